Background: an optimization exercise with open tools, aiming at a short achievable clock period and few clock cycles. Do not read the settings as production practice. Function was checked by simulation only, so behaviour that the tests miss may differ from the original. Order is by start time. A run may have started before the one above it ended, and the first run may already hold edits. Not every run is shown, and edits may drop behaviour that the tests do not exercise. No activity file was given, so power comes from the tool's default toggle rates.

==> flow/design.v <==
`default_nettype none
package icache_pkg;
   localparam int FETCH_ADDR_WIDTH = 32;
   localparam int FETCH_DATA_WIDTH = 32;
   localparam int NB_WAYS          = 2;
   localparam int NB_SETS          = 16;
   localparam int SET_ID_WIDTH     = 4;
   localparam int OFFSET_WIDTH     = 2;
   localparam int SET_ID_LSB       = 2;
   localparam int SET_ID_MSB       = 5;
   localparam int TAG_LSB          = 6;
   localparam int TAG_WIDTH        = 26;
   localparam int RESP_BUF_DEPTH   = 2;
   localparam int RESP_PTR_WIDTH   = 1;
   localparam int RESP_CNT_WIDTH   = 2;
   typedef enum logic [2:0] {
      IDLE,
      LOOKUP,
      REFILL_REQ,
      REFILL_WAIT,
      FLUSH
   } ctrl_state_e;
endpackage
`default_nettype wire
`timescale 1ns/1ps
`default_nettype none
import icache_pkg::*;
module icache_data_store
(
   input  wire logic                             clk_i,
   input  wire logic                             rd_en_i,
   input  wire logic [SET_ID_WIDTH-1:0]          set_id_i,
   input  wire logic [NB_WAYS-1:0]               way_we_i,
   input  wire logic [FETCH_DATA_WIDTH-1:0]      data_wdata_i,
   output logic [NB_WAYS-1:0][FETCH_DATA_WIDTH-1:0] data_rdata_o
);
   logic [FETCH_DATA_WIDTH-1:0] data_mem_q [NB_WAYS][NB_SETS];
   always_ff @(posedge clk_i)
   begin
      for (int w = 0; w < NB_WAYS; w++)
      begin
         if (way_we_i[w])
            data_mem_q[w][set_id_i] <= data_wdata_i;
         if (rd_en_i)
            data_rdata_o[w] <= data_mem_q[w][set_id_i];
      end
   end
endmodule
`default_nettype wire
`timescale 1ns/1ps
`default_nettype none
import icache_pkg::*;
module icache_tag_store
(
   input  wire logic                        clk_i,
   input  wire logic                        rst_n_i,
   input  wire logic                        rd_en_i,
   input  wire logic [SET_ID_WIDTH-1:0]     set_id_i,
   input  wire logic [NB_WAYS-1:0]          way_we_i,
   input  wire logic [TAG_WIDTH-1:0]        tag_wdata_i,
   input  wire logic                        flush_all_i,
   output logic [NB_WAYS-1:0][TAG_WIDTH-1:0] tag_rdata_o,
   output logic [NB_WAYS-1:0]               valid_rdata_o,
   output logic [$clog2(NB_WAYS)-1:0]       victim_way_o
);
   logic [TAG_WIDTH-1:0]                      tag_mem_q [NB_WAYS][NB_SETS];
   logic [NB_WAYS-1:0][NB_SETS-1:0]           valid_q;
   logic [NB_SETS-1:0][$clog2(NB_WAYS)-1:0]   victim_q;
   always_ff @(posedge clk_i)
   begin
      if (!rst_n_i)
      begin
         valid_q  <= '0;
         victim_q <= '0;
      end
      else if (flush_all_i)
         valid_q <= '0;
      else if (|way_we_i)
      begin
         for (int w = 0; w < NB_WAYS; w++)
            if (way_we_i[w])
               valid_q[w][set_id_i] <= 1'b1;
         victim_q[set_id_i] <= victim_q[set_id_i] + 1'b1;
      end
   end
   always_ff @(posedge clk_i)
   begin
      for (int w = 0; w < NB_WAYS; w++)
         if (way_we_i[w])
            tag_mem_q[w][set_id_i] <= tag_wdata_i;
   end
   always_ff @(posedge clk_i)
   begin
      if (rd_en_i)
      begin
         for (int w = 0; w < NB_WAYS; w++)
         begin
            tag_rdata_o[w]   <= tag_mem_q[w][set_id_i];
            valid_rdata_o[w] <= valid_q[w][set_id_i];
         end
         victim_way_o <= victim_q[set_id_i];
      end
   end
endmodule
`default_nettype wire
`timescale 1ns/1ps
`default_nettype none
import icache_pkg::*;
module refill_resp_buffer
(
   input  wire logic                        clk_i,
   input  wire logic                        rst_n_i,
   input  wire logic                        push_valid_i,
   input  wire logic [FETCH_DATA_WIDTH-1:0] push_data_i,
   input  wire logic                        resp_pop_i,
   output logic                             resp_valid_o,
   output logic [FETCH_DATA_WIDTH-1:0]      resp_data_o
);
   logic [FETCH_DATA_WIDTH-1:0] buf_mem_q [RESP_BUF_DEPTH];
   logic [RESP_PTR_WIDTH-1:0]   head_q;
   logic [RESP_PTR_WIDTH-1:0]   tail_q;
   logic [RESP_CNT_WIDTH-1:0]   count_q;
   logic                        full;
   assign full         = (count_q == RESP_CNT_WIDTH'(RESP_BUF_DEPTH));
   assign resp_valid_o = (count_q != '0);
   assign resp_data_o  = buf_mem_q[head_q];
   always_ff @(posedge clk_i)
   begin
      if (!rst_n_i)
      begin
         head_q  <= '0;
         tail_q  <= '0;
         count_q <= '0;
      end
      else
      begin
         if (push_valid_i)
            tail_q <= tail_q + 1'b1;
         if (resp_pop_i)
            head_q <= head_q + 1'b1;
         case ({push_valid_i, resp_pop_i})
            2'b10:   count_q <= count_q + 1'b1;
            2'b01:   count_q <= count_q - 1'b1;
            default: count_q <= count_q;
         endcase
      end
   end
   always_ff @(posedge clk_i)
   begin
      if (push_valid_i)
         buf_mem_q[tail_q] <= push_data_i;
   end
endmodule
`default_nettype wire
`timescale 1ns/1ps
`default_nettype none
import icache_pkg::*;
module icache_ctrl
(
   input  wire logic                                 clk_i,
   input  wire logic                                 rst_n_i,
   input  wire logic                                 fetch_req_i,
   input  wire logic [FETCH_ADDR_WIDTH-1:0]          fetch_addr_i,
   output logic                                      fetch_gnt_o,
   output logic                                      fetch_rvalid_o,
   output logic [FETCH_DATA_WIDTH-1:0]               fetch_rdata_o,
   input  wire logic                                 flush_icache_i,
   output logic                                      cache_is_flushed_o,
   output logic                                      refill_req_o,
   input  wire logic                                 refill_gnt_i,
   output logic [FETCH_ADDR_WIDTH-1:0]               refill_addr_o,
   output logic                                      rd_en_o,
   output logic [SET_ID_WIDTH-1:0]                   set_id_o,
   output logic [NB_WAYS-1:0]                        way_we_o,
   output logic [TAG_WIDTH-1:0]                      tag_wdata_o,
   output logic [FETCH_DATA_WIDTH-1:0]               data_wdata_o,
   output logic                                      flush_all_o,
   input  wire logic [NB_WAYS-1:0][TAG_WIDTH-1:0]    tag_rdata_i,
   input  wire logic [NB_WAYS-1:0]                   valid_rdata_i,
   input  wire logic [$clog2(NB_WAYS)-1:0]           victim_way_i,
   input  wire logic [NB_WAYS-1:0][FETCH_DATA_WIDTH-1:0] data_rdata_i,
   input  wire logic                                 resp_valid_i,
   input  wire logic [FETCH_DATA_WIDTH-1:0]          resp_data_i,
   output logic                                      resp_pop_o
);
   icache_pkg::ctrl_state_e     state_q;
   icache_pkg::ctrl_state_e               state_d;
   logic [FETCH_ADDR_WIDTH-1:0] addr_q;
   logic                        refill_done_q;
   logic [FETCH_DATA_WIDTH-1:0] refill_data_q;
   logic [NB_WAYS-1:0]          hit_way;
   logic                        hit;
   logic [FETCH_DATA_WIDTH-1:0] hit_data;
   always_comb
   begin
      hit_data = '0;
      for (int w = 0; w < NB_WAYS; w++)
      begin
         hit_way[w] = valid_rdata_i[w] && (tag_rdata_i[w] == addr_q[TAG_LSB +: TAG_WIDTH]);
         if (hit_way[w])
            hit_data = hit_data | data_rdata_i[w];
      end
   end
   assign hit = |hit_way;
   assign fetch_rvalid_o = ((state_q == LOOKUP) && hit) || refill_done_q;
   assign fetch_rdata_o  = refill_done_q ? refill_data_q : hit_data;
   assign refill_addr_o  = {addr_q[FETCH_ADDR_WIDTH-1:OFFSET_WIDTH], {OFFSET_WIDTH{1'b0}}};
   assign tag_wdata_o    = addr_q[TAG_LSB +: TAG_WIDTH];
   assign data_wdata_o   = resp_data_i;
   always_comb
   begin
      state_d            = state_q;
      fetch_gnt_o        = 1'b0;
      rd_en_o            = 1'b0;
      set_id_o           = addr_q[SET_ID_MSB:SET_ID_LSB];
      way_we_o           = '0;
      flush_all_o        = 1'b0;
      resp_pop_o         = 1'b0;
      refill_req_o       = 1'b0;
      cache_is_flushed_o = 1'b0;
      case (state_q)
         IDLE:
         begin
            if (flush_icache_i)
            begin
               flush_all_o = 1'b1;
               state_d     = FLUSH;
            end
            else
            begin
               fetch_gnt_o = 1'b1;
               set_id_o    = fetch_addr_i[SET_ID_MSB:SET_ID_LSB];
               if (fetch_req_i)
               begin
                  rd_en_o = 1'b1;
                  state_d = LOOKUP;
               end
            end
         end
         LOOKUP:
         begin
            state_d = hit ? IDLE : REFILL_REQ;
         end
         REFILL_REQ:
         begin
            refill_req_o = 1'b1;
            if (refill_gnt_i)
               state_d = REFILL_WAIT;
         end
         REFILL_WAIT:
         begin
            if (resp_valid_i)
            begin
               resp_pop_o = 1'b1;
               way_we_o   = NB_WAYS'(1) << victim_way_i;
               state_d    = IDLE;
            end
         end
         FLUSH:
         begin
            cache_is_flushed_o = 1'b1;
            state_d            = IDLE;
         end
         default:
         begin
            state_d = IDLE;
         end
      endcase
   end
   always_ff @(posedge clk_i)
   begin
      if (!rst_n_i)
      begin
         state_q       <= IDLE;
         refill_done_q <= 1'b0;
      end
      else
      begin
         state_q       <= state_d;
         refill_done_q <= resp_pop_o;
      end
   end
   always_ff @(posedge clk_i)
   begin
      if (fetch_req_i && fetch_gnt_o)
         addr_q <= fetch_addr_i;
      if (resp_pop_o)
         refill_data_q <= resp_data_i;
   end
endmodule
`default_nettype wire
`timescale 1ns/1ps
`default_nettype none
import icache_pkg::*;
module icache_top
(
   input  wire logic                        clk_i,
   input  wire logic                        rst_n_i,
   input  wire logic                        fetch_req_i,
   input  wire logic [FETCH_ADDR_WIDTH-1:0] fetch_addr_i,
   output logic                             fetch_gnt_o,
   output logic                             fetch_rvalid_o,
   output logic [FETCH_DATA_WIDTH-1:0]      fetch_rdata_o,
   output logic                             refill_req_o,
   input  wire logic                        refill_gnt_i,
   output logic [FETCH_ADDR_WIDTH-1:0]      refill_addr_o,
   input  wire logic                        refill_r_valid_i,
   input  wire logic [FETCH_DATA_WIDTH-1:0] refill_r_data_i,
   input  wire logic                        flush_icache_i,
   output logic                             cache_is_flushed_o
);
   logic                                    rd_en;
   logic [SET_ID_WIDTH-1:0]                 set_id;
   logic [NB_WAYS-1:0]                      way_we;
   logic [TAG_WIDTH-1:0]                    tag_wdata;
   logic [FETCH_DATA_WIDTH-1:0]             data_wdata;
   logic                                    flush_all;
   logic [NB_WAYS-1:0][TAG_WIDTH-1:0]       tag_rdata;
   logic [NB_WAYS-1:0]                      valid_rdata;
   logic [$clog2(NB_WAYS)-1:0]              victim_way;
   logic [NB_WAYS-1:0][FETCH_DATA_WIDTH-1:0] data_rdata;
   logic                                    resp_valid;
   logic [FETCH_DATA_WIDTH-1:0]             resp_data;
   logic                                    resp_pop;
   icache_ctrl i_icache_ctrl (
      .clk_i              ( clk_i              ),
      .rst_n_i            ( rst_n_i            ),
      .fetch_req_i        ( fetch_req_i        ),
      .fetch_addr_i       ( fetch_addr_i       ),
      .fetch_gnt_o        ( fetch_gnt_o        ),
      .fetch_rvalid_o     ( fetch_rvalid_o     ),
      .fetch_rdata_o      ( fetch_rdata_o      ),
      .flush_icache_i     ( flush_icache_i     ),
      .cache_is_flushed_o ( cache_is_flushed_o ),
      .refill_req_o       ( refill_req_o       ),
      .refill_gnt_i       ( refill_gnt_i       ),
      .refill_addr_o      ( refill_addr_o      ),
      .rd_en_o            ( rd_en              ),
      .set_id_o           ( set_id             ),
      .way_we_o           ( way_we             ),
      .tag_wdata_o        ( tag_wdata          ),
      .data_wdata_o       ( data_wdata         ),
      .flush_all_o        ( flush_all          ),
      .tag_rdata_i        ( tag_rdata          ),
      .valid_rdata_i      ( valid_rdata        ),
      .victim_way_i       ( victim_way         ),
      .data_rdata_i       ( data_rdata         ),
      .resp_valid_i       ( resp_valid         ),
      .resp_data_i        ( resp_data          ),
      .resp_pop_o         ( resp_pop           )
   );
   icache_tag_store i_icache_tag_store (
      .clk_i         ( clk_i       ),
      .rst_n_i       ( rst_n_i     ),
      .rd_en_i       ( rd_en       ),
      .set_id_i      ( set_id      ),
      .way_we_i      ( way_we      ),
      .tag_wdata_i   ( tag_wdata   ),
      .flush_all_i   ( flush_all   ),
      .tag_rdata_o   ( tag_rdata   ),
      .valid_rdata_o ( valid_rdata ),
      .victim_way_o  ( victim_way  )
   );
   icache_data_store i_icache_data_store (
      .clk_i        ( clk_i      ),
      .rd_en_i      ( rd_en      ),
      .set_id_i     ( set_id     ),
      .way_we_i     ( way_we     ),
      .data_wdata_i ( data_wdata ),
      .data_rdata_o ( data_rdata )
   );
   refill_resp_buffer i_refill_resp_buffer (
      .clk_i        ( clk_i            ),
      .rst_n_i      ( rst_n_i          ),
      .push_valid_i ( refill_r_valid_i ),
      .push_data_i  ( refill_r_data_i  ),
      .resp_pop_i   ( resp_pop         ),
      .resp_valid_o ( resp_valid       ),
      .resp_data_o  ( resp_data        )
   );
endmodule
`default_nettype wire
==> flow/run.sh <==
#!/bin/bash
# synth_recipe.tcl (not shown) runs the flow's synth.tcl, then flattens the netlist and writes it again
# the make line also repeats each setting of config.mk as NAME=value (left out here)
make -C /OpenROAD-flow-scripts/flow DESIGN_CONFIG=/design/flow/config.mk WORK_HOME=/design/flow/orfs CLKGATE_MAP_FILE= SYNTH_SCRIPT=/design/flow/synth_recipe.tcl finish
==> flow/config.mk <==
export PLATFORM = sky130hd
export DESIGN_NAME = icache_top
export DESIGN_NICKNAME = icache_top
export VERILOG_FILES = /design/flow/design.v
export SDC_FILE = /design/flow/constraint.sdc
export NUM_CORES = 4
export LEC_CHECK = 0
export CAP_MARGIN = 20
export CORE_MARGIN = 2
export CORE_UTILIZATION = 40
export SLEW_MARGIN = 20
==> flow/constraint.sdc <==
create_clock -name core_clock -period 6.0 [get_ports {clk_i}]
set_input_delay 1.2000 -clock core_clock [delete_from_list [all_inputs] [get_ports {clk_i}]]
set_output_delay 1.2000 -clock core_clock [all_outputs]
set_load 0.01 [all_outputs]
==> flow_summary.json, run 1 <==
{
  "outcome": "complete, no violations",
  "port_buffers": 133,
  "clk_pin_slew_ps": 60,
  "root_buffer": "clkbuf_16",
  "antenna_left": 0,
  "cts_tree": "built",
  "firstDrtPassIters": 6,
  "p_leak_nw": 30.61,
  "vdd_drop_max_mv": 0.3676,
  "r2r_slack_ps": 1630,
  "holdWs_ps": 457.1,
  "grt_pass1_vias": 47230,
  "finalNetCount": 5810,
  "synth_cells": 5588,
  "r2r_cells": 6,
  "worstSkewPairLatency_ps": 850,
  "rsz0062_at_grt": "false",
  "ys_ff_latch": 2158,
  "multi_input_area_mm2": 0.01767,
  "die_h_um": 459.8,
  "diodes": 0,
  "fin_crit_sh_pct": 98.31,
  "slew_headroom_pct": 26.92,
  "hold_viol": 0,
  "io_pins": 138,
  "clock_sinks": 2158,
  "clock_skew_ps": 52.54,
  "maxCapViolCount": 0,
  "num_rows": 167,
  "end_kind": "output pin",
  "reg2reg_to": "i_icache_tag_store.tag_mem_q[30][21]",
  "synth.distinct_cells": 54,
  "die_area_mm2": 0.2114,
  "wire_per_inst_um": 26.67,
  "die_w_um": 459.8,
  "worst_pin_slew_ps": 1094,
  "drc": 0,
  "synth_edf_count": 2101,
  "drt_wl_total_um": 229600,
  "cp-startpoint": "i_icache_ctrl.addr_q[24]",
  "crit_path_start_kind": "flip-flop",
  "viasPerCell": 5.703,
  "crit_end": "fetch_rdata_o[21]",
  "grt_first_pass_wirelength_um": 330100,
  "grt_use_total_pct": 21.38,
  "grt_overflow": 0,
  "cts_buffers": 210,
  "synthArstFlopShare_pct": 0,
  "final_util_pct": 45.83,
  "dpl.hpwl_um": 113600,
  "seqCellArea_mm2": 0.06424,
  "drive_gt1_share_pct": 10.66,
  "hp-class": "reg -> reg",
  "pwr_density_cell_mw_per_mm2": 338.1,
  "holdBufCountCts": 0,
  "fillers": 17920,
  "worstReg2RegStart": "i_icache_ctrl.state_q[0]",
  "syn_avg_cell_area_um2": 14.87,
  "synth-main-ff-cell": "edfxtp_1",
  "path_class": "reg -> out",
  "grt_max_degree": 163,
  "cp.arrival_ps": 4700,
  "area_growth_syn_to_layout_pct": 14.09,
  "max_freq_ghz": 0.1695,
  "yosys_warnings": 4,
  "required_ps": 4800,
  "antenna_found_initial": 2,
  "clockBufferDepth": 3,
  "finalWorstPathRequiredPeriod_ps": 5899,
  "final_max_slew_viol_count": 0,
  "core_area_mm2": 0.2069,
  "yosysSeqAreaShare_pct": 77.30,
  "finalWeightedCongestion": 0.8237,
  "vias": 49090,
  "initial_core_util_pct": 40.17,
  "setup_violations": 0,
  "syn_area_mm2": 0.08310,
  "drt_iter0_drc": 5662,
  "cts.htree.levels": 4,
  "crit_fanout": 34
}
-- power by group --
part,switching [mW],internal (mW)
Clock,5.65,7.13
Combinational,1.75,0.747
Sequential,0.0668,16.7
Total,7.47,24.6
-- critical path, cell delays in order, from the launching register on --
cell	delay, ps
edfxtp_1	430
buf_4	270
xnor2_2	330
nand4_1	180
or4_1	620
nor4_2	420
buf_12	310
a22oi_1	230
o21ai_0	250
buf_4	190
clkdlybuf4s50_1	540
-- flip-flops by register name (all words and copies together) (netlist names), named ones only --
register / flops
i_refill_resp_buffer.head_q: 1
i_icache_tag_store.tag_mem_q: 832
i_icache_ctrl.refill_data_q: 32
i_refill_resp_buffer.tail_q: 1
i_icache_ctrl.refill_done_q: 1
i_refill_resp_buffer.buf_mem_q: 64
i_icache_tag_store.valid_q: 31
i_icache_tag_store.victim_q: 16
i_icache_tag_store.valid_rdata_o: 2
i_refill_resp_buffer.count_q: 2
i_icache_ctrl.addr_q: 30
i_icache_ctrl.state_q: 3
i_icache_tag_store.victim_way_o: 1
i_icache_tag_store.tag_rdata_o: 52
i_icache_data_store.data_rdata_o: 64
i_icache_data_store.data_mem_q: 1024
-- cell families after synthesis --
family                   Yosys count  synth area share, %
AND/OR/NAND/NOR                 2244                11.44
flip-flops                      2158                77.30
AO/OA/AOI/OAI                    605                4.933
buffers and inverters            358                1.875
multiplexers                     158                3.740
XOR/XNOR                          55               0.5797
adder cells (fa/ha/maj)            9               0.1355
other                              1             0.004513
-- stage by stage --
step / total power, mW / instances / area, um2 / worst slack (ps) / TNS (ps)
2_1_floorplan: 18.65 / 5589 / 83180 / -521.8 / -245210
3_3_place_gp: 19.55 / 8222 / 88170 / 495.3 / 0
3_5_place_dp: 19.59 / 8223 / 88190 / 443.2 / 0
4_1_cts: 32.23 / 8607 / 94800 / 57.17 / 0
5_1_grt: 33.00 / 8607 / 94800 / 5.500 / 0
6_report: 32.05 / 8607 / 94800 / 101.4 / 0
-- cells in the final DEF, fill, tap and decap left out, types with 4 or more instances in the layout --
master	count
clkbuf_1	49
xnor2_1	54
nor3_1	4
inv_1	5
inv_6	4
buf_12	34
mux4_2	118
bufinv_16	15
nor2_1	40
a22o_1	4
o211ai_1	118
dfxtp_1	55
a22oi_1	33
o31ai_1	14
a21oi_1	14
nand2_1	1502
mux2_2	32
clkinvlp_4	4
edfxtp_1	2101
and2_1	4
clkdlybuf4s50_1	133
and3_1	125
nand3_1	494
nand4_1	16
a31oi_1	124
buf_4	112
a311oi_1	119
nor2_4	34
clkinv_2	27
inv_16	4
o21ai_0	165
clkbuf_16	212
clkinv_1	61
ha_1	9
-- how the worst min path moves through the flow --
stage,startpoint,end,slack (ps),cells past startpoint
floorplan,i_icache_tag_store.valid_q[10],i_icache_tag_store.valid_q[10],420,2
global placement,i_icache_tag_store.valid_q[2],i_icache_tag_store.valid_q[2],440,2
detailed placement,i_icache_tag_store.valid_q[2],i_icache_tag_store.valid_q[2],440,2
CTS,i_icache_tag_store.valid_q[2],i_icache_tag_store.valid_q[2],460,2
global route,i_icache_tag_store.valid_q[11],i_icache_tag_store.valid_q[11],480,2
finish,i_icache_tag_store.valid_q[2],i_icache_tag_store.valid_q[2],460,2
-- Yosys cell counts (3+ instances only) --
cell type,number,area share (%)
a22o_1,4,0.042
o31ai_1,14,0.13
nand4_1,16,0.12
ha_1,9,0.14
edfxtp_1,2101,76
and3_1,125,0.94
mux2_2,33,0.45
clkbuf_1,228,1.0
o211ai_1,118,1.1
a31oi_1,124,0.93
dfxtp_1,57,1.4
a21oi_1,14,0.084
o21ai_1,3,0.018
buf_6,9,0.12
nand2_1,1503,6.8
o21ai_0,165,0.99
and2_1,7,0.053
mux4_2,118,3.2
a22oi_1,33,0.30
a311oi_1,119,1.3
nor2b_1,3,0.023
nand3_1,494,3.0
xnor2_1,55,0.58
inv_1,7,0.032
nor3_1,6,0.036
nor3b_1,3,0.027
buf_2,80,0.48
nor2_1,73,0.33
buf_1,20,0.090
buf_4,12,0.11
mux2i_1,5,0.060
-- metal layers --
metal  wire (um)  global-route usage (%)
met1       94980                   29.35
met2      112400                   35.64
met3       16910                   3.254
met4        5298                   5.526
met5          20                       0
-- cell type report --
class	instances	area share, %
repair buffers	279	3.009
flip-flops and latches	2158	67.76
clock inverters	123	1.168
inverters	9	0.06863
clock buffers	261	5.790
well taps	2704	3.569
multi-input cells	3073	18.64
-- what timing repair did --
action,in CTS,in global routing
setup buffers,0,0
endpoints found under the setup margin,10,0
resized for setup,2,0
Testbench counts, summed over its fixed seeds: cycles 94,718.
==> inputs of run 2 (changes only) <==
==> flow/design.v (replaced) <==
`default_nettype none
package icache_pkg;
   localparam int FETCH_ADDR_WIDTH = 32;
   localparam int FETCH_DATA_WIDTH = 32;
   localparam int NB_WAYS          = 2;
   localparam int NB_SETS          = 16;
   localparam int SET_ID_WIDTH     = 4;
   localparam int OFFSET_WIDTH     = 2;
   localparam int SET_ID_LSB       = 2;
   localparam int SET_ID_MSB       = 5;
   localparam int TAG_LSB          = 6;
   localparam int TAG_WIDTH        = 26;
   localparam int RESP_BUF_DEPTH   = 2;
   localparam int RESP_PTR_WIDTH   = 1;
   localparam int RESP_CNT_WIDTH   = 2;
   typedef enum logic [2:0] {
      IDLE,
      LOOKUP,
      REFILL_REQ,
      REFILL_WAIT,
      FLUSH
   } ctrl_state_e;
endpackage
`default_nettype wire
`timescale 1ns/1ps
`default_nettype none
module icache_top
(
   input  wire logic        clk_i,
   input  wire logic        rst_n_i,
   input  wire logic        fetch_req_i,
   input  wire logic [31:0] fetch_addr_i,
   output logic             fetch_gnt_o,
   output logic             fetch_rvalid_o,
   output logic [31:0]      fetch_rdata_o,
   output logic             refill_req_o,
   input  wire logic        refill_gnt_i,
   output logic [31:0]      refill_addr_o,
   input  wire logic        refill_r_valid_i,
   input  wire logic [31:0] refill_r_data_i,
   input  wire logic        flush_icache_i,
   output logic             cache_is_flushed_o
);
   localparam int NW  = 2;             
   localparam int NS  = 16;            
   localparam int TW  = 26;            
   localparam int N   = 128;           
   localparam int PW  = $clog2(N);
   localparam int CW  = PW + 1;
   localparam int M   = 64;            
   localparam int MW  = $clog2(M);
   localparam int MC  = MW + 1;
   logic [TW-1:0]  tag_q   [NW][NS];
   logic [NW-1:0]  valid_q [NS];
   logic [NS-1:0]  victim_q;
   logic [31:0]    data_q  [NW][NS];
   logic           gnt_q;
   logic           acc;
   logic           l_valid_q;
   logic [29:0]    l_addr_q;            
   logic [NS-1:0]  l_sel_q;             
   assign fetch_gnt_o = gnt_q & ~flush_icache_i;
   assign acc         = fetch_req_i & fetch_gnt_o;
   logic [TW-1:0]  l_tag;
   logic [NW-1:0]  match;
   logic           hit;
   logic           vict;
   logic           miss;
   assign l_tag = l_addr_q[29:4];
   always_comb
   begin
      match = '0;
      vict  = 1'b0;
      for (int s = 0; s < NS; s++)
      begin
         vict = vict | (l_sel_q[s] & victim_q[s]);
         for (int w = 0; w < NW; w++)
            match[w] = match[w] | (l_sel_q[s] & valid_q[s][w] & (tag_q[w][s] == l_tag));
      end
      hit = |match;
   end
   assign miss = l_valid_q & ~hit;
   logic           w_v_q;
   logic           w_hit_q;
   logic [4:0]     w_line_q;            
   logic           p_v_q;               
   logic [29:0]    p_addr_q;
   logic           e_hit_q  [N];
   logic [4:0]     e_line_q [N];
   logic [PW-1:0]  r_head_q, r_tail_q;
   logic [CW-1:0]  r_cnt_q, r_cnt_d;
   logic           r_nonempty_q;
   logic [CW-1:0]  occ_q, occ_d;        
   logic           hd_v_q;
   logic           hd_hit_q;
   logic [4:0]     hd_line_q;
   logic           pop;
   logic           hd_load;
   logic           from_ring;
   logic           from_w;
   logic           ring_wr;
   logic           out_v_q;
   logic [31:0]    out_d_q;
   logic [31:0]    mq_q [M];            
   logic [MW-1:0]  mq_tail_q;           
   logic [MW-1:0]  mq_req_q;            
   logic [MW-1:0]  mq_arr_q;            
   logic [MW-1:0]  mq_out_q;            
   logic [MC-1:0]  mq_cnt_q, mq_cnt_d;  
   logic [MC-1:0]  unreq_q, unreq_d;    
   logic [MC-1:0]  arr_q, arr_d;        
   logic           unreq_ne_q;
   logic           arr_ne_q;
   logic           req_q;
   logic [29:0]    raddr_q;
   logic           rq_take;
   logic           mq_pop;
   logic [31:0]    mq_word;
   assign refill_req_o  = req_q;
   assign refill_addr_o = {raddr_q, 2'b00};
   assign rq_take       = (!req_q || refill_gnt_i) && unreq_ne_q;
   assign pop      = hd_v_q & (hd_hit_q | arr_ne_q);
   assign mq_pop   = pop & ~hd_hit_q;
   assign hd_load  = !hd_v_q || pop;
   assign from_ring = hd_load && r_nonempty_q;
   assign from_w    = hd_load && !r_nonempty_q && w_v_q;
   assign ring_wr   = w_v_q && !from_w;
   assign mq_word   = mq_q[mq_out_q];
   assign fetch_rvalid_o = out_v_q;
   assign fetch_rdata_o  = out_d_q;
   logic           fl_done_q;
   logic           fl_now;
   assign fl_now             = flush_icache_i & ~fl_done_q;
   assign cache_is_flushed_o = fl_done_q;
   always_comb
   begin
      occ_d    = occ_q + CW'(acc) - CW'(pop);
      r_cnt_d  = r_cnt_q + CW'(ring_wr) - CW'(from_ring);
      mq_cnt_d = mq_cnt_q + MC'(p_v_q) - MC'(mq_pop);
      unreq_d  = unreq_q + MC'(p_v_q) - MC'(rq_take);
      arr_d    = arr_q + MC'(refill_r_valid_i) - MC'(mq_pop);
   end
   always_ff @(posedge clk_i)
   begin
      if (!rst_n_i)
      begin
         gnt_q        <= 1'b1;
         l_valid_q    <= 1'b0;
         w_v_q        <= 1'b0;
         p_v_q        <= 1'b0;
         occ_q        <= '0;
         r_head_q     <= '0;
         r_tail_q     <= '0;
         r_cnt_q      <= '0;
         r_nonempty_q <= 1'b0;
         hd_v_q       <= 1'b0;
         out_v_q      <= 1'b0;
         mq_tail_q    <= '0;
         mq_req_q     <= '0;
         mq_arr_q     <= '0;
         mq_out_q     <= '0;
         mq_cnt_q     <= '0;
         unreq_q      <= '0;
         arr_q        <= '0;
         unreq_ne_q   <= 1'b0;
         arr_ne_q     <= 1'b0;
         req_q        <= 1'b0;
         fl_done_q    <= 1'b0;
         victim_q     <= '0;
         for (int s = 0; s < NS; s++)
            valid_q[s] <= '0;
      end
      else
      begin
         gnt_q     <= (occ_d < CW'(N)) && (mq_cnt_d < MC'(M - 2));
         occ_q     <= occ_d;
         l_valid_q <= acc;
         w_v_q     <= l_valid_q;
         p_v_q     <= miss;
         if (ring_wr)
            r_tail_q <= r_tail_q + 1'b1;
         if (from_ring)
            r_head_q <= r_head_q + 1'b1;
         r_cnt_q      <= r_cnt_d;
         r_nonempty_q <= (r_cnt_d != '0);
         if (hd_load)
            hd_v_q <= r_nonempty_q || w_v_q;
         out_v_q <= pop;
         if (p_v_q)
            mq_tail_q <= mq_tail_q + 1'b1;
         if (rq_take)
            mq_req_q <= mq_req_q + 1'b1;
         if (refill_r_valid_i)
            mq_arr_q <= mq_arr_q + 1'b1;
         if (mq_pop)
            mq_out_q <= mq_out_q + 1'b1;
         mq_cnt_q   <= mq_cnt_d;
         unreq_q    <= unreq_d;
         arr_q      <= arr_d;
         unreq_ne_q <= (unreq_d != '0);
         arr_ne_q   <= (arr_d != '0);
         if (rq_take)
            req_q <= 1'b1;
         else if (refill_gnt_i)
            req_q <= 1'b0;
         fl_done_q <= fl_now;
         for (int s = 0; s < NS; s++)
         begin
            for (int w = 0; w < NW; w++)
               if (miss && l_sel_q[s] && (vict == w[0]))
                  valid_q[s][w] <= 1'b1;
            if (miss && l_sel_q[s])
               victim_q[s] <= ~victim_q[s];
            if (fl_now)
               valid_q[s] <= '0;
         end
      end
   end
   always_ff @(posedge clk_i)
   begin
      l_addr_q <= fetch_addr_i[31:2];
      for (int s = 0; s < NS; s++)
         l_sel_q[s] <= (fetch_addr_i[5:2] == 4'(s));
      for (int s = 0; s < NS; s++)
         for (int w = 0; w < NW; w++)
            if (miss && l_sel_q[s] && (vict == w[0]))
               tag_q[w][s] <= l_tag;
      w_hit_q  <= hit;
      w_line_q <= {hit ? match[1] : vict, l_addr_q[3:0]};
      p_addr_q <= l_addr_q;
      if (ring_wr)
      begin
         e_hit_q[r_tail_q]  <= w_hit_q;
         e_line_q[r_tail_q] <= w_line_q;
      end
      if (from_ring)
      begin
         hd_hit_q  <= e_hit_q[r_head_q];
         hd_line_q <= e_line_q[r_head_q];
      end
      else if (from_w)
      begin
         hd_hit_q  <= w_hit_q;
         hd_line_q <= w_line_q;
      end
      if (pop)
         out_d_q <= hd_hit_q ? data_q[hd_line_q[4]][hd_line_q[3:0]] : mq_word;
      if (mq_pop)
         data_q[hd_line_q[4]][hd_line_q[3:0]] <= mq_word;
      if (p_v_q)
         mq_q[mq_tail_q] <= {2'b00, p_addr_q};
      if (rq_take)
         raddr_q <= mq_q[mq_req_q][29:0];
      if (refill_r_valid_i)
         mq_q[mq_arr_q] <= refill_r_data_i;
   end
endmodule
`default_nettype wire
--- a/flow/config.mk
+++ b/flow/config.mk
@@ -7,5 +7,7 @@
 export LEC_CHECK = 0
 export CAP_MARGIN = 20
 export CORE_MARGIN = 2
-export CORE_UTILIZATION = 40
+export CORE_UTILIZATION = 50
+export SETUP_SLACK_MARGIN = 3.3
 export SLEW_MARGIN = 20
+export TNS_END_PERCENT = 10
==> flow_summary.json, run 2 <==
{
  "antenna_found_initial": 57,
  "power_frac_clock_pct": 39.6,
  "die_area_mm2": 0.4696,
  "worst_pin_slew_ps": 1230,
  "max_freq_ghz": 0.2736,
  "synth.distinct_cells": 59,
  "fillers": 33720,
  "die_h_um": 685.3,
  "rsz0062_at_grt": "true",
  "fin_setup_tns_ps": 0,
  "path_class": "reg -> reg",
  "crit_path_start_kind": "flip-flop",
  "dpl.hpwl_um": 444300,
  "synth_edf_count": 4740,
  "end_kind": "flip-flop",
  "hold_viol": 0,
  "grt_pass1_vias": 135400,
  "grt-busiest-layer": "met2",
  "placed_cells": 18280,
  "finalNetCount": 13470,
  "layout_common_cells": "4740 x edfxtp_1, 1924 x mux2_2, 1832 x mux4_2",
  "p_sw_mw": 20.65,
  "firstDrtPassIters": 6,
  "finalWorstPathRequiredPeriod_ps": 3655,
  "grt_use_total_pct": 34.42,
  "yosysSeqAreaShare_pct": 63.28,
  "cts_tree": "built",
  "hp-class": "reg -> reg",
  "seqPwrFrac_pct": 46.6,
  "clk_pin_slew_ps": 60,
  "cp.arrival_ps": 4480,
  "instances_no_fill": 19990,
  "antenna_left": 0,
  "syn_area_mm2": 0.2321,
  "required_ps": 6820,
  "grt_overflow": 0,
  "ys_ff_latch": 4965,
  "comb_power_share_pct": 13.8,
  "largest_reg_flops": 2048,
  "use_met2_pct": 52.45,
  "yosys-top-cells-count": "4740 x edfxtp_1, 1931 x mux2_2, 1822 x mux4_2, 855 x xor2_1, 707 x clkbuf_1",
  "use_met3_pct": 9.172,
  "maxCapViolCount": 0,
  "use_met1_pct": 45.79,
  "grt_first_pass_wirelength_um": 1113000,
  "cts.htree.levels": 6,
  "vdd_drop_max_mv": 0.3310,
  "port_buffers": 133,
  "drc": 0,
  "setup_violations": 0,
  "synthMostInstantiatedCell": "edfxtp_1",
  "yosys_warnings": 3,
  "holdWs_ps": 331.8,
  "grt_max_degree": 96,
  "yosys-top-cells-area": "edfxtp_1 61%, mux4_2 18%, mux2_2 9.4%",
  "crit_fanout": 10,
  "initial_core_util_pct": 50.13,
  "p_sw_share_pct": 24.75,
  "pwr_density_cell_mw_per_mm2": 304.8,
  "root_buffer": "clkbuf_16",
  "synth-main-ff-cell": "edfxtp_1",
  "synth_top_cell_by_area": "edfxtp_1",
  "drive_gt1_share_pct": 45.43,
  "cts_buffers": 550,
  "power_mw": 83.45,
  "clockBufferDepth": 4,
  "cellInternalPower_mw": 62.80,
  "clock_sinks": 4965,
  "wire_per_inst_um": 41.31,
  "area_growth_syn_to_layout_pct": 17.99,
  "io_pins": 138,
  "viasPerCell": 6.817,
  "syn_avg_cell_area_um2": 18.37,
  "die_w_um": 685.3,
  "drt_iter0_drc": 19260,
  "synth_cells": 12640,
  "p_leak_nw": 86.56,
  "holdBufCountCts": 0,
  "outcome": "complete, no violations",
  "vias": 136300,
  "core_area_mm2": 0.4629,
  "fin_crit_sh_pct": 60.91,
  "drt_wl_total_um": 826000,
  "final_max_slew_viol_count": 0,
  "largest_register": "mq_q",
  "final_common_cell": "edfxtp_1",
  "synthArstFlopShare_pct": 0,
  "num_rows": 250,
  "slew_headroom_pct": 18.01,
  "clock_skew_ps": 48.64,
  "finalWeightedCongestion": 0.8906,
  "worstSkewPairLatency_ps": 1100,
  "final_util_pct": 59.15,
  "synth_top_area_share_pct": 61.34
}
==> run 2: routing by layer <==
metal	vias to the layer above	share of wire, %
li1	52740	-
met1	72960	37
met2	8651	46
met3	1913	11
met4	32	6.2
met5	-	0.027
==> run 2: kinds of logic (layout without fill, tap and decap cells) <==
group,Yosys count,in the layout,share of synthesized area [%]
AO/OA/AOI/OAI,342,342,0.8923
adder cells (fa/ha/maj),48,48,0.2750
flip-flops,4965,4965,63.28
AND/OR/NAND/NOR,1251,1269,2.551
buffers and inverters,1347,2463,2.426
other,1,36,0.001616
XOR/XNOR,886,886,3.344
multiplexers,3795,3810,27.23
==> run 2: worst paths after layout <==
path / from / to / slack [ps] / cells after the start
max: l_addr_q[18] / tag_q[23][3] / 2350 / 18
max reg2reg: l_addr_q[18] / tag_q[23][3] / 2350 / 18
min: l_addr_q[3] / p_addr_q[3] / 330 / 0
min reg2reg: l_addr_q[3] / p_addr_q[3] / 330 / 0
==> run 2: power groups by stage <==
stage	logic, mW	clock network, mW	registers, mW
finish	11.5	33.0	38.9
floorplan	6.73	0	39.5
global route	12.0	34.6	38.9
CTS	11.1	33.3	38.9
global placement	9.48	0	39.8
detailed placement	9.68	0	39.8
==> run 2: stage by stage <==
| stage | instance area, um2 | setup slack (ps) |
|---|---|---|
| floorplan | 233200 | 2188 |
| global placement | 243700 | 954.7 |
| detailed placement | 243900 | 1004 |
| CTS | 270700 | 2483 |
| global route | 273800 | 2243 |
| finish | 273800 | 2345 |
==> run 2: worst max-delay path, cell delays in order (launching register included) <==
cell and delay, ps:
dfxtp_4 440, buf_4 150, buf_12 150, buf_4 200, xor2_1 210, nor4_1 90
nand4_1 180, o22ai_4 140, nor4_4 270, nand4_1 230, buf_12 200, buf_8 120
nand2b_4 160, buf_12 150, buf_12 130, nor2_4 160, buf_12 150, buf_12 90
buf_16 110
==> run 2: area by class of cell <==
| class | instances | area, um2 | area share (%) |
|---|---|---|---|
| antenna | 34 | 85.08 | 0.03107 |
| clock buffer | 745 | 15110 | 5.519 |
| clock inverter | 242 | 2072 | 0.7567 |
| inverter | 71 | 301.5 | 0.1101 |
| multi-input combinational | 6357 | 82950 | 30.29 |
| sequential | 4965 | 147100 | 53.72 |
| tap | 6174 | 7725 | 2.821 |
| timing repair buffer | 1405 | 18480 | 6.749 |
==> run 2: what timing repair did <==
item	4_1_cts	5_1_grt
setup buffers	425	117
pin swaps	88	56
resized for setup	464	187
cloned	109	38
endpoints found under the setup margin	7871	7447
Testbench counts for the RTL of run 2, summed over its fixed seeds: cycles 33,662.
==> inputs of run 3 (changes only) <==
--- a/flow/design.v
+++ b/flow/design.v
@@ -44,7 +44,7 @@
    localparam int NW  = 2;             
    localparam int NS  = 16;            
    localparam int TW  = 26;            
-   localparam int N   = 128;           
+   localparam int N   = 256;           
    localparam int PW  = $clog2(N);
    localparam int CW  = PW + 1;
    localparam int M   = 64;            
==> flow_summary.json, run 3 <==
{
  "crit_fanout": 16,
  "power_mw": 94.77,
  "reg2reg_to": "out_d_q[23]",
  "grt_overflow": 0,
  "final_max_slew_viol_count": 0,
  "drt_iter0_drc": 22270,
  "required_ps": 6720,
  "holdBufCountCts": 0,
  "cts.htree.levels": 6,
  "dpl.hpwl_um": 483900,
  "worst_path_largest_cell_delay_ps": 670,
  "syn_avg_cell_area_um2": 18.58,
  "worstSkewPairLatency_ps": 1090,
  "die_h_um": 731.2,
  "outcome": "complete, no violations",
  "largest_register": "mq_q",
  "vias": 153500,
  "synth_top_area_share_pct": 62.55,
  "layout_common_cells": "5508 x edfxtp_1, 2062 x mux4_2, 1927 x mux2_2",
  "wire_per_inst_um": 40.17,
  "die_area_mm2": 0.5346,
  "root_buffer": "clkbuf_16",
  "crit_end": "out_d_q[23]",
  "crit_buf_inv": 5,
  "final_util_pct": 58.53,
  "fillers": 38570,
  "clock_skew_ps": 56.68,
  "placed_cells": 20560,
  "synth.distinct_cells": 71,
  "synthMostInstantiatedCell": "edfxtp_1",
  "slowest_stage": "mux4_2",
  "hp-class": "reg -> reg",
  "largest_reg_flops": 2048,
  "worst_slack_ps": 2246,
  "slew_headroom_pct": 4.349,
  "clockBufferDepth": 4,
  "die_w_um": 731.2,
  "synthArstFlopShare_pct": 0,
  "final_cell_area_mm2": 0.3089,
  "pwr_density_cell_mw_per_mm2": 306.8,
  "path_class": "reg -> reg",
  "drt_wl_total_um": 902000,
  "fin_crit_sh_pct": 62.57,
  "p_leak_nw": 96.27,
  "critPathTopFamily": "multiplexers",
  "core_area_mm2": 0.5278,
  "drc": 0,
  "cts_buffers": 623,
  "cp.arrival_ps": 4480,
  "finalWeightedCongestion": 0.8576,
  "maxCapViolCount": 0,
  "crit_path_start_kind": "flip-flop",
  "pre_cts_ws_ps": 1126,
  "r2r_cells": 10,
  "firstDrtPassIters": 6,
  "setup_violations": 0,
  "viasPerCell": 6.835,
  "syn_area_mm2": 0.2644,
  "worst_pin_slew_ps": 1424,
  "end_kind": "flip-flop",
  "clk_pin_slew_ps": 60,
  "synth_edf_count": 5508,
  "hold_viol": 0,
  "grt_use_total_pct": 33.05,
  "yosys-top-cells-area": "edfxtp_1 63%, mux4_2 17%, mux2_2 8.2%",
  "area_growth_syn_to_layout_pct": 16.84,
  "synth_cells": 14230,
  "cts_tree": "built",
  "num_rows": 267,
  "grt_first_pass_wirelength_um": 1224000,
  "final_common_cell": "edfxtp_1",
  "antenna_left": 0,
  "antenna_found_initial": 80,
  "drive_gt1_share_pct": 42.69,
  "grt_max_degree": 202,
  "yosysSeqAreaShare_pct": 64.30,
  "detailed_place.area_mm2": 0.2757,
  "initial_core_util_pct": 50.09,
  "max_freq_ghz": 0.2664,
  "grt_pass1_vias": 153000,
  "clock_sinks": 5738,
  "finalWorstPathRequiredPeriod_ps": 3754,
  "ys_ff_latch": 5738,
  "fin_setup_tns_ps": 0,
  "synth-main-ff-cell": "edfxtp_1",
  "holdWs_ps": 325.5,
  "yosys_warnings": 3,
  "cp.depth": 10,
  "synth_top_cell_by_area": "edfxtp_1",
  "yosys-top-cells-count": "5508 x edfxtp_1, 2054 x mux4_2, 1932 x mux2_2, 781 x clkbuf_1, 683 x xor2_1",
  "vdd_drop_max_mv": 0.3365,
  "rsz0062_at_grt": "true",
  "r2r_slack_ps": 2250,
  "port_buffers": 133,
  "finalNetCount": 14980,
  "crit_chain": "buf_12 -> buf_16 -> buf_16 -> buf_12 -> buf_16 -> mux4_2 -> mux4_2 -> mux4_2 -> nor2_1 -> a31oi_1",
  "instances_no_fill": 22450,
  "io_pins": 138
}
==> run 3: cell count changes after synthesis, moves of 85 or more <==
cell,before,now
xor2_1,855,683
xnor2_1,31,202
edfxtp_1,4740,5508
mux4_2,1822,2054
nor2_1,397,487
nor4_1,200,285
==> run 3: layout make-up <==
cell class / instances / area [um2] / area share [%]
clock buffers: 799 / 16650 / 5.388
diodes: 95 / 237.7 / 0.07695
multi-input cells: 7072 / 91520 / 29.62
inverters: 72 / 276.5 / 0.08951
flip-flops and latches: 5738 / 170200 / 55.10
repair buffers: 1349 / 18230 / 5.901
clock inverters: 333 / 3037 / 0.9830
well taps: 6994 / 8751 / 2.833
==> run 3: kinds of logic (layout without fill, tap and decap cells) <==
| family | after synthesis | after routing | share of synthesized area, % |
|---|---|---|---|
| AOI/OAI and AO/OA | 389 | 391 | 0.9824 |
| xor gates and xnor gates | 890 | 890 | 2.962 |
| adders and majority gates | 53 | 53 | 0.2650 |
| buffers and inverters | 1445 | 2553 | 2.386 |
| DFF | 5738 | 5738 | 64.30 |
| muxes | 4050 | 4068 | 25.97 |
| other | 1 | 97 | 0.001418 |
| and+or+nand+nor | 1664 | 1668 | 3.141 |
==> run 3: repair_timing <==
item                                    4_1_cts  5_1_grt
endpoints found under the hold margin         0        0
setup buffers                               351      136
gates resized for setup                     454      242
pin swaps                                    38       32
endpoints found under the setup margin     7881     8240
gates cloned                                127       48
==> run 3: per-layer routing <==
layer,global-route usage (%),routed length [um]
met4,16.98,55240
met2,51.51,419400
met1,44.54,334500
met5,0,212
met3,6.639,92620
==> run 3: how the worst min path moves through the flow <==
stage | startpoint | to | slack (ps) | cells past startpoint
after floorplan | l_addr_q[0] | p_addr_q[0] | 310 | 0
after global placement | l_addr_q[2] | p_addr_q[2] | 310 | 0
after detailed placement | l_addr_q[0] | p_addr_q[0] | 320 | 0
after CTS | l_addr_q[0] | p_addr_q[0] | 330 | 0
after global routing | l_addr_q[1] | p_addr_q[1] | 330 | 0
final | l_addr_q[0] | p_addr_q[0] | 330 | 0
==> run 3: worst reg2reg max path, delay by kind of cell, from the launching register on <==
family	cells	cell delay, ps
buffers and inverters	5	920
and+or+nand+nor	1	130
muxes	3	1870
DFF	1	360
AOI/OAI and AO/OA	1	130
==> run 3: power breakdown <==
group          leakage [nW]  switching (mW)  total [mW]  internal [mW]
sequential             52.0           0.324        44.7           44.4
combinational          34.7            6.72        12.4           5.67
clock                  9.61            16.2        37.6           21.4
total                  96.3            23.3        94.8           71.5
Testbench counts for the RTL of run 3, summed over its fixed seeds: cycles 32,975.
==> inputs of run 4 (changes only) <==
==> flow/design.v (replaced) <==
`default_nettype none
package icache_pkg;
   localparam int FETCH_ADDR_WIDTH = 32;
   localparam int FETCH_DATA_WIDTH = 32;
   localparam int NB_WAYS          = 2;
   localparam int NB_SETS          = 16;
   localparam int SET_ID_WIDTH     = 4;
   localparam int OFFSET_WIDTH     = 2;
   localparam int SET_ID_LSB       = 2;
   localparam int SET_ID_MSB       = 5;
   localparam int TAG_LSB          = 6;
   localparam int TAG_WIDTH        = 26;
   localparam int RESP_BUF_DEPTH   = 2;
   localparam int RESP_PTR_WIDTH   = 1;
   localparam int RESP_CNT_WIDTH   = 2;
   typedef enum logic [2:0] {
      IDLE,
      LOOKUP,
      REFILL_REQ,
      REFILL_WAIT,
      FLUSH
   } ctrl_state_e;
endpackage
`default_nettype wire
`timescale 1ns/1ps
`default_nettype none
module refill_resp_buffer #(
   parameter int W = 32,
   parameter int D = 16
)
(
   input  wire logic          clk_i,
   input  wire logic          rst_n_i,
   input  wire logic          push_i,
   input  wire logic [W-1:0]  push_data_i,
   input  wire logic          pop_i,
   output logic [W-1:0]       head_o,
   output logic [D:0]         level_o      
);
   logic [W-1:0] e_q [D];
   logic [D:0]   lvl_q;
   assign head_o  = e_q[0];
   assign level_o = lvl_q;
   always_ff @(posedge clk_i)
   begin
      if (!rst_n_i)
         lvl_q <= (D+1)'(1);
      else if (push_i && !pop_i)
         lvl_q <= {lvl_q[D-1:0], 1'b0};
      else if (pop_i && !push_i)
         lvl_q <= {1'b0, lvl_q[D:1]};
   end
   always_ff @(posedge clk_i)
   begin
      for (int i = 0; i < D; i++)
      begin
         if (pop_i)
         begin
            if ((i == D - 1) || (push_i && lvl_q[i+1]))
               e_q[i] <= push_data_i;
            else
               e_q[i] <= e_q[(i == D - 1) ? i : i + 1];
         end
         else if (push_i && lvl_q[i])
            e_q[i] <= push_data_i;
      end
   end
endmodule
`default_nettype wire
`timescale 1ns/1ps
`default_nettype none
module icache_top
(
   input  wire logic        clk_i,
   input  wire logic        rst_n_i,
   input  wire logic        fetch_req_i,
   input  wire logic [31:0] fetch_addr_i,
   output logic             fetch_gnt_o,
   output logic             fetch_rvalid_o,
   output logic [31:0]      fetch_rdata_o,
   output logic             refill_req_o,
   input  wire logic        refill_gnt_i,
   output logic [31:0]      refill_addr_o,
   input  wire logic        refill_r_valid_i,
   input  wire logic [31:0] refill_r_data_i,
   input  wire logic        flush_icache_i,
   output logic             cache_is_flushed_o
);
   localparam int NW  = 2;             
   localparam int NS  = 16;            
   localparam int NL  = NW * NS;       
   localparam int TW  = 26;            
   localparam int N   = 256;           
   localparam int R   = 64;            
   localparam int D   = 64;            
   function automatic logic below(input logic [15:0] c, input logic inc,
                                  input logic dec, input int k);
      logic lt_m1, lt_0, lt_p1;
      lt_m1 = (c < 16'(k - 1));
      lt_0  = (c < 16'(k));
      lt_p1 = (c < 16'(k + 1));
      case ({inc, dec})
         2'b10:   below = lt_m1;
         2'b01:   below = lt_p1;
         default: below = lt_0;
      endcase
   endfunction
   logic [TW-1:0]  tag_q   [NW][NS];
   logic [NW-1:0]  valid_q [NS];
   logic [NS-1:0]  victim_q;
   logic [31:0]    data_q  [NL];        
   logic           gnt_q;
   logic           acc;
   logic [TW-1:0]  a_tag;
   logic [NS-1:0]  a_sel;
   assign fetch_gnt_o = gnt_q & ~flush_icache_i;
   assign acc         = fetch_req_i & fetch_gnt_o;
   assign a_tag       = fetch_addr_i[31:6];
   always_comb
      for (int s = 0; s < NS; s++)
         a_sel[s] = (fetch_addr_i[5:2] == 4'(s));
   logic           l_valid_q;
   logic [29:0]    l_addr_q;            
   logic [NS-1:0]  l_sel_q;             
   logic [NW-1:0]  l_mraw_q;            
   logic [NW-1:0]  l_vraw_q;            
   logic           l_vict_raw_q;        
   logic           l_same_q;            
   logic           l_pway_q;            
   logic           l_eqp_q;             
   logic [TW-1:0]  l_tag;
   logic [NW-1:0]  match;
   logic           hit;
   logic           vict;
   logic           miss;
   logic [NW-1:0]  fill_w;
   assign l_tag = l_addr_q[29:4];
   always_comb
   begin
      for (int w = 0; w < NW; w++)
         match[w] = (l_same_q && (l_pway_q == w[0])) ? l_eqp_q
                                                     : (l_vraw_q[w] & l_mraw_q[w]);
      hit  = |match;
      vict = l_vict_raw_q ^ l_same_q;
      miss = l_valid_q & ~hit;
      for (int w = 0; w < NW; w++)
         fill_w[w] = miss & (vict == w[0]);
   end
   logic           w_v_q;
   logic           w_hit_q;
   logic [4:0]     w_line_q;            
   logic           p_v_q;               
   logic [29:0]    p_addr_q;
   logic [5:0]     rq_head;
   logic [N:0]     rq_lvl;
   logic           rq_ne;
   logic           rq_push;
   logic           rq_pop;
   logic           hd_v_q;
   logic           hd_hit_q;
   logic [NL-1:0]  hd_sel_q;            
   logic [31:0]    hd_word;
   logic           pop;
   logic           hd_load;
   logic           from_w;
   logic           mq_pop;
   logic           out_v_q;
   logic [31:0]    out_d_q;
   assign rq_ne   = !rq_lvl[0];
   assign hd_load = !hd_v_q || pop;
   assign rq_pop  = hd_load && rq_ne;
   assign from_w  = hd_load && !rq_ne && w_v_q;
   assign rq_push = w_v_q && !from_w;
   refill_resp_buffer #(.W(6), .D(N)) i_resp_q (
      .clk_i       ( clk_i              ),
      .rst_n_i     ( rst_n_i            ),
      .push_i      ( rq_push            ),
      .push_data_i ( {w_hit_q, w_line_q} ),
      .pop_i       ( rq_pop             ),
      .head_o      ( rq_head            ),
      .level_o     ( rq_lvl             )
   );
   logic [29:0]    aq_head;
   logic [R:0]     aq_lvl;
   logic           req_q;
   logic           take;
   logic [7:0]     owed_q;              
   logic           rf_v_q;
   logic [31:0]    rf_d_q;
   logic [31:0]    dq_head;
   logic [D:0]     dq_lvl;
   logic           dq_ne;
   assign take          = req_q & refill_gnt_i;
   assign refill_req_o  = req_q;
   assign refill_addr_o = {aq_head, 2'b00};
   refill_resp_buffer #(.W(30), .D(R)) i_addr_q (
      .clk_i       ( clk_i    ),
      .rst_n_i     ( rst_n_i  ),
      .push_i      ( p_v_q    ),
      .push_data_i ( p_addr_q ),
      .pop_i       ( take     ),
      .head_o      ( aq_head  ),
      .level_o     ( aq_lvl   )
   );
   refill_resp_buffer #(.W(32), .D(D)) i_data_q (
      .clk_i       ( clk_i    ),
      .rst_n_i     ( rst_n_i  ),
      .push_i      ( rf_v_q   ),
      .push_data_i ( rf_d_q   ),
      .pop_i       ( mq_pop   ),
      .head_o      ( dq_head  ),
      .level_o     ( dq_lvl   )
   );
   assign dq_ne  = !dq_lvl[0];
   assign pop    = hd_v_q & (hd_hit_q | dq_ne);
   assign mq_pop = pop & ~hd_hit_q;
   always_comb
   begin
      hd_word = '0;
      for (int i = 0; i < NL; i++)
         hd_word = hd_word | ({32{hd_sel_q[i]}} & data_q[i]);
   end
   assign fetch_rvalid_o = out_v_q;
   assign fetch_rdata_o  = out_d_q;
   logic           fl_done_q;
   logic           fl_now;
   assign fl_now             = flush_icache_i & ~fl_done_q;
   assign cache_is_flushed_o = fl_done_q;
   always_ff @(posedge clk_i)
   begin
      if (!rst_n_i)
      begin
         gnt_q     <= 1'b1;
         l_valid_q <= 1'b0;
         l_same_q  <= 1'b0;
         w_v_q     <= 1'b0;
         p_v_q     <= 1'b0;
         hd_v_q    <= 1'b0;
         out_v_q   <= 1'b0;
         req_q     <= 1'b0;
         owed_q    <= '0;
         rf_v_q    <= 1'b0;
         fl_done_q <= 1'b0;
         victim_q  <= '0;
         for (int s = 0; s < NS; s++)
            valid_q[s] <= '0;
      end
      else
      begin
         gnt_q     <= !(|rq_lvl[N:N-6]) && !(|aq_lvl[R:R-6]);
         l_valid_q <= acc;
         l_same_q  <= miss && ((fetch_addr_i[5:2]) == l_addr_q[3:0]);
         w_v_q     <= l_valid_q;
         p_v_q     <= miss;
         if (hd_load)
            hd_v_q <= rq_ne || w_v_q;
         out_v_q   <= pop;
         req_q  <= (p_v_q || (take ? !aq_lvl[1] : !aq_lvl[0])) &&
                   below(16'(owed_q), take, mq_pop, D);
         owed_q <= owed_q + 8'(take) - 8'(mq_pop);
         rf_v_q <= refill_r_valid_i;
         fl_done_q <= fl_now;
         for (int s = 0; s < NS; s++)
         begin
            for (int w = 0; w < NW; w++)
               if (fill_w[w] && l_sel_q[s])
                  valid_q[s][w] <= 1'b1;
            if (miss && l_sel_q[s])
               victim_q[s] <= ~victim_q[s];
            if (fl_now)
               valid_q[s] <= '0;
         end
      end
   end
   always_ff @(posedge clk_i)
   begin
      logic [NW-1:0] mraw;
      logic [NW-1:0] vraw;
      logic          vraw_p;
      l_addr_q <= fetch_addr_i[31:2];
      l_sel_q  <= a_sel;
      mraw   = '0;
      vraw   = '0;
      vraw_p = 1'b0;
      for (int s = 0; s < NS; s++)
      begin
         for (int w = 0; w < NW; w++)
         begin
            mraw[w] = mraw[w] | (a_sel[s] & (tag_q[w][s] == a_tag));
            vraw[w] = vraw[w] | (a_sel[s] & valid_q[s][w]);
         end
         vraw_p = vraw_p | (a_sel[s] & victim_q[s]);
      end
      l_mraw_q     <= mraw;
      l_vraw_q     <= vraw;
      l_vict_raw_q <= vraw_p;
      l_pway_q     <= vict;
      l_eqp_q      <= (a_tag == l_tag);
      for (int s = 0; s < NS; s++)
         for (int w = 0; w < NW; w++)
            if (fill_w[w] && l_sel_q[s])
               tag_q[w][s] <= l_tag;
      w_hit_q  <= hit;
      w_line_q <= {hit ? match[1] : vict, l_addr_q[3:0]};
      p_addr_q <= l_addr_q;
      if (hd_load)
      begin
         hd_hit_q <= rq_ne ? rq_head[5] : w_hit_q;
         for (int i = 0; i < NL; i++)
            hd_sel_q[i] <= ((rq_ne ? rq_head[4:0] : w_line_q) == 5'(i));
      end
      out_d_q <= hd_hit_q ? hd_word : dq_head;
      for (int i = 0; i < NL; i++)
         if (mq_pop && hd_sel_q[i])
            data_q[i] <= dq_head;
      rf_d_q <= refill_r_data_i;
   end
endmodule
`default_nettype wire
==> flow/flow/run.sh (new file) <==
#!/bin/bash
# The standard layout, with every port buffered by a plain buf_4 rather
# than the delay cell buffer_ports picks on its own.
set -euo pipefail
export BUFFER_PORTS_ARGS="-buffer_cell sky130_fd_sc_hd__buf_4"
bash standard.sh finish > standard_flow.log 2>&1
==> flow/standard.sh (new file) <==
#!/bin/bash
# synth_recipe.tcl (not shown) runs the flow's synth.tcl, then flattens the netlist and writes it again
# the make line also repeats each setting of config.mk as NAME=value (left out here)
make -C /OpenROAD-flow-scripts/flow DESIGN_CONFIG=/design/flow/config.mk WORK_HOME=/design/flow/orfs CLKGATE_MAP_FILE= SYNTH_SCRIPT=/design/flow/synth_recipe.tcl "${@:-finish}"
--- a/flow/config.mk
+++ b/flow/config.mk
@@ -7,7 +7,9 @@
 export LEC_CHECK = 0
 export CAP_MARGIN = 20
 export CORE_MARGIN = 2
-export CORE_UTILIZATION = 50
+export CORE_UTILIZATION = 45
+export CTS_CLUSTER_DIAMETER = 100
+export CTS_CLUSTER_SIZE = 20
 export SETUP_SLACK_MARGIN = 3.3
 export SLEW_MARGIN = 20
 export TNS_END_PERCENT = 10
removed: flow/run.sh
==> flow_summary.json, run 4 <==
{
  "outcome": "complete, no violations",
  "final_common_cell": "nor2_1",
  "firstDrtPassIters": 6,
  "viasPerCell": 5.813,
  "required_ps": 4800,
  "cts.htree.levels": 5,
  "core_area_mm2": 0.6674,
  "largest_register": "i_data_q.e_q",
  "layout_common_cells": "11530 x nor2_1, 5940 x dfxtp_1, 5371 x o22ai_1",
  "grt_use_total_pct": 25.38,
  "synth_top_cell_by_area": "dfxtp_1",
  "num_rows": 300,
  "synth_edf_count": 1957,
  "power_frac_clock_pct": 24.1,
  "p_sw_mw": 38.52,
  "yosys-top-cells-count": "11530 x nor2_1, 6038 x dfxtp_1, 5371 x o22ai_1, 1957 x edfxtp_1, 1746 x nand2_1",
  "clock_skew_ps": 114.7,
  "cp.arrival_ps": 1830,
  "yosys-top-cells-area": "dfxtp_1 40%, edfxtp_1 20%, nor2_1 14%",
  "fillers": 61600,
  "clock_sinks": 7995,
  "ys_ff_latch": 7995,
  "p_sw_share_pct": 29.25,
  "end_kind": "output pin",
  "pwr_density_cell_mw_per_mm2": 408.9,
  "synth_top_area_share_pct": 40.11,
  "slew_headroom_pct": 24.20,
  "grt_max_degree": 211,
  "root_buffer": "clkbuf_16",
  "finalNetCount": 31270,
  "worst_pin_slew_ps": 1137,
  "die_area_mm2": 0.6762,
  "cellInternalPower_mw": 93.18,
  "cts_tree": "built",
  "crit_buf_inv": 1,
  "worst_path_largest_cell_delay_ps": 530,
  "path_class": "reg -> out",
  "final_max_slew_viol_count": 0,
  "power_mw": 131.7,
  "grt_first_pass_wirelength_um": 1367000,
  "vias": 234100,
  "largest_reg_flops": 2048,
  "finalWeightedCongestion": 0.8138,
  "drive_gt1_share_pct": 6.411,
  "yosysSeqAreaShare_pct": 59.61,
  "syn_area_mm2": 0.3014,
  "grt_overflow": 0,
  "crit_chain": "buf_4",
  "yosys_warnings": 10,
  "rsz0062_at_grt": "true",
  "port_buffers": 133,
  "io_pins": 138,
  "crit_path_start_kind": "flip-flop",
  "synthMostInstantiatedCell": "nor2_1",
  "synthArstFlopShare_pct": 0,
  "antenna_left": 0,
  "vdd_drop_max_mv": 0.3349,
  "maxCapViolCount": 0,
  "die_w_um": 822.3,
  "dpl.hpwl_um": 520400,
  "area_growth_syn_to_layout_pct": 6.878,
  "syn_avg_cell_area_um2": 9.287,
  "holdBufCountCts": 0,
  "comb_power_share_pct": 17.3,
  "drc": 0,
  "grt_pass1_vias": 221600,
  "fin_crit_sh_pct": 50.45,
  "drt_iter0_drc": 22850,
  "cts_buffers": 442,
  "setup_violations": 0,
  "drt_wl_total_um": 906000,
  "critPathTopFamily": "flip-flops",
  "finalWorstPathRequiredPeriod_ps": 3027,
  "clk_pin_slew_ps": 90,
  "hp-class": "in -> reg",
  "fin_setup_tns_ps": 0,
  "hold_viol": 0,
  "antenna_found_initial": 28,
  "worstSkewPairLatency_ps": 1150,
  "seqPwrFrac_pct": 58.6,
  "synth-main-ff-cell": "dfxtp_1",
  "wire_per_inst_um": 22.50,
  "initial_core_util_pct": 45.15,
  "die_h_um": 822.3,
  "clockBufferDepth": 4,
  "p_leak_nw": 121.4,
  "synth_cells": 32450,
  "max_freq_ghz": 0.3304,
  "synth.distinct_cells": 69,
  "crit_fanout": 1,
  "slowest_stage": "dfxtp_1"
}
[run 4: changes by cell type after synthesis, sizes merged, moves of 583 or more]
cell and change:
nor2 +11040, dfxtp +5808, o22ai +5304, edfxtp -3551
mux4 -2054, nand2 +1497, mux2 -1482, clkbuf +583
[run 4: area by class of cell]
cell class	instances	area (um2)	area share, %
Sequential cell	7995	180000	55.87
Multi-Input combinational cell	22070	112300	34.86
Clock buffer	581	11650	3.616
Tap cell	8909	11150	3.461
Timing Repair Buffer	635	6076	1.886
Clock inverter	35	724.4	0.2249
Inverter	28	185.2	0.05749
Timing Repair inverter	5	51.30	0.01593
Antenna cell	12	30.03	0.009323
[run 4: kinds of logic (layout without fill, tap and decap cells)]
kind of cell             after synthesis  after routing  synth area share, %
AND/OR/NAND/NOR                    13890          13910                17.78
flip-flops                          7995           7995                59.61
AO/OA/AOI/OAI                       6430           6430                13.54
buffers and inverters               2398           1284                3.477
XOR/XNOR                             882            882                2.563
multiplexers                         830            830                2.946
adder cells (fa/ha/maj)               20             20              0.08553
other                                  1             14             0.001244
[run 4: power by group through the flow]
stage               Clock, mW  Combinational [mW]  Sequential, mW
floorplan                   0                18.2            74.6
global placement            0                21.3            77.9
detailed placement          0                22.3            78.2
CTS                      32.3                22.6            77.0
global route             34.2                25.7            78.5
finish                   31.7                22.8            77.1
[run 4: final timing paths]
kind | slack, ps | end | from | cells after the start
setup / recovery | 2970 | fetch_rdata_o[3] | out_d_q[3] | 1
hold / removal | 160 | rf_d_q[28] | refill_r_data_i[28] | 1
setup reg to reg | 3010 | data_q[14][8] | i_data_q.lvl_q[0] | 7
hold reg to reg | 360 | p_addr_q[0] | l_addr_q[0] | 0
[run 4: repair_timing]
| action | in CTS | in global routing |
|---|---|---|
| setup endpoints to repair | 7589 | 5715 |
| setup buffers | 34 | 35 |
| pin swaps | 7 | 17 |
| resized for setup | 136 | 88 |
| cloned | 18 | 13 |
[run 4: metrics by stage]
step	instance area [um2]	util [%]	setup slack (ps)	instances	hold WS, ps
global placement	307000	46.01	1863	39520	345.2
global route	322100	48.26	2881	40260	100.4
CTS	321000	48.09	2846	40200	51.74
floorplan	301500	-	2890	32450	349.9
finish	322100	48.26	2973	40270	161.5
detailed placement	307400	46.07	1878	39530	347.1
[run 4: routing by layer]
| layer | global-route usage (%) | part of all wire, % | up-vias |
|---|---|---|---|
| met1 | 34.45 | 43 | 114100 |
| met4 | 7.487 | 3.3 | 4 |
| met3 | 2.890 | 6.9 | 1444 |
| li1 | - | - | 110600 |
| met2 | 42.77 | 47 | 7987 |
| met5 | 0 | 0.0030 | - |
Testbench counts for the RTL of run 4, summed over its fixed seeds: cycles 32,745.
==> inputs of run 5 (changes only) <==
--- a/flow/design.v
+++ b/flow/design.v
@@ -35,11 +35,14 @@
    input  wire logic [W-1:0]  push_data_i,
    input  wire logic          pop_i,
    output logic [W-1:0]       head_o,
+   output logic [W-1:0]       head_next_o,  
    output logic [D:0]         level_o      
 );
    logic [W-1:0] e_q [D];
    logic [D:0]   lvl_q;
    assign head_o  = e_q[0];
+   assign head_next_o = pop_i ? ((push_i && lvl_q[1]) ? push_data_i : e_q[(D > 1) ? 1 : 0])
+                              : ((push_i && lvl_q[0]) ? push_data_i : e_q[0]);
    assign level_o = lvl_q;
    always_ff @(posedge clk_i)
    begin
@@ -93,18 +96,6 @@
    localparam int N   = 256;           
    localparam int R   = 64;            
    localparam int D   = 64;            
-   function automatic logic below(input logic [15:0] c, input logic inc,
-                                  input logic dec, input int k);
-      logic lt_m1, lt_0, lt_p1;
-      lt_m1 = (c < 16'(k - 1));
-      lt_0  = (c < 16'(k));
-      lt_p1 = (c < 16'(k + 1));
-      case ({inc, dec})
-         2'b10:   below = lt_m1;
-         2'b01:   below = lt_p1;
-         default: below = lt_0;
-      endcase
-   endfunction
    logic [TW-1:0]  tag_q   [NW][NS];
    logic [NW-1:0]  valid_q [NS];
    logic [NS-1:0]  victim_q;
@@ -159,6 +150,7 @@
    logic           hd_v_q;
    logic           hd_hit_q;
    logic [NL-1:0]  hd_sel_q;            
+   logic [NL-1:0]  hd_wsel_q;           
    logic [31:0]    hd_word;
    logic           pop;
    logic           hd_load;
@@ -178,13 +170,16 @@
       .push_data_i ( {w_hit_q, w_line_q} ),
       .pop_i       ( rq_pop             ),
       .head_o      ( rq_head            ),
+      .head_next_o (                    ),
       .level_o     ( rq_lvl             )
    );
    logic [29:0]    aq_head;
+   logic [29:0]    aq_next;
+   logic [29:0]    raddr_q;             
    logic [R:0]     aq_lvl;
    logic           req_q;
    logic           take;
-   logic [7:0]     owed_q;              
+   logic [D:0]     owed_q;              
    logic           rf_v_q;
    logic [31:0]    rf_d_q;
    logic [31:0]    dq_head;
@@ -192,7 +187,7 @@
    logic           dq_ne;
    assign take          = req_q & refill_gnt_i;
    assign refill_req_o  = req_q;
-   assign refill_addr_o = {aq_head, 2'b00};
+   assign refill_addr_o = {raddr_q, 2'b00};
    refill_resp_buffer #(.W(30), .D(R)) i_addr_q (
       .clk_i       ( clk_i    ),
       .rst_n_i     ( rst_n_i  ),
@@ -200,6 +195,7 @@
       .push_data_i ( p_addr_q ),
       .pop_i       ( take     ),
       .head_o      ( aq_head  ),
+      .head_next_o ( aq_next  ),
       .level_o     ( aq_lvl   )
    );
    refill_resp_buffer #(.W(32), .D(D)) i_data_q (
@@ -209,6 +205,7 @@
       .push_data_i ( rf_d_q   ),
       .pop_i       ( mq_pop   ),
       .head_o      ( dq_head  ),
+      .head_next_o (          ),
       .level_o     ( dq_lvl   )
    );
    assign dq_ne  = !dq_lvl[0];
@@ -238,7 +235,7 @@
          hd_v_q    <= 1'b0;
          out_v_q   <= 1'b0;
          req_q     <= 1'b0;
-         owed_q    <= '0;
+         owed_q    <= (D+1)'(1);
          rf_v_q    <= 1'b0;
          fl_done_q <= 1'b0;
          victim_q  <= '0;
@@ -256,8 +253,11 @@
             hd_v_q <= rq_ne || w_v_q;
          out_v_q   <= pop;
          req_q  <= (p_v_q || (take ? !aq_lvl[1] : !aq_lvl[0])) &&
-                   below(16'(owed_q), take, mq_pop, D);
-         owed_q <= owed_q + 8'(take) - 8'(mq_pop);
+                   !((take && !mq_pop) ? owed_q[D-1] : (mq_pop && !take) ? 1'b0 : owed_q[D]);
+         if (take && !mq_pop)
+            owed_q <= {owed_q[D-1:0], 1'b0};
+         else if (mq_pop && !take)
+            owed_q <= {1'b0, owed_q[D:1]};
          rf_v_q <= refill_r_valid_i;
          fl_done_q <= fl_now;
          for (int s = 0; s < NS; s++)
@@ -307,13 +307,18 @@
       begin
          hd_hit_q <= rq_ne ? rq_head[5] : w_hit_q;
          for (int i = 0; i < NL; i++)
-            hd_sel_q[i] <= ((rq_ne ? rq_head[4:0] : w_line_q) == 5'(i));
+         begin
+            hd_sel_q[i]  <= ((rq_ne ? rq_head[4:0] : w_line_q) == 5'(i));
+            hd_wsel_q[i] <= ((rq_ne ? rq_head[4:0] : w_line_q) == 5'(i)) &&
+                            !(rq_ne ? rq_head[5] : w_hit_q);
+         end
       end
       out_d_q <= hd_hit_q ? hd_word : dq_head;
       for (int i = 0; i < NL; i++)
-         if (mq_pop && hd_sel_q[i])
+         if (hd_v_q && dq_ne && hd_wsel_q[i])
             data_q[i] <= dq_head;
       rf_d_q <= refill_r_data_i;
+      raddr_q <= aq_next;
    end
 endmodule
 `default_nettype wire
--- a/flow/config.mk
+++ b/flow/config.mk
@@ -10,6 +10,6 @@
 export CORE_UTILIZATION = 45
 export CTS_CLUSTER_DIAMETER = 100
 export CTS_CLUSTER_SIZE = 20
-export SETUP_SLACK_MARGIN = 3.3
+export SETUP_SLACK_MARGIN = 3.2
 export SLEW_MARGIN = 20
-export TNS_END_PERCENT = 10
+export TNS_END_PERCENT = 100
==> flow_summary.json, run 5 <==
{
  "vias": 235400,
  "final_util_pct": 48.34,
  "finalWorstPathRequiredPeriod_ps": 3189,
  "clk_pin_slew_ps": 90,
  "m1WireLength_um": 392900,
  "cts.htree.levels": 5,
  "worst_slack_ps": 2811,
  "dr_wl_met3_um": 60800,
  "final_common_cell": "nor2_1",
  "crit_buf_inv": 1,
  "crit_chain": "buf_6",
  "met2_length_um": 417800,
  "critPathTopFamily": "flip-flops",
  "pwr_density_cell_mw_per_mm2": 407.9,
  "grt_max_degree": 132,
  "min_path_cells": 1,
  "worst_path_largest_cell_delay_ps": 720,
  "drt_iter0_drc": 22350,
  "synth_cells": 32680,
  "worstSkewPairLatency_ps": 1130,
  "yosys-top-cells-count": "11560 x nor2_1, 6095 x dfxtp_1, 5382 x o22ai_1, 1989 x edfxtp_1, 1800 x nand2_1",
  "end_kind": "output pin",
  "slowest_stage": "edfxtp_1",
  "wire_per_inst_um": 22.19,
  "dpl.hpwl_um": 524000,
  "largest_register": "i_data_q.e_q",
  "fin_crit_sh_pct": 53.14,
  "core_area_mm2": 0.6719,
  "num_rows": 301,
  "yosysSeqAreaShare_pct": 59.90,
  "outcome": "complete, no violations",
  "slew_headroom_pct": 26.34,
  "cp.depth": 1,
  "grt_overflow": 0,
  "crit_path_start_kind": "flip-flop",
  "syn_area_mm2": 0.3034,
  "synthMostInstantiatedCell": "nor2_1",
  "fin_setup_tns_ps": 0,
  "hold_viol": 0,
  "area_growth_syn_to_layout_pct": 7.046,
  "clock_sinks": 8084,
  "synth.distinct_cells": 55,
  "synth-main-ff-cell": "dfxtp_1",
  "initial_core_util_pct": 45.16,
  "grt_first_pass_wirelength_um": 1364000,
  "ys_ff_latch": 8084,
  "maxCapViolCount": 0,
  "final_cell_area_mm2": 0.3248,
  "fillers": 61990,
  "setup_violations": 0,
  "root_buffer": "clkbuf_16",
  "path_class": "reg -> out",
  "required_ps": 4800,
  "clock_skew_ps": 103.9,
  "yosys-top-cells-area": "dfxtp_1 40%, edfxtp_1 20%, nor2_1 14%",
  "firstDrtPassIters": 10,
  "detailed_place.area_mm2": 0.3106,
  "antenna_left": 0,
  "largest_reg_flops": 2048,
  "synth_top_area_share_pct": 40.21,
  "hp-class": "in -> reg",
  "grt_pass1_vias": 222300,
  "r2r_cells": 7,
  "max_freq_ghz": 0.3136,
  "drc": 0,
  "drt_wl_total_um": 899000,
  "antenna_found_initial": 29,
  "power_mw": 132.5,
  "io_pins": 138,
  "multi_input_area_mm2": 0.1130,
  "yosys_warnings": 10,
  "cts_buffers": 444,
  "vdd_drop_max_mv": 0.2902,
  "crit_fanout": 1,
  "final_max_slew_viol_count": 0,
  "layout_common_cells": "11560 x nor2_1, 5983 x dfxtp_1, 5382 x o22ai_1",
  "worst_pin_slew_ps": 1102,
  "cp.arrival_ps": 1990,
  "seqCellArea_mm2": 0.1821,
  "die_h_um": 825.2,
  "p_leak_nw": 122.0,
  "viasPerCell": 5.811,
  "die_area_mm2": 0.6809,
  "die_w_um": 825.2,
  "synthArstFlopShare_pct": 0,
  "finalWeightedCongestion": 0.8078,
  "grt_use_total_pct": 25.10,
  "rsz0062_at_grt": "true",
  "syn_avg_cell_area_um2": 9.285,
  "cts_tree": "built",
  "finalNetCount": 31460,
  "synth_edf_count": 1989,
  "clockBufferDepth": 4,
  "synth_top_cell_by_area": "dfxtp_1",
  "pre_cts_ws_ps": 2135,
  "port_buffers": 133,
  "highest_layer": "met5",
  "drive_gt1_share_pct": 6.166
}
==> run 5: cell types whose count changed in the layout (fill, tap and decap cells not counted), moves of 12 or more <==
cell / previous run / this run
buf_4: 526 / 433
mux2i_1: 380 / 442
a31oi_1: 65 / 125
buf_6: 16 / 64
a21oi_1: 434 / 478
dfxtp_1: 5940 / 5983
edfxtp_1: 1957 / 1989
nor2_1: 11525 / 11557
and2_4: 53 / 23
dfxtp_2: 22 / 38
and3_1: 10 / 22
ha_1: 12 / 0
nand4_1: 139 / 151
==> run 5: layer usage <==
metal / vias up / global-route usage (%)
met5: - / 0
met4: 4 / 6.937
met3: 1305 / 2.708
met2: 7680 / 41.91
met1: 115000 / 34.68
li1: 111500 / -
==> run 5: timing repair <==
item / CTS / global route
cloned: 7 / 3
endpoints found under the setup margin: 4543 / 2584
hold buffers: 0 / 0
pin swaps: 5 / 3
gates resized for setup: 204 / 75
setup buffers: 25 / 4
==> run 5: path summary, 6_finish.rpt <==
| check | start | end | slack (ps) |
|---|---|---|---|
| max | i_addr_q.e_q[0][25] | refill_addr_o[27] | 2810 |
| min | refill_r_data_i[24] | rf_d_q[24] | 190 |
| max reg2reg | hd_sel_q[18] | out_d_q[1] | 3140 |
| min reg2reg | l_addr_q[2] | p_addr_q[2] | 360 |
==> run 5: kinds of logic after synthesis <==
family	after synthesis	share of synthesized area, %
AND/OR/NAND/NOR	13930	17.65
buffers and inverters	2366	3.160
AO/OA/AOI/OAI	6527	13.61
multiplexers	891	3.124
adder cells (fa/ha/maj)	5	0.02062
XOR/XNOR	879	2.537
flip-flops	8084	59.90
other	1	0.001236
==> run 5: layout make-up <==
| type | count | share of cell area [%] |
|---|---|---|
| clock buffer | 589 | 3.614 |
| timing repair buffer | 604 | 1.898 |
| inverter | 20 | 0.04700 |
| multi-input combinational | 22230 | 34.78 |
| antenna | 20 | 0.01541 |
| timing repair inverter | 1 | 0.002696 |
| sequential | 8084 | 56.05 |
| clock inverter | 31 | 0.1425 |
| tap | 8938 | 3.443 |
==> run 5: report_power, final <==
part / switching [mW] / internal (mW) / leakage (nW) / total (mW)
combinational: 11.8 / 11.0 / 47.4 / 22.8
sequential: 8.55 / 69.4 / 68.7 / 77.9
clock: 18.0 / 13.8 / 5.90 / 31.7
total: 38.4 / 94.1 / 122 / 132
==> run 5: metrics by stage <==
stage                     instances  hold WS (ps)
after floorplan               32680         349.9
after global placement        39800         349.3
after detailed placement      39820         345.5
after CTS                     40480         105.7
after global routing          40510         157.4
final                         40520         189.5
Testbench counts for the RTL of run 5, summed over its fixed seeds: cycles 32,745.
==> inputs of run 6 (changes only) <==
--- a/flow/design.v
+++ b/flow/design.v
@@ -176,6 +176,7 @@
    logic [29:0]    aq_head;
    logic [29:0]    aq_next;
    logic [29:0]    raddr_q;             
+   logic           aq_ne_next;          
    logic [R:0]     aq_lvl;
    logic           req_q;
    logic           take;
@@ -186,6 +187,7 @@
    logic [D:0]     dq_lvl;
    logic           dq_ne;
    assign take          = req_q & refill_gnt_i;
+   assign aq_ne_next    = p_v_q || (take ? !aq_lvl[1] : !aq_lvl[0]);
    assign refill_req_o  = req_q;
    assign refill_addr_o = {raddr_q, 2'b00};
    refill_resp_buffer #(.W(30), .D(R)) i_addr_q (
@@ -252,7 +254,7 @@
          if (hd_load)
             hd_v_q <= rq_ne || w_v_q;
          out_v_q   <= pop;
-         req_q  <= (p_v_q || (take ? !aq_lvl[1] : !aq_lvl[0])) &&
+         req_q  <= aq_ne_next &&
                    !((take && !mq_pop) ? owed_q[D-1] : (mq_pop && !take) ? 1'b0 : owed_q[D]);
          if (take && !mq_pop)
             owed_q <= {owed_q[D-1:0], 1'b0};
@@ -318,7 +320,7 @@
          if (hd_v_q && dq_ne && hd_wsel_q[i])
             data_q[i] <= dq_head;
       rf_d_q <= refill_r_data_i;
-      raddr_q <= aq_next;
+      raddr_q <= aq_ne_next ? aq_next : '0;
    end
 endmodule
 `default_nettype wire
==> flow_summary.json, run 6 <==
{
  "synth_top_cell_by_area": "dfxtp_1",
  "slew_headroom_pct": 25.87,
  "largest_reg_flops": 2048,
  "crit_path_start_kind": "flip-flop",
  "clk_pin_slew_ps": 80,
  "grt_pass1_vias": 224800,
  "cts_buffers": 446,
  "worst_pin_slew_ps": 1108,
  "drt_iter0_drc": 20020,
  "maxCapViolCount": 0,
  "finalNetCount": 31620,
  "pre_cts_ws_ps": 1652,
  "required_ps": 4800,
  "grt_overflow": 0,
  "synthMostInstantiatedCell": "nor2_1",
  "setup_violations": 0,
  "min_from": "refill_r_data_i[21]",
  "ys_ff_latch": 8114,
  "fin_setup_tns_ps": 0,
  "yosys-top-cells-area": "dfxtp_1 41%, edfxtp_1 19%, nor2_1 14%",
  "worst_slack_ps": 2998,
  "power_mw": 132.5,
  "synth_top_area_share_pct": 40.52,
  "syn_area_mm2": 0.3041,
  "drive_gt1_share_pct": 6.277,
  "reg2reg_to": "out_d_q[10]",
  "worstSkewPairLatency_ps": 1150,
  "hp-class": "in -> reg",
  "clock_sinks": 8114,
  "clockBufferDepth": 4,
  "fin_crit_sh_pct": 50.03,
  "end_kind": "output pin",
  "hold_path_end": "rf_d_q[21]",
  "finalWorstPathRequiredPeriod_ps": 3002,
  "yosysSeqAreaShare_pct": 59.87,
  "synth-main-ff-cell": "dfxtp_1",
  "drc": 0,
  "r2r_cells": 5,
  "hold_viol": 0,
  "final_common_cell": "nor2_1",
  "layout_common_cells": "11610 x nor2_1, 5996 x dfxtp_1, 5412 x o22ai_1",
  "synth_edf_count": 1959,
  "syn_avg_cell_area_um2": 9.270,
  "initial_core_util_pct": 45.21,
  "cts_tree": "built",
  "holdBufCountCts": 0,
  "area_growth_syn_to_layout_pct": 7.198,
  "r2r_slack_ps": 3170,
  "clock_skew_ps": 91.18,
  "final_max_slew_viol_count": 0,
  "detailed_place.area_mm2": 0.3111,
  "finalWeightedCongestion": 0.7855,
  "path_class": "reg -> out",
  "antenna_found_initial": 40,
  "dpl.hpwl_um": 505600,
  "io_pins": 138,
  "yosys_warnings": 10,
  "vdd_drop_max_mv": 0.2672,
  "synth_cells": 32800,
  "largest_register": "i_data_q.e_q",
  "antenna_left": 0,
  "outcome": "complete, no violations",
  "min_path_cells": 1,
  "p_leak_nw": 122.6,
  "wire_per_inst_um": 21.52,
  "die_h_um": 826.0,
  "worstReg2RegStart": "hd_sel_q[25]",
  "core_area_mm2": 0.6726,
  "rsz0062_at_grt": "true",
  "grt_max_degree": 130,
  "drt_wl_total_um": 875400,
  "viasPerCell": 5.771,
  "pwr_density_cell_mw_per_mm2": 406.5,
  "root_buffer": "clkbuf_16",
  "final_cell_area_mm2": 0.3260,
  "cp.arrival_ps": 1800,
  "max_freq_ghz": 0.3331,
  "cts.htree.levels": 5,
  "port_buffers": 133,
  "synthArstFlopShare_pct": 0,
  "grt_use_total_pct": 24.47,
  "firstDrtPassIters": 8,
  "yosys-top-cells-count": "11610 x nor2_1, 6155 x dfxtp_1, 5412 x o22ai_1, 1959 x edfxtp_1, 1795 x nand2_1",
  "vias": 234700,
  "die_area_mm2": 0.6823,
  "die_w_um": 826.0,
  "num_rows": 301,
  "grt_first_pass_wirelength_um": 1341000,
  "synth.distinct_cells": 55,
  "crit_fanout": 2
}
[run 6: cell types whose count changed in the layout (fill, tap and decap cells not counted), sizes merged, moves of 3 or more]
cell	previous run	this run
mux2	449	419
nand3	118	121
a221oi	138	142
o22ai	5382	5412
a22oi	228	224
dfxtp	6095	6155
buf	597	628
diode	20	29
bufbuf	4	7
nor3	70	100
nor2	11558	11617
nand2	1800	1797
clkbuf	592	588
edfxtp	1989	1959
[run 6: stage by stage]
| stage | instances | hold WS, ps | util (%) |
|---|---|---|---|
| floorplan | 32800 | 349.9 | - |
| global placement | 39950 | 331.4 | 46.20 |
| detailed placement | 39970 | 333.4 | 46.26 |
| CTS | 40620 | 75.44 | 48.34 |
| global route | 40650 | 113.5 | 48.45 |
| finish | 40670 | 165.6 | 48.46 |
[run 6: power by group]
group | switching (mW) | internal, mW | leakage [nW]
Combinational | 11.8 | 11.1 | 47.8
Sequential | 8.25 | 69.6 | 68.9
Clock | 18.0 | 13.8 | 5.91
[run 6: kinds of logic (layout without fill, tap and decap cells)]
family | count (synthesis) | count (layout) | synth area share, %
AOI/OAI and AO/OA | 6556 | 6556 | 13.64
xor gates and xnor gates | 879 | 879 | 2.532
adders and majority gates | 5 | 5 | 0.02057
buffers and inverters | 2376 | 1272 | 3.193
DFF | 8114 | 8114 | 59.87
muxes | 862 | 862 | 3.010
other | 1 | 31 | 0.001233
and+or+nand+nor | 14010 | 14010 | 17.73
[run 6: layer usage]
metal / wire length (um) / GRT usage [%] / vias up
li1: - / - / 111900
met1: 376500 / 32.88 / 114600
met2: 417800 / 41.92 / 6854
met3: 55410 / 2.709 / 1395
met4: 25680 / 6.798 / 12
met5: 83 / 0 / -
[run 6: worst max-delay path by stage]
stage / slack, ps / cells past startpoint / startpoint / to
3_3_place_gp: 1730 / 7 / refill_gnt_i / i_addr_q.e_q[31][2]
3_5_place_dp: 1650 / 9 / refill_gnt_i / i_addr_q.e_q[28][20]
6_report: 3000 / 2 / gnt_q / fetch_gnt_o
2_1_floorplan: 1820 / 12 / hd_hit_q / i_resp_q.lvl_q[109]
5_1_grt: 2940 / 2 / gnt_q / fetch_gnt_o
4_1_cts: 2890 / 2 / gnt_q / fetch_gnt_o
[run 6: what timing repair did]
action / 4_1_cts / 5_1_grt
pin swaps: 6 / 5
cloned: 15 / 6
endpoints found under the setup margin: 6762 / 3541
setup buffers: 24 / 13
gates resized for setup: 350 / 128
[run 6: cell type report]
type / count / area [um2]
Clock buffer: 585 / 11780
Inverter: 21 / 163.9
Timing Repair inverter: 3 / 28.78
Tap cell: 8938 / 11180
Multi-Input combinational cell: 22320 / 113400
Fill cell: 62110 / 346600
Sequential cell: 8114 / 182500
Clock inverter: 25 / 444.2
Antenna cell: 29 / 72.57
Timing Repair Buffer: 638 / 6455
[run 6: worst max-delay path: stages (launching register included)]
cell	delay (ps)
dfxtp_4	400
nor2b_4	190
buf_6	110
Testbench counts for the RTL of run 6, summed over its fixed seeds: cycles 32,745.
==> inputs of run 7 (changes only) <==
--- a/flow/config.mk
+++ b/flow/config.mk
@@ -7,7 +7,7 @@
 export LEC_CHECK = 0
 export CAP_MARGIN = 20
 export CORE_MARGIN = 2
-export CORE_UTILIZATION = 45
+export CORE_UTILIZATION = 55
 export CTS_CLUSTER_DIAMETER = 100
 export CTS_CLUSTER_SIZE = 20
 export SETUP_SLACK_MARGIN = 3.2
==> flow_summary.json, run 7 <==
{
  "grt_use_total_pct": 30.16,
  "drt_iter0_drc": 23250,
  "grt_overflow": 0,
  "synth_top_cell_by_area": "dfxtp_1",
  "end_kind": "output pin",
  "setup_violations": 0,
  "die_area_mm2": 0.5589,
  "cts.htree.levels": 5,
  "cp.arrival_ps": 1820,
  "final_max_slew_viol_count": 0,
  "yosys_warnings": 10,
  "critPathTopFamily": "flip-flops",
  "fillers": 47580,
  "cts_buffers": 443,
  "crit_chain": "nor2b_4 -> buf_6",
  "final_common_cell": "nor2_1",
  "io_pins": 138,
  "seqCellArea_mm2": 0.1824,
  "outcome": "complete, no violations",
  "die_w_um": 747.6,
  "maxCapViolCount": 0,
  "die_h_um": 747.6,
  "viasPerCell": 6.057,
  "synth_top_area_share_pct": 40.52,
  "power_frac_clock_pct": 23.8,
  "worst_slack_ps": 2975,
  "yosysSeqAreaShare_pct": 59.87,
  "p_sw_mw": 38.05,
  "fin_setup_tns_ps": 0,
  "path_class": "reg -> out",
  "min_path_cells": 1,
  "rsz0062_at_grt": "true",
  "worstSkewPairLatency_ps": 1090,
  "wire_per_inst_um": 22.93,
  "crit_buf_inv": 1,
  "yosys-top-cells-count": "11610 x nor2_1, 6155 x dfxtp_1, 5412 x o22ai_1, 1959 x edfxtp_1, 1795 x nand2_1",
  "grt_max_degree": 135,
  "final_cell_area_mm2": 0.3240,
  "port_buffers": 133,
  "worst_pin_slew_ps": 1176,
  "synth_cells": 32800,
  "seqPwrFrac_pct": 58.9,
  "comb_power_share_pct": 17.4,
  "synth-main-ff-cell": "dfxtp_1",
  "synthArstFlopShare_pct": 0,
  "fin_crit_sh_pct": 50.42,
  "clk_pin_slew_ps": 80,
  "p_leak_nw": 122.9,
  "crit_path_start_kind": "flip-flop",
  "root_buffer": "clkbuf_16",
  "firstDrtPassIters": 8,
  "layout_common_cells": "11610 x nor2_1, 6027 x dfxtp_1, 5412 x o22ai_1",
  "cts_tree": "built",
  "vdd_drop_max_mv": 0.3076,
  "grt_pass1_vias": 220800,
  "finalNetCount": 31610,
  "dr_wl_met3_um": 64760,
  "final_util_pct": 58.73,
  "required_ps": 4800,
  "synth_edf_count": 1959,
  "p_sw_share_pct": 28.71,
  "detailed_place.area_mm2": 0.3087,
  "initial_core_util_pct": 55.12,
  "finalWeightedCongestion": 0.7836,
  "synth.distinct_cells": 55,
  "area_growth_syn_to_layout_pct": 6.549,
  "clock_sinks": 8114,
  "dpl.hpwl_um": 501000,
  "met2_length_um": 400700,
  "antenna_left": 0,
  "hp-class": "in -> reg",
  "r2r_cells": 9,
  "yosys-top-cells-area": "dfxtp_1 41%, edfxtp_1 19%, nor2_1 14%",
  "pwr_density_cell_mw_per_mm2": 409.0,
  "finalWorstPathRequiredPeriod_ps": 3025,
  "max_freq_ghz": 0.3306,
  "highest_layer": "met5",
  "multi_input_area_mm2": 0.1135,
  "syn_avg_cell_area_um2": 9.270,
  "largest_register": "i_data_q.e_q",
  "vias": 236100,
  "cp.depth": 2,
  "drc": 0,
  "clock_skew_ps": 55.54,
  "grt_first_pass_wirelength_um": 1343000,
  "m1WireLength_um": 405100,
  "hold_viol": 0,
  "worst_path_largest_cell_delay_ps": 440,
  "num_rows": 273,
  "clockBufferDepth": 4,
  "largest_reg_flops": 2048,
  "holdWs_ps": 222.6,
  "ys_ff_latch": 8114,
  "slowest_stage": "dfxtp_4",
  "core_area_mm2": 0.5516,
  "pre_cts_ws_ps": 1753,
  "slew_headroom_pct": 21.62,
  "cellInternalPower_mw": 94.47,
  "synthMostInstantiatedCell": "nor2_1",
  "syn_area_mm2": 0.3041,
  "drive_gt1_share_pct": 6.139,
  "antenna_found_initial": 31,
  "drt_wl_total_um": 893700,
  "crit_fanout": 2
}
run 7: path summary, 6_finish.rpt:
path | slack [ps] | from | to
min | 220 | refill_r_data_i[1] | rf_d_q[1]
max | 2980 | gnt_q | fetch_gnt_o
max reg2reg | 3220 | i_data_q.lvl_q[0] | i_data_q.e_q[0][12]
min reg2reg | 350 | l_addr_q[28] | p_addr_q[28]
run 7: power by group through the flow:
stage                     registers, mW  logic (mW)  clock network (mW)
after floorplan                    75.8        18.3                   0
after global placement             78.8        21.4                   0
after detailed placement           79.1        22.3                   0
after CTS                          77.9        22.7                32.0
after global routing               79.4        25.9                33.8
final                              78.0        23.0                31.5
run 7: worst register-to-register path: stages (launching register included):
cell,delay [ps]
dfxtp_4,470
nor2b_2,100
buf_12,170
nand2_4,100
buf_12,200
clkinv_16,290
buf_4,250
nand2_1,130
buf_12,230
mux2_2,550
run 7: per-layer routing:
metal | up-vias | GRT usage (%)
li1 | 111800 | -
met1 | 115200 | 44.11
met2 | 7826 | 48.06
met3 | 1224 | 3.277
met4 | 12 | 7.492
met5 | - | 0
run 7: layout make-up:
type,count,share of cell area [%]
clock buffers,581,3.644
flip-flops and latches,8114,56.30
clock inverters,17,0.07105
repair buffers,636,2.100
multi-input cells,22310,35.02
diodes,4,0.003089
inverters,21,0.04402
repair inverters,1,0.003476
well taps,7287,2.814
run 7: what timing repair did:
item,CTS,global route
resized for setup,360,120
pin swaps,5,5
hold buffers,0,0
setup buffers,27,38
setup endpoints to repair,5272,3533
cloned,13,27
run 7: cells by family after synthesis:
logic type                 share of synthesized area, %
AOI/OAI and AO/OA                                 13.64
xor gates and xnor gates                          2.532
adders and majority gates                       0.02057
buffers and inverters                             3.193
DFF                                               59.87
muxes                                             3.010
other                                          0.001233
and+or+nand+nor                                   17.73
run 7: through the flow:
step,total power [mW],std cells
after detailed placement,101.4,38260
after global routing,139.2,38970
final,132.5,38970
after CTS,132.6,38900
after floorplan,94.12,32800
after global placement,100.2,38250
==> inputs of run 8 (changes only) <==
--- a/flow/design.v
+++ b/flow/design.v
@@ -100,11 +100,11 @@
    logic [NW-1:0]  valid_q [NS];
    logic [NS-1:0]  victim_q;
    logic [31:0]    data_q  [NL];        
-   logic           gnt_q;
+   logic           nogo_q;              
    logic           acc;
    logic [TW-1:0]  a_tag;
    logic [NS-1:0]  a_sel;
-   assign fetch_gnt_o = gnt_q & ~flush_icache_i;
+   assign fetch_gnt_o = ~(nogo_q | flush_icache_i);
    assign acc         = fetch_req_i & fetch_gnt_o;
    assign a_tag       = fetch_addr_i[31:6];
    always_comb
@@ -149,7 +149,7 @@
    logic           rq_pop;
    logic           hd_v_q;
    logic           hd_hit_q;
-   logic [NL-1:0]  hd_sel_q;            
+   logic [31:0]    hd_word_q;           
    logic [NL-1:0]  hd_wsel_q;           
    logic [31:0]    hd_word;
    logic           pop;
@@ -213,11 +213,22 @@
    assign dq_ne  = !dq_lvl[0];
    assign pop    = hd_v_q & (hd_hit_q | dq_ne);
    assign mq_pop = pop & ~hd_hit_q;
+   logic [4:0]     nx_line;
+   logic [NL-1:0]  nx_sel;
+   logic           nx_byp;
    always_comb
    begin
+      nx_line = rq_ne ? rq_head[4:0] : w_line_q;
+      nx_byp  = 1'b0;
       hd_word = '0;
       for (int i = 0; i < NL; i++)
-         hd_word = hd_word | ({32{hd_sel_q[i]}} & data_q[i]);
+      begin
+         nx_sel[i] = (nx_line == 5'(i));
+         nx_byp    = nx_byp | (nx_sel[i] & hd_wsel_q[i]);
+         hd_word   = hd_word | ({32{nx_sel[i]}} & data_q[i]);
+      end
+      if (nx_byp && hd_v_q && dq_ne)
+         hd_word = dq_head;
    end
    assign fetch_rvalid_o = out_v_q;
    assign fetch_rdata_o  = out_d_q;
@@ -229,7 +240,7 @@
    begin
       if (!rst_n_i)
       begin
-         gnt_q     <= 1'b1;
+         nogo_q    <= 1'b0;
          l_valid_q <= 1'b0;
          l_same_q  <= 1'b0;
          w_v_q     <= 1'b0;
@@ -246,7 +257,7 @@
       end
       else
       begin
-         gnt_q     <= !(|rq_lvl[N:N-6]) && !(|aq_lvl[R:R-6]);
+         nogo_q    <= (|rq_lvl[N:N-6]) || (|aq_lvl[R:R-6]);
          l_valid_q <= acc;
          l_same_q  <= miss && ((fetch_addr_i[5:2]) == l_addr_q[3:0]);
          w_v_q     <= l_valid_q;
@@ -308,14 +319,11 @@
       if (hd_load)
       begin
          hd_hit_q <= rq_ne ? rq_head[5] : w_hit_q;
+         hd_word_q <= hd_word;
          for (int i = 0; i < NL; i++)
-         begin
-            hd_sel_q[i]  <= ((rq_ne ? rq_head[4:0] : w_line_q) == 5'(i));
-            hd_wsel_q[i] <= ((rq_ne ? rq_head[4:0] : w_line_q) == 5'(i)) &&
-                            !(rq_ne ? rq_head[5] : w_hit_q);
-         end
+            hd_wsel_q[i] <= nx_sel[i] && !(rq_ne ? rq_head[5] : w_hit_q);
       end
-      out_d_q <= hd_hit_q ? hd_word : dq_head;
+      out_d_q <= hd_hit_q ? hd_word_q : dq_head;
       for (int i = 0; i < NL; i++)
          if (hd_v_q && dq_ne && hd_wsel_q[i])
             data_q[i] <= dq_head;
--- a/flow/config.mk
+++ b/flow/config.mk
@@ -7,7 +7,7 @@
 export LEC_CHECK = 0
 export CAP_MARGIN = 20
 export CORE_MARGIN = 2
-export CORE_UTILIZATION = 55
+export CORE_UTILIZATION = 45
 export CTS_CLUSTER_DIAMETER = 100
 export CTS_CLUSTER_SIZE = 20
 export SETUP_SLACK_MARGIN = 3.2
==> flow_summary.json, run 8 <==
{
  "cp-startpoint": "i_resp_q.e_q[0][4]",
  "finalNetCount": 32620,
  "grt_first_pass_wirelength_um": 1430000,
  "worst_path_largest_cell_delay_ps": 420,
  "synthMostInstantiatedCell": "nor2_1",
  "grt_max_degree": 127,
  "drt_iter0_drc": 24420,
  "rsz0062_at_grt": "true",
  "antenna_found_initial": 46,
  "cpMostUsedCell": "buf_4",
  "fin_crit_sh_pct": 56.03,
  "yosys_warnings": 10,
  "clock_skew_ps": 89.05,
  "antenna_left": 0,
  "port_buffers": 133,
  "largest_reg_flops": 2048,
  "setup_violations": 0,
  "synth_cells": 33750,
  "drt_wl_total_um": 948200,
  "synth-main-ff-cell": "dfxtp_1",
  "outcome": "complete, no violations",
  "synthArstFlopShare_pct": 0,
  "dpl.hpwl_um": 537300,
  "initial_core_util_pct": 45.07,
  "syn_area_mm2": 0.3103,
  "crit_path_start_kind": "flip-flop",
  "worstReg2RegStart": "i_resp_q.e_q[0][4]",
  "instances_no_fill": 41930,
  "r2r_slack_ps": 2640,
  "cts_buffers": 447,
  "holdBufCountCts": 0,
  "slew_headroom_pct": 22.28,
  "end_kind": "flip-flop",
  "viasPerCell": 5.879,
  "hp-class": "in -> reg",
  "final_max_slew_viol_count": 0,
  "vias": 246500,
  "num_rows": 305,
  "ys_ff_latch": 8114,
  "slowest_stage": "edfxtp_1",
  "required_ps": 6850,
  "crit_chain": "buf_12 -> buf_4 -> nor4bb_4 -> buf_4 -> buf_4 -> o22ai_4 -> buf_4 -> o2111ai_1 -> nor4bb_2 -> nand3_2 -> mux2_4",
  "clk_pin_slew_ps": 90,
  "synth_compound_area_share_pct": 14.45,
  "final_common_cell": "nor2_1",
  "path_class": "reg -> reg",
  "finalWeightedCongestion": 0.8070,
  "clock_sinks": 8114,
  "synth.distinct_cells": 85,
  "pwr_density_cell_mw_per_mm2": 397.3,
  "power_mw": 133.9,
  "finalWorstPathRequiredPeriod_ps": 3362,
  "synthSimpleGateAreaFrac_pct": 17.64,
  "layout_common_cells": "11790 x nor2_1, 6009 x dfxtp_1, 5400 x o22ai_1",
  "grt_use_total_pct": 25.80,
  "grt_overflow": 0,
  "worst_pin_slew_ps": 1166,
  "crit_fanout": 9,
  "crit_end": "hd_word_q[4]",
  "fin_setup_tns_ps": 0,
  "die_h_um": 834.4,
  "yosys.area_share.adder_pct": 0.02016,
  "worstSkewPairLatency_ps": 1130,
  "yosysSeqAreaShare_pct": 58.67,
  "p_leak_nw": 126.5,
  "die_area_mm2": 0.6962,
  "max_freq_ghz": 0.2974,
  "synth_mux_area_share_pct": 3.225,
  "yosys-top-cells-area": "dfxtp_1 40%, edfxtp_1 19%, nor2_1 14%",
  "placed_cells": 41000,
  "syn_avg_cell_area_um2": 9.195,
  "wire_per_inst_um": 22.61,
  "area_growth_syn_to_layout_pct": 8.573,
  "vdd_drop_max_mv": 0.3405,
  "hold_viol": 0,
  "cts_tree": "built",
  "core_area_mm2": 0.6884,
  "yosys-top-cells-count": "11800 x nor2_1, 6155 x dfxtp_1, 5413 x o22ai_1, 1959 x edfxtp_1, 1910 x clkbuf_1",
  "die_w_um": 834.4,
  "synth_edf_count": 1959,
  "largest_register": "i_data_q.e_q",
  "io_pins": 138,
  "root_buffer": "clkbuf_16",
  "synth_top_cell_by_area": "dfxtp_1",
  "cp.arrival_ps": 4210,
  "drive_gt1_share_pct": 7.633,
  "synth_comb_area_leader": "simple AND/OR/NAND/NOR gates",
  "r2r_cells": 11,
  "clockBufferDepth": 4,
  "drc": 0,
  "maxCapViolCount": 0,
  "cts.htree.levels": 5,
  "grt_pass1_vias": 232900,
  "synth_top_area_share_pct": 39.71,
  "yosys.area_share.xor_xnor_pct": 2.481,
  "reg2reg_to": "hd_word_q[4]",
  "firstDrtPassIters": 8
}
[run 8: cell count changes after synthesis, moves of 68 or more]
cell,before,now
clkbuf_1,1267,1910
o221ai_1,0,585
buf_2,551,201
a22oi_1,224,35
nor2_1,11614,11802
inv_1,18,191
o2111ai_1,0,170
a221oi_1,142,14
a31oi_1,125,2
a22o_1,108,24
mux2_2,389,457
[run 8: worst max-delay path: cells and delay by family, from the launching register on]
family	cells	cell delay, ps
buf+inv	5	1050
flops	1	420
compound gates	2	540
mux	1	310
simple gates	3	770
[run 8: final cells by class]
cell class | instances | area [um2]
multi-input combinational | 22840 | 119300
antenna | 33 | 82.58
timing repair inverter | 2 | 17.52
tap | 9210 | 11520
clock buffer | 571 | 11950
fill | 62930 | 351500
sequential | 8114 | 182500
clock inverter | 25 | 422.9
inverter | 194 | 804.5
timing repair buffer | 940 | 10330
[run 8: worst min-delay path by stage]
| stage | start | end | slack [ps] | cells past startpoint |
|---|---|---|---|---|
| global placement | l_addr_q[0] | p_addr_q[0] | 350 | 0 |
| CTS | refill_r_data_i[27] | rf_d_q[27] | 120 | 1 |
| global route | refill_r_data_i[15] | rf_d_q[15] | 160 | 1 |
| detailed placement | l_addr_q[0] | p_addr_q[0] | 350 | 0 |
| floorplan | l_addr_q[0] | p_addr_q[0] | 350 | 0 |
| finish | refill_r_data_i[20] | rf_d_q[20] | 220 | 1 |
[run 8: stage by stage]
step	utilization (%)	worst slack, ps	cell area [um2]	hold WS [ps]
after detailed placement	46.18	1563	317900	347.6
after CTS	48.73	2758	335500	120.4
after global routing	48.93	2665	336800	161.7
after floorplan	-	1438	311000	349.9
after global placement	46.14	1632	317600	351.0
final	48.94	2638	336900	222.7
[run 8: power breakdown]
part           internal, mW  leakage (nW)  switching (mW)
registers              69.7          68.9            8.32
clock network          14.0          6.00            18.0
logic                  11.4          51.6            12.3
total                  95.2           126            38.7
[run 8: cells by family after synthesis]
family / count (synthesis)
xor gates and xnor gates: 879
and+or+nand+nor: 14150
other: 1
muxes: 928
DFF: 8114
AOI/OAI and AO/OA: 6866
buffers and inverters: 2806
adders and majority gates: 5
[run 8: repair_timing]
| action | in CTS | in global routing |
|---|---|---|
| hold endpoints to repair | 0 | 0 |
| cloned | 42 | 17 |
| gates resized for setup | 548 | 125 |
| pin swaps | 61 | 14 |
| endpoints found under the setup margin | 6201 | 3249 |
| setup buffers | 198 | 25 |
[run 8: metal layers]
metal / vias up / share of wire, % / track usage [%]
met5: - / 0.022 / 0
met4: 20 / 3.7 / 8.442
met3: 1978 / 8.5 / 4.256
met2: 9564 / 45 / 42.12
met1: 119100 / 42 / 35.00
li1: 115800 / - / -
Testbench counts for the RTL of run 8, summed over its fixed seeds: cycles 32,745.
==> inputs of run 9 (changes only) <==
--- a/flow/design.v
+++ b/flow/design.v
@@ -149,7 +149,7 @@
    logic           rq_pop;
    logic           hd_v_q;
    logic           hd_hit_q;
-   logic [31:0]    hd_word_q;           
+   logic [NL-1:0]  hd_sel_q;            
    logic [NL-1:0]  hd_wsel_q;           
    logic [31:0]    hd_word;
    logic           pop;
@@ -213,22 +213,11 @@
    assign dq_ne  = !dq_lvl[0];
    assign pop    = hd_v_q & (hd_hit_q | dq_ne);
    assign mq_pop = pop & ~hd_hit_q;
-   logic [4:0]     nx_line;
-   logic [NL-1:0]  nx_sel;
-   logic           nx_byp;
    always_comb
    begin
-      nx_line = rq_ne ? rq_head[4:0] : w_line_q;
-      nx_byp  = 1'b0;
       hd_word = '0;
       for (int i = 0; i < NL; i++)
-      begin
-         nx_sel[i] = (nx_line == 5'(i));
-         nx_byp    = nx_byp | (nx_sel[i] & hd_wsel_q[i]);
-         hd_word   = hd_word | ({32{nx_sel[i]}} & data_q[i]);
-      end
-      if (nx_byp && hd_v_q && dq_ne)
-         hd_word = dq_head;
+         hd_word = hd_word | ({32{hd_sel_q[i]}} & data_q[i]);
    end
    assign fetch_rvalid_o = out_v_q;
    assign fetch_rdata_o  = out_d_q;
@@ -319,11 +308,14 @@
       if (hd_load)
       begin
          hd_hit_q <= rq_ne ? rq_head[5] : w_hit_q;
-         hd_word_q <= hd_word;
          for (int i = 0; i < NL; i++)
-            hd_wsel_q[i] <= nx_sel[i] && !(rq_ne ? rq_head[5] : w_hit_q);
+         begin
+            hd_sel_q[i]  <= ((rq_ne ? rq_head[4:0] : w_line_q) == 5'(i));
+            hd_wsel_q[i] <= ((rq_ne ? rq_head[4:0] : w_line_q) == 5'(i)) &&
+                            !(rq_ne ? rq_head[5] : w_hit_q);
+         end
       end
-      out_d_q <= hd_hit_q ? hd_word_q : dq_head;
+      out_d_q <= hd_hit_q ? hd_word : dq_head;
       for (int i = 0; i < NL; i++)
          if (hd_v_q && dq_ne && hd_wsel_q[i])
             data_q[i] <= dq_head;
==> flow_summary.json, run 9 <==
{
  "vias": 235300,
  "grt_overflow": 0,
  "antenna_left": 0,
  "end_kind": "output pin",
  "yosys-top-cells-count": "11620 x nor2_1, 6155 x dfxtp_1, 5412 x o22ai_1, 1959 x edfxtp_1, 1798 x nand2_1",
  "antenna_found_initial": 36,
  "firstDrtPassIters": 6,
  "grt_pass1_vias": 223700,
  "outcome": "complete, no violations",
  "worstSkewPairLatency_ps": 1130,
  "largest_reg_flops": 2048,
  "grt_first_pass_wirelength_um": 1351000,
  "hp-class": "in -> reg",
  "cts_tree": "built",
  "crit_fanout": 1,
  "drt_wl_total_um": 887600,
  "die_h_um": 825.6,
  "ys_ff_latch": 8114,
  "critPathTopFamily": "flip-flops",
  "maxCapViolCount": 0,
  "grt_use_total_pct": 24.74,
  "clockBufferDepth": 4,
  "synth_edf_count": 1959,
  "fillers": 62030,
  "setup_violations": 0,
  "die_area_mm2": 0.6816,
  "rsz0062_at_grt": "true",
  "initial_core_util_pct": 45.19,
  "io_pins": 138,
  "path_class": "reg -> out",
  "num_rows": 301,
  "wire_per_inst_um": 21.86,
  "die_w_um": 825.6,
  "crit_path_start_kind": "flip-flop",
  "clock_sinks": 8114,
  "grt_max_degree": 174,
  "pwr_density_cell_mw_per_mm2": 409.8,
  "cts_buffers": 446,
  "synth_top_area_share_pct": 40.56,
  "finalNetCount": 31560,
  "required_ps": 4800,
  "synthArstFlopShare_pct": 0,
  "max_freq_ghz": 0.3345,
  "viasPerCell": 5.797,
  "slowest_stage": "dfxtp_4",
  "crit_buf_inv": 1,
  "yosys-top-cells-area": "dfxtp_1 41%, edfxtp_1 19%, nor2_1 14%",
  "slew_headroom_pct": 20.26,
  "syn_avg_cell_area_um2": 9.259,
  "fin_crit_sh_pct": 49.82,
  "min_path_cells": 1,
  "p_leak_nw": 122.0,
  "dpl.hpwl_um": 507500,
  "root_buffer": "clkbuf_16",
  "drive_gt1_share_pct": 6.216,
  "final_max_slew_viol_count": 0,
  "cp.arrival_ps": 1790,
  "port_buffers": 133,
  "vdd_drop_max_mv": 0.2822,
  "worst_pin_slew_ps": 1196,
  "crit_chain": "buf_6",
  "drt_iter0_drc": 20760,
  "drc": 0,
  "area_growth_syn_to_layout_pct": 7.250,
  "layout_common_cells": "11620 x nor2_1, 5999 x dfxtp_1, 5412 x o22ai_1",
  "clk_pin_slew_ps": 90,
  "r2r_cells": 6,
  "synth_cells": 32810,
  "syn_area_mm2": 0.3038,
  "cp.depth": 1,
  "yosys_warnings": 10,
  "synth_top_cell_by_area": "dfxtp_1",
  "clock_skew_ps": 83.90,
  "finalWorstPathRequiredPeriod_ps": 2989,
  "cts.htree.levels": 5,
  "finalWeightedCongestion": 0.7955,
  "fin_setup_tns_ps": 0,
  "final_common_cell": "nor2_1",
  "largest_register": "i_data_q.e_q",
  "yosysSeqAreaShare_pct": 59.93,
  "hold_viol": 0,
  "synth-main-ff-cell": "dfxtp_1",
  "holdWs_ps": 179.6,
  "core_area_mm2": 0.6723,
  "synthMostInstantiatedCell": "nor2_1",
  "synth.distinct_cells": 54,
  "worst_path_largest_cell_delay_ps": 530
}
-- run 9: cell types whose count changed after synthesis, sizes merged, moves of 42 or more --
cell / delta
a221oi: +126
a22o: +84
a22oi: +185
a31oi: +124
buf: +100
clkbuf: -357
inv: -173
mux2: -67
nand3: +53
nor2: -182
nor4: -42
o2111ai: -170
o221ai: -584
-- run 9: final timing paths --
path | start | end | slack [ps]
setup reg to reg | hd_sel_q[23] | out_d_q[2] | 3060
hold / removal | refill_r_data_i[12] | rf_d_q[12] | 180
hold reg to reg | l_addr_q[1] | p_addr_q[1] | 360
setup / recovery | raddr_q[16] | refill_addr_o[18] | 3010
-- run 9: stage by stage --
stage | setup WS [ps] | area [um2] | std cells | utilization (%) | power (mW)
after floorplan | 1793 | 304300 | 32810 | - | 94.67
after global placement | 1657 | 310200 | 39890 | 46.15 | 100.9
after detailed placement | 1639 | 310700 | 39900 | 46.21 | 102.3
after CTS | 2908 | 325100 | 40550 | 48.36 | 133.9
after global routing | 2963 | 325700 | 40590 | 48.46 | 140.3
final | 3011 | 325800 | 40600 | 48.46 | 133.5
-- run 9: where the power goes --
part / switching (mW) / leakage, nW / internal [mW] / total, mW
clock: 18.0 / 5.88 / 13.7 / 31.7
combinational: 12.4 / 47.2 / 11.3 / 23.6
sequential: 8.49 / 68.9 / 69.7 / 78.2
-- run 9: per-layer routing --
metal  vias up  routed length, um  track usage (%)
met2      7269             416100            41.81
met4        10              25080            6.354
met3      1369              58760            2.817
met1    114900             387600            33.87
li1     111700                  -                -
met5         -                 69                0
-- run 9: repair_timing --
| action | in CTS | in global routing |
|---|---|---|
| hold buffers | 0 | 0 |
| setup buffers | 31 | 17 |
| gates cloned | 14 | 6 |
| resized for setup | 455 | 65 |
| pin swaps | 6 | 4 |
| setup endpoints to repair | 5700 | 3285 |
-- run 9: layout make-up --
type,count,area (um2),area share [%]
flip-flops and latches,8114,182500,56.01
multi-input cells,22320,113800,34.94
clock buffers,577,11740,3.603
well taps,8938,11180,3.433
repair buffers,580,5958,1.829
clock inverters,30,412.9,0.1267
inverters,20,137.6,0.04225
diodes,17,42.54,0.01306
repair inverters,3,26.28,0.008065
-- run 9: cells by family (layout without fill, tap and decap cells) --
family,after synthesis,in the layout,synth area share (%)
XOR/XNOR,879,879,2.534
AO/OA/AOI/OAI,6556,6556,13.65
AND/OR/NAND/NOR,14020,14020,17.76
adder cells (fa/ha/maj),5,5,0.02060
other,1,19,0.001235
multiplexers,862,862,3.013
buffers and inverters,2375,1210,3.089
flip-flops,8114,8114,59.93
-- run 9: worst reg2reg max path: stages, from the launching register on --
cell and delay, ps:
edfxtp_1 370, buf_4 420, a22o_1 340, a221oi_1 290
nand4_1 150, nor3_1 630, a21oi_1 430
Testbench counts for the RTL of run 9, summed over its fixed seeds: cycles 32,745.
==> inputs of run 10 (changes only) <==
--- a/flow/design.v
+++ b/flow/design.v
@@ -309,12 +309,11 @@
       begin
          hd_hit_q <= rq_ne ? rq_head[5] : w_hit_q;
          for (int i = 0; i < NL; i++)
-         begin
-            hd_sel_q[i]  <= ((rq_ne ? rq_head[4:0] : w_line_q) == 5'(i));
             hd_wsel_q[i] <= ((rq_ne ? rq_head[4:0] : w_line_q) == 5'(i)) &&
                             !(rq_ne ? rq_head[5] : w_hit_q);
-         end
       end
+      for (int i = 0; i < NL; i++)
+         hd_sel_q[i] <= ((rq_ne ? rq_head[4:0] : w_line_q) == 5'(i));
       out_d_q <= hd_hit_q ? hd_word : dq_head;
       for (int i = 0; i < NL; i++)
          if (hd_v_q && dq_ne && hd_wsel_q[i])
==> flow_summary.json, run 10 <==
{
  "syn_area_mm2": 0.3037,
  "crit_path_start_kind": "flip-flop",
  "synthArstFlopShare_pct": 0,
  "grt_first_pass_wirelength_um": 1347000,
  "core_area_mm2": 0.6723,
  "power_mw": 132.3,
  "clock_skew_ps": 66.98,
  "r2r_cells": 7,
  "clk_pin_slew_ps": 80,
  "root_buffer": "clkbuf_16",
  "end_kind": "output pin",
  "vdd_drop_max_mv": 0.2854,
  "finalWeightedCongestion": 0.7902,
  "placed_cells": 39950,
  "port_buffers": 133,
  "fin_crit_sh_pct": 49.64,
  "hold_viol": 0,
  "final_cell_area_mm2": 0.3254,
  "viasPerCell": 5.782,
  "instances_no_fill": 40630,
  "worstReg2RegStart": "hd_sel_q[2]",
  "clock_sinks": 8114,
  "met2_length_um": 405500,
  "synth_top_cell_by_area": "dfxtp_1",
  "largest_reg_flops": 2048,
  "synthMostInstantiatedCell": "nor2_1",
  "die_h_um": 825.5,
  "maxCapViolCount": 0,
  "die_w_um": 825.5,
  "cp-startpoint": "raddr_q[13]",
  "yosys_warnings": 10,
  "detailed_place.area_mm2": 0.3106,
  "slew_headroom_pct": 22.87,
  "layout_common_cells": "11620 x nor2_1, 6007 x dfxtp_1, 5412 x o22ai_1",
  "yosysSeqAreaShare_pct": 59.84,
  "required_ps": 4800,
  "r2r_slack_ps": 3180,
  "synth.distinct_cells": 54,
  "synth_top_area_share_pct": 40.78,
  "drive_gt1_share_pct": 6.290,
  "crit_end": "refill_addr_o[15]",
  "dr_wl_met3_um": 61280,
  "finalWorstPathRequiredPeriod_ps": 2978,
  "yosys-top-cells-area": "dfxtp_1 41%, edfxtp_1 19%, nor2_1 14%",
  "drc": 0,
  "highest_layer": "met5",
  "grt_pass1_vias": 223100,
  "cts_buffers": 447,
  "firstDrtPassIters": 6,
  "finalNetCount": 31600,
  "ys_ff_latch": 8114,
  "m1WireLength_um": 394100,
  "slowest_stage": "dfxtp_4",
  "setup_violations": 0,
  "cp.depth": 1,
  "pwr_density_cell_mw_per_mm2": 406.4,
  "crit_chain": "buf_6",
  "hp-class": "in -> reg",
  "drt_iter0_drc": 21910,
  "max_freq_ghz": 0.3358,
  "grt_overflow": 0,
  "crit_buf_inv": 1,
  "initial_core_util_pct": 45.17,
  "worst_path_largest_cell_delay_ps": 540,
  "min_from": "refill_r_data_i[30]",
  "dpl.hpwl_um": 510900,
  "area_growth_syn_to_layout_pct": 7.157,
  "largest_register": "i_data_q.e_q",
  "antenna_found_initial": 33,
  "drt_wl_total_um": 887300,
  "outcome": "complete, no violations",
  "wire_per_inst_um": 21.84,
  "cts_tree": "built",
  "final_max_slew_viol_count": 0,
  "num_rows": 301,
  "worstSkewPairLatency_ps": 1120,
  "cp.arrival_ps": 1780,
  "rsz0062_at_grt": "true",
  "reg2reg_to": "out_d_q[24]",
  "clockBufferDepth": 4,
  "synth_edf_count": 1927,
  "grt_max_degree": 191,
  "path_class": "reg -> out",
  "io_pins": 138,
  "vias": 234900,
  "synth-main-ff-cell": "dfxtp_1",
  "syn_avg_cell_area_um2": 9.258,
  "grt_use_total_pct": 24.70,
  "fillers": 62100,
  "critPathTopFamily": "flip-flops",
  "p_leak_nw": 122.0,
  "cts.htree.levels": 5,
  "crit_fanout": 1,
  "synth_cells": 32800,
  "antenna_left": 0,
  "yosys-top-cells-count": "11620 x nor2_1, 6187 x dfxtp_1, 5412 x o22ai_1, 1927 x edfxtp_1, 1798 x nand2_1",
  "worst_pin_slew_ps": 1157,
  "final_common_cell": "nor2_1",
  "die_area_mm2": 0.6815,
  "fin_setup_tns_ps": 0
}
[run 10: cell types whose count changed after synthesis, sizes merged, moves of 4 or more]
cell,before,now
nand3,120,116
dfxtp,6155,6187
clkbuf,1553,1452
edfxtp,1959,1927
buf,802,903
[run 10: how the worst min path moves through the flow]
stage / end / slack (ps) / cells past startpoint
floorplan: p_addr_q[0] / 350 / 0
global placement: p_addr_q[1] / 340 / 0
detailed placement: p_addr_q[1] / 350 / 0
CTS: rf_d_q[30] / 90 / 1
global route: rf_d_q[30] / 140 / 1
finish: rf_d_q[30] / 200 / 1
[run 10: cells by family after synthesis]
logic type / share of synthesized area, %
simple gates: 17.76
flops: 59.84
compound gates: 13.66
buf+inv: 3.172
xor+xnor: 2.535
mux: 3.014
fa+ha+maj: 0.02060
other cells: 0.001235
[run 10: final cells by class]
class                   count  area (um2)  area share (%)
flip-flops and latches   8114      182200           56.00
multi-input cells       22320      113300           34.81
clock buffers             576       11780           3.619
well taps                8938       11180           3.437
repair buffers            622        6287           1.932
clock inverters            33       488.0          0.1499
inverters                  20       142.6         0.04383
diodes                      8       20.02        0.006152
repair inverters            2       17.52        0.005383
[run 10: what timing repair did]
action,4_1_cts,5_1_grt
setup buffers,33,4
hold buffers,0,0
resized for setup,391,74
cloned,8,11
pin swaps,4,5
setup endpoints to repair,5538,3047
[run 10: routing by layer]
metal  global-route usage (%)  up-vias
met1                    34.61   114400
met3                    2.934     1328
met4                    6.748       18
met5                        0        -
met2                    40.53     7396
li1                         -   111800
[run 10: per-stage QoR]
step	setup WS, ps	hold WS, ps	utilization, %
floorplan	2769	349.9	-
global placement	1864	344.8	46.17
detailed placement	1863	348.3	46.21
CTS	2889	91.15	48.30
global route	2948	145.0	48.41
finish	3022	204.5	48.41
[run 10: where the power goes]
group | internal (mW) | switching [mW] | leakage [nW]
combinational | 10.9 | 11.3 | 47.2
clock | 13.8 | 18.0 | 5.94
sequential | 69.6 | 8.65 | 68.8
Testbench counts for the RTL of run 10, summed over its fixed seeds: cycles 32,745.

## port drivers added, routing unchanged
In the flow no input, the clock included, has a driving cell. The finished layouts below were timed again as built, in two steps.
Step 1, drivers: a clkbuf_16 drives clk_i and a buf_2 each remaining input, both assumed.
Step 2 also shifts input and output timing later by t, the mid clock arrival at the registers, as if the neighbouring blocks saw the same clock.
a / b / c = ideal ports / drivers / drivers and shift; a / b = the first two.
run | shift t [ns] | setup slack, ns | worst data-port slew with drivers (ns)
run 1 | 0.922 | 0.101 / 0.012 / 0.465 | 0.08
run 2 | 1.203 | 2.345 / 2.345 / 1.404 | 0.28
run 3 | 1.200 | 2.246 / 2.237 / 1.038 | 0.21
run 4 | 1.214 | 2.973 / 2.844 / 2.136 | 0.16
run 5 | 1.209 | 2.811 / 2.677 / 2.076 | 0.39
run 6 | 1.217 | 2.998 / 2.871 / 2.005 | 0.47
run 7 | 1.183 | 2.975 / 2.853 / 2.030 | 0.11
run 8 | 1.228 | 2.638 / 2.638 / 2.163 | 0.44
run 9 | 1.208 | 3.011 / 2.890 / 2.115 | 0.37
run 10 | 1.214 | 3.022 / 2.889 / 2.147 | 0.42
After both steps every run listed still meets setup and hold. The setup slack of run 3, which loses most, moves by -0.009 ns with the drivers and by -1.208 ns with both steps.
